This design comes from an exercise in tuning for small area on the open sky130 flow, not from production work.
RTL that was checked went through simulation tests only; none was proved equivalent to the original.
Order is by start time. A run may have started before the one above it ended, and the first run may already hold edits.
Not every run is shown, and edits may drop behaviour that the tests do not exercise.
Function not checked in runs 3 to 5: the RTL went through the layout flow alone.
Power and IR drop assume default switching activity.

==> flow/design.v <==
package ariane_pkg;
  localparam int unsigned VLEN          = 64;
  localparam int unsigned CFI_LOG_DEPTH = 8;
  localparam int unsigned DROP_CNT_W    = 16;
  typedef struct packed {
    logic [31:0]     instr;
    logic [VLEN-1:0] addr_pc;
    logic [VLEN-1:0] addr_npc;
    logic [VLEN-1:0] addr_target;
  } cfi_log_t;
endpackage
module cfi_log_queue
#(
  parameter int unsigned NR_COMMIT_PORTS = 2,
  parameter int unsigned DEPTH           = ariane_pkg::CFI_LOG_DEPTH
) (
  input  logic                       clk_i,
  input  logic                       rst_i,
  input  logic [NR_COMMIT_PORTS*(32+3*ariane_pkg::VLEN)-1:0] log_i,
  input  logic [NR_COMMIT_PORTS-1:0] log_valid_i,
  output logic [(32+3*ariane_pkg::VLEN)-1:0] log_o,
  output logic                       log_valid_o,
  input  logic                       log_ready_i,
  output logic                       stall_o,
  output logic                       overflow_o,
  output logic [ariane_pkg::DROP_CNT_W-1:0] drop_cnt_o,
  input  logic                       clear_i
);
  localparam int unsigned LW  = 32 + 3*ariane_pkg::VLEN;
  localparam int unsigned PW  = $clog2(DEPTH);
  localparam int unsigned CW  = PW + 1;
  localparam int unsigned DW1 = ariane_pkg::DROP_CNT_W + 1;
  logic [PW-1:0]         rd_ptr_q, rd_ptr_d;
  logic [PW-1:0]         wr_ptr_q, wr_ptr_d;
  logic [CW-1:0]         count_q, count_d;
  logic [CW-1:0]         free, n_valid, n_push, n_drop, slot_sum;
  logic [NR_COMMIT_PORTS-1:0] accept;
  logic [PW-1:0]         slot [NR_COMMIT_PORTS];
  logic                  pop;
  logic [ariane_pkg::DROP_CNT_W-1:0] drop_cnt_q, drop_cnt_d, drop_base;
  logic [DW1-1:0]        drop_sum;
  logic                  overflow_q, overflow_d;
  logic [LW-1:0]         mem_q [DEPTH];
  always_comb begin
    free     = CW'(DEPTH) - count_q;
    n_valid  = '0;
    slot_sum = '0;
    accept   = '0;
    for (int i = 0; i < int'(NR_COMMIT_PORTS); i++) begin
      accept[i] = log_valid_i[i] && (n_valid < free);
      slot_sum  = {1'b0, wr_ptr_q} + n_valid;
      slot[i]   = slot_sum[PW-1:0];
      if (log_valid_i[i]) n_valid = n_valid + CW'(1);
    end
    n_push   = (n_valid < free) ? n_valid : free;
    n_drop   = n_valid - n_push;
    pop      = (count_q != '0) && log_ready_i;
    count_d  = count_q + n_push - CW'(pop);
    wr_ptr_d = wr_ptr_q + n_push[PW-1:0];
    rd_ptr_d = rd_ptr_q + PW'(pop);
    drop_base  = clear_i ? '0 : drop_cnt_q;
    drop_sum   = {1'b0, drop_base} + DW1'(n_drop);
    drop_cnt_d = drop_sum[DW1-1] ? '1 : drop_sum[ariane_pkg::DROP_CNT_W-1:0];
    overflow_d = (overflow_q && !clear_i) || (n_drop != '0);
  end
  always_ff @(posedge clk_i or posedge rst_i) begin
    if (rst_i) begin
      rd_ptr_q   <= '0;
      wr_ptr_q   <= '0;
      count_q    <= '0;
      drop_cnt_q <= '0;
      overflow_q <= 1'b0;
    end else begin
      rd_ptr_q   <= rd_ptr_d;
      wr_ptr_q   <= wr_ptr_d;
      count_q    <= count_d;
      drop_cnt_q <= drop_cnt_d;
      overflow_q <= overflow_d;
    end
  end
  always_ff @(posedge clk_i) begin
    for (int i = 0; i < int'(NR_COMMIT_PORTS); i++) begin
      if (accept[i]) mem_q[slot[i]] <= log_i[i*LW +: LW];
    end
  end
  assign log_valid_o = (count_q != '0);
  assign log_o       = mem_q[rd_ptr_q];
  assign stall_o     = free < CW'(NR_COMMIT_PORTS);
  assign overflow_o  = overflow_q;
  assign drop_cnt_o  = drop_cnt_q;
endmodule
==> flow/run.sh <==
#!/bin/bash
# synth_recipe.tcl (not shown) runs the flow's synth.tcl, then flattens the netlist and writes it again
# the make line also repeats each setting of config.mk as NAME=value (left out here)
make -C /OpenROAD-flow-scripts/flow DESIGN_CONFIG=/design/flow/config.mk WORK_HOME=/design/flow/orfs CLKGATE_MAP_FILE= SYNTH_SCRIPT=/design/flow/synth_recipe.tcl finish
==> flow/config.mk <==
export PLATFORM = sky130hd
export DESIGN_NAME = cfi_log_queue
export DESIGN_NICKNAME = cfi_log_queue
export VERILOG_FILES = /design/flow/design.v
export SDC_FILE = /design/flow/constraint.sdc
export NUM_CORES = 4
export LEC_CHECK = 0
export CAP_MARGIN = 20
export CORE_MARGIN = 2
export CORE_UTILIZATION = 50
export SLEW_MARGIN = 20
==> flow/constraint.sdc <==
create_clock -name core_clock -period 6.0 [get_ports {clk_i}]
set_input_delay 1.2000 -clock core_clock [delete_from_list [all_inputs] [get_ports {clk_i}]]
set_output_delay 1.2000 -clock core_clock [all_outputs]
set_load 0.01 [all_outputs]
==> impl_metrics.csv, run 1 <==
group,metric,value,unit
critical_path,crit_type,"reg2out",
power,swShare,0.334,
synth,synth_edf_count,1792,
placed_design,dpl-instance-area,100000,µm²
final_layout,fillers,13800,
final_layout,finalInstanceArea,106000,µm²
synth,syn_area_per_cell,18.9,µm²
critical_path,cp-start-kind,"register",
final_layout,finish.utilization,0.589,
clock_tree,insertion_delay,830,ps
detailed_routing,postRouteAntennaNets,0,
detailed_routing,drc,0,
timing,max-slew-margin-rel,0.291,
power,clkPwrFrac,0.206,
min_path,hp-class,"reg2reg",
timing,hold_violations,0,
critical_path,end_kind,"output port",
grt,antenna_found_initial,105,
critical_path,worstPathRequired,4800,ps
synth,ys_types,47,
final_layout,layout.nets,5938,
timing,min_period_over_period,0.850,
detailed_routing,first_pass_iters,5,
floorplan,die_h,430,µm
timing,final_max_slew_viol_count,0,
floorplan,io-pin-count,697,
clock_tree,clockBufferDepth,3,
clock_tree,cts_root_buf,"clkbuf_16",
timing,worst_slew_pin_slew,1060,ps
placed_design,dp.final_hpwl,136000,µm
synth,synthArstFlopShare,0.0148,
synth,syn_nets,5277,
detailed_routing,vias,49100,
clock_tree,cts_resized,0,
power,p_switching,18500,µW
grt,overflow,0,
power,pwr-share-comb,0.428,
timing,skew,14.9,ps
timing,timing.hold.ws,598,ps
min_path,holdPathStages,1,
final_layout,drive_gt1_frac,0.494,
synth,syn_inst,4798,
grt,grt_pass1_wl,372000,µm
timing,period_needed,5100,ps
timing,setup_viol,0,
power,p_leak,0.0350,µW
critical_path,cp_max_fo,28,
power,power.internal,36900,µW
detailed_routing,drtIter0Drc,3614,
critical_path,r2r_setup_slack,1110,ps
floorplan,rows,156,
synth,ys_ff_latch,1819,
floorplan,start_util,0.502,
synth,synth-seq-area-share,0.602,
synth,synth_top_area_share,0.594,
synth,synth_commonest_cells,"mux2_2, edfxtp_1, mux4_2, buf_2, clkbuf_1",
grt,grtUsageTotal,0.277,
placed_design,gp_congestion,0.786,
synth,synth_area_leaders,"edfxtp_1, mux2_2, mux4_2",
timing,rsz0062_at_grt,"false",
floorplan,core_area,180000,µm²
floorplan,dieWidth,430,µm
critical_path,cp.arrival,3900,ps
synth,synth_top_area_cell,"edfxtp_1",
clock_tree,cts.sinks,1819,
detailed_routing,wl,256000,µm
status,status,"timing/DRC/antenna clean",
clock_tree,cts_htree_levels,4,
clock_tree,cts_tree,"done",
clock_tree,clk_pin_slew_worst_paths,60,ps
clock_tree,post_cts_buffers,0,
timing,fmax,0.196,GHz
timing,fin_setup_tns,0,ps
grt,grt_max_degree,117,
placed_design,port_buffers,696,
detailed_routing,vias_per_cell,6.11,
floorplan,die-area,185000,µm²
synth,synth_area,90600,µm²
synth,yosysMostFrequentCell,"mux2_2",
clock_tree,cts_hold_buf,0,
run,max_cap_violations,0,
detailed_routing,routedWlPerCell,31.9,µm
final_layout,syn_to_final_growth,17.3,%
power,seqPwrFrac,0.365,
clock_tree,cts_buffers,198,
power,ir_drop,0.774,mV
grt,grt_pass1_vias,52600,
synth,ys.flop_type,"edfxtp_1",
power,cellPowerDensity,521,nW/µm²
critical_path,rr_worst_depth,15,
synth,yosys_warnings,2,
==> through the flow <==
step	cells	setup WS [ps]	total power, µW
floorplan	4798	-1710	35200
global placement	7629	572	44400
finish	8033	902	55400
detailed placement	7629	550	44600
CTS	7983	738	56100
global route	8029	707	57700
==> layout by cell type (no fill, tap or decap), types with 5 or more instances in the layout <==
cell type | netlist | final
a21oi_1 | 5 | 5
buf_12 | 0 | 58
buf_4 | 22 | 34
bufinv_16 | 0 | 5
clkbuf_1 | 79 | 54
clkbuf_16 | 0 | 204
clkdlybuf4s50_1 | 0 | 696
clkinv_1 | 0 | 51
clkinv_2 | 0 | 27
dfrtp_1 | 27 | 24
diode_2 | 0 | 50
edfxtp_1 | 1792 | 1792
ha_1 | 21 | 20
inv_1 | 27 | 26
inv_6 | 0 | 6
mux2_1 | 60 | 60
mux2_2 | 1956 | 1956
mux4_2 | 448 | 448
nand2_1 | 10 | 9
nand2b_1 | 8 | 8
nand3_1 | 11 | 11
nand4_1 | 6 | 6
nor2_1 | 6 | 6
nor2b_1 | 7 | 7
nor3_1 | 12 | 12
o21ai_4 | 0 | 5
o31ai_4 | 6 | 12
xnor2_1 | 6 | 6
==> cells by family (layout without fill, tap and decap cells) <==
family,after synthesis,count (layout),synth area share
XOR/XNOR,10,10,0.000967
adder cells (fa/ha/maj),25,25,0.00379
buffers and inverters,354,1169,0.0217
flip-flops,1819,1819,0.602
AO/OA/AOI/OAI,47,47,0.00475
AND/OR/NAND/NOR,75,75,0.00457
other,0,50,0
multiplexers,2468,2468,0.363
==> worst paths after layout <==
check,from,endpoint
max,rd_ptr_q[0]$_DFF_PP0_,log_o[111]
min,count_q[0]$_DFF_PP0_,count_q[0]$_DFF_PP0_
max reg2reg,count_q[0]$_DFF_PP0_,drop_cnt_q[8]$_DFF_PP0_
min reg2reg,count_q[0]$_DFF_PP0_,count_q[0]$_DFF_PP0_
max in group asynchronous,rst_i,rd_ptr_q[0]$_DFF_PP0_
min in group asynchronous,rst_i,drop_cnt_q[7]$_DFF_PP0_
==> flip-flops by register name, indices dropped and copies added (netlist names) <==
signal and flops:
wr_ptr_q 3, count_q 4, mem_q 1792, drop_cnt_q 16, overflow_q 1, rd_ptr_q 3
==> layer usage <==
metal / vias to the layer above / GRT usage / part of all wire
met5: - / 0 / 0.0015
met4: 58 / 0.135 / 0.046
met1: 26000 / 0.351 / 0.40
li1: 21200 / - / -
met3: 504 / 0.0526 / 0.053
met2: 1323 / 0.460 / 0.50
==> final cells by class <==
type                            instances  area (µm²)  share of cell area
Antenna cell                           50         125             0.00118
Clock buffer                          259        5320              0.0501
Clock inverter                         95         602             0.00566
Inverter                               27         101            0.000954
Multi-Input combinational cell       2625       34300               0.322
Sequential cell                      1819       54500               0.513
Tap cell                             2370        2970              0.0279
Timing Repair Buffer                  788        8380              0.0789
==> power groups by stage <==
| stage | Sequential, µW | Combinational, µW | Clock, µW |
|---|---|---|---|
| 2_1_floorplan | 20800 | 14300 | 0 |
| 3_3_place_gp | 20400 | 24000 | 0 |
| 3_5_place_dp | 20500 | 24000 | 0 |
| 4_1_cts | 20300 | 24100 | 11700 |
| 5_1_grt | 20600 | 25000 | 12100 |
| 6_report | 20200 | 23700 | 11400 |
==> critical path, cell delays in order, from the launching register on <==
cell             delay [ps]
dfrtp_4                 970
buf_4                   580
mux4_2                  580
mux2_2                  280
clkdlybuf4s50_1         640
==> run 2, diff against run 1 <==
==> flow/design.v (replaced) <==
package ariane_pkg;
  localparam int unsigned VLEN          = 64;
  localparam int unsigned CFI_LOG_DEPTH = 8;
  localparam int unsigned DROP_CNT_W    = 16;
  typedef struct packed {
    logic [31:0]     instr;
    logic [VLEN-1:0] addr_pc;
    logic [VLEN-1:0] addr_npc;
    logic [VLEN-1:0] addr_target;
  } cfi_log_t;
endpackage
module cfi_log_queue
#(
  parameter int unsigned NR_COMMIT_PORTS = 2,
  parameter int unsigned DEPTH           = ariane_pkg::CFI_LOG_DEPTH
) (
  input  logic                       clk_i,
  input  logic                       rst_i,
  input  logic [NR_COMMIT_PORTS*(32+3*ariane_pkg::VLEN)-1:0] log_i,
  input  logic [NR_COMMIT_PORTS-1:0] log_valid_i,
  output logic [(32+3*ariane_pkg::VLEN)-1:0] log_o,
  output logic                       log_valid_o,
  input  logic                       log_ready_i,
  output logic                       stall_o,
  output logic                       overflow_o,
  output logic [ariane_pkg::DROP_CNT_W-1:0] drop_cnt_o,
  input  logic                       clear_i
);
  localparam int unsigned LW = 32 + 3*ariane_pkg::VLEN;
  localparam int unsigned DW = ariane_pkg::DROP_CNT_W;
  logic [2:0]    rd_ptr_q, wr_ptr_q, wr_ptr_p1;
  logic [3:0]    count_q;
  logic          full, seven;
  logic          acc0, acc1, first, second, pop;
  logic [1:0]    n_drop;
  logic [7:0]    we, rd_sel;
  logic [LW-1:0] d_even, d_odd;
  logic [DW-1:0] drop_cnt_q, drop_base;
  logic [DW:0]   drop_sum;
  logic          overflow_q;
  logic [LW-1:0] mem_q [8];
  assign full   = count_q[3];
  assign seven  = (count_q == 4'd7);
  assign acc0   = log_valid_i[0] && !full;
  assign acc1   = log_valid_i[1] && !full && !(seven && log_valid_i[0]);
  assign first  = acc0 || acc1;
  assign second = acc0 && acc1;
  assign n_drop = {1'b0, log_valid_i[0] && !acc0} + {1'b0, log_valid_i[1] && !acc1};
  assign pop    = (count_q != 4'd0) && log_ready_i;
  assign wr_ptr_p1 = wr_ptr_q + 3'd1;
  always_comb begin
    for (int k = 0; k < 8; k++) begin
      we[k]     = (first && wr_ptr_q == 3'(k)) || (second && wr_ptr_p1 == 3'(k));
      rd_sel[k] = (rd_ptr_q == 3'(k));
    end
  end
  assign d_even = (!wr_ptr_q[0] && log_valid_i[0]) ? log_i[0 +: LW] : log_i[LW +: LW];
  assign d_odd  = ( wr_ptr_q[0] && log_valid_i[0]) ? log_i[0 +: LW] : log_i[LW +: LW];
  assign drop_base = clear_i ? '0 : drop_cnt_q;
  assign drop_sum  = {1'b0, drop_base} + (DW+1)'(n_drop);
  always_ff @(posedge clk_i or posedge rst_i) begin
    if (rst_i) begin
      rd_ptr_q   <= '0;
      wr_ptr_q   <= '0;
      count_q    <= '0;
      drop_cnt_q <= '0;
      overflow_q <= 1'b0;
    end else begin
      rd_ptr_q   <= rd_ptr_q + 3'(pop);
      wr_ptr_q   <= wr_ptr_q + {1'b0, second, first ^ second};
      count_q    <= count_q + {2'b0, second, first ^ second} - 4'(pop);
      drop_cnt_q <= drop_sum[DW] ? '1 : drop_sum[DW-1:0];
      overflow_q <= (overflow_q && !clear_i) || (n_drop != 2'd0);
    end
  end
  always_ff @(posedge clk_i) begin
    for (int k = 0; k < 8; k += 2) begin
      if (we[k])   mem_q[k]   <= d_even;
      if (we[k+1]) mem_q[k+1] <= d_odd;
    end
  end
  always_comb begin
    log_o = '0;
    for (int k = 0; k < 8; k++) log_o = log_o | ({LW{rd_sel[k]}} & mem_q[k]);
  end
  assign log_valid_o = (count_q != 4'd0);
  assign stall_o     = count_q[3] || seven;
  assign overflow_o  = overflow_q;
  assign drop_cnt_o  = drop_cnt_q;
endmodule
==> run 2 against run 1 <==
- combinational power shrank 25%
- clock skew grew 9.0 ps
- synthesized cell count shrank 17%
- worst hold slack lost 83 ps
- sequential cell count is the same
- fmax shrank 8.4%
- routed wire length shrank 18%
- first-iteration DRC count grew 2.0%
- global-route usage grew 0.23 points
- clock-buffer cell count shrank 12
- critical path type unchanged
- critical endpoint is now log_o[27]
==> impl_metrics.csv, run 2 <==
group,metric,value,unit
status,status,"timing/DRC/antenna clean",
clock_tree,cts_hold_buf,0,
floorplan,rows,140,
detailed_routing,vias_per_cell,6.26,
power,clkPwrFrac,0.237,
detailed_routing,postRouteAntennaNets,0,
min_path,min_from,"overflow_q$_DFF_PP0_",
placed_design,port_buffers,696,
power,ir_drop,0.382,mV
floorplan,dieWidth,387,µm
timing,fmax,0.180,GHz
grt,grt_max_degree,126,
placed_design,place_ws,1250,ps
placed_design,gp_congestion,0.788,
min_path,hp-class,"reg2reg",
grt,antenna_found_initial,33,
synth,yosysMostFrequentCell,"edfxtp_1",
critical_path,r2r_setup_slack,2490,ps
clock_tree,cts_tree,"done",
synth,ys_types,54,
power,p_switching,16000,µW
clock_tree,insertion_delay,810,ps
power,p_leak,0.0286,µW
critical_path,reg2reg_from,"count_q[3]$_DFF_PP0_",
clock_tree,cts_buffers,185,
timing,rsz0062_at_grt,"false",
critical_path,crit_type,"reg2out",
synth,syn_inst,3993,
clock_tree,cts_resized,0,
clock_tree,cts_htree_levels,4,
final_layout,final_cell_mix,"edfxtp_1, clkdlybuf4s50_1, mux2_2",
final_layout,layout.nets,5174,
critical_path,cp-start-kind,"register",
final_layout,drive_gt1_frac,0.225,
clock_tree,cts.sinks,1819,
final_layout,mostFrequentLayoutCell,"edfxtp_1",
synth,synth_top_area_cell,"edfxtp_1",
grt,grt_pass1_vias,43400,
synth,synth_edf_count,1792,
synth,synth_area_leaders,"edfxtp_1, mux2_2, a22oi_1",
floorplan,die_h,387,µm
grt,grtUsageTotal,0.280,
synth,synth-seq-area-share,0.744,
timing,period_needed,5570,ps
synth,yosys_warnings,2,
synth,synthArstFlopShare,0.0148,
power,swShare,0.343,
detailed_routing,first_pass_iters,8,
timing,hold_violations,0,
synth,ys.flop_type,"edfxtp_1",
clock_tree,post_cts_buffers,0,
power,seqPwrFrac,0.382,
synth,syn_nets,4468,
timing,setup_slack,433,ps
timing,final_max_slew_viol_count,0,
power,cellPowerDensity,526,nW/µm²
critical_path,rr_worst_depth,13,
detailed_routing,drtIter0Drc,3685,
floorplan,io-pin-count,697,
clock_tree,clk_pin_slew_worst_paths,60,ps
power,pwr-share-comb,0.381,
grt,grt_pass1_wl,304000,µm
floorplan,die-area,150000,µm²
critical_path,cp_max_fo,35,
detailed_routing,vias,42500,
critical_path,worstPathRequired,4800,ps
final_layout,largest_reg_flops,1792,
timing,setup_viol,0,
final_layout,syn_to_final_growth,21.2,%
min_path,min_to,"overflow_q$_DFF_PP0_",
synth,syn_area_per_cell,18.3,µm²
floorplan,start_util,0.503,
timing,max-slew-margin-rel,0.322,
clock_tree,clockBufferDepth,3,
placed_design,dp.final_hpwl,123000,µm
clock_tree,cts_root_buf,"clkbuf_16",
detailed_routing,drc,0,
detailed_routing,routedWlPerCell,31.2,µm
grt,overflow,0,
timing,min_period_over_period,0.928,
critical_path,cp.arrival,4370,ps
final_layout,finish.utilization,0.610,
min_path,holdPathStages,2,
run,max_cap_violations,0,
critical_path,r2r-end,"drop_cnt_q[8]$_DFF_PP0_",
detailed_routing,wl,211000,µm
critical_path,end_kind,"output port",
power,power.internal,30700,µW
synth,synth_area,73200,µm²
synth,synth_commonest_cells,"edfxtp_1, mux2_2, a22oi_1, a221oi_1, clkbuf_1",
floorplan,core_area,146000,µm²
synth,synth_top_area_share,0.735,
timing,worst_slew_pin_slew,1020,ps
synth,ys_ff_latch,1819,
timing,skew,23.8,ps
-- run 2: changes by cell type after synthesis, sizes merged, moves of 50 or more --
cell    delta
a221o     +56
a221oi   +268
a22o      +50
a22oi    +293
buf       -94
mux2    -1342
mux4     -379
nand2     +80
nand3     +66
nor2      +55
o21ai     +57
-- run 2: area by class of cell --
| class | count | area [µm²] |
|---|---|---|
| antenna | 13 | 32.5 |
| clock buffer | 247 | 5020 |
| clock inverter | 96 | 763 |
| fill | 10800 | 56800 |
| inverter | 31 | 129 |
| multi-input combinational | 1865 | 17600 |
| sequential | 1819 | 54500 |
| tap | 1917 | 2400 |
| timing repair buffer | 797 | 8350 |
-- run 2: logic make-up after synthesis --
logic type	share of synthesized area
XOR/XNOR	0.00120
AO/OA/AOI/OAI	0.0883
flip-flops	0.744
buffers and inverters	0.0191
adder cells (fa/ha/maj)	0.00389
AND/OR/NAND/NOR	0.0187
multiplexers	0.125
-- run 2: worst max path at each step --
stage                                  to  cells after the start  slack (ps)             startpoint
floorplan           mem_q[0][0]$_DFFE_PP_                      4       -3290         log_valid_i[0]
global placement                log_o[27]                      6        1340  rd_ptr_q[2]$_DFF_PP0_
detailed placement              log_o[27]                      6        1250  rd_ptr_q[2]$_DFF_PP0_
CTS                             log_o[27]                      6         330  rd_ptr_q[2]$_DFF_PP0_
global route                    log_o[27]                      6         290  rd_ptr_q[2]$_DFF_PP0_
finish                          log_o[27]                      6         430  rd_ptr_q[2]$_DFF_PP0_
-- run 2: power groups by stage --
stage          combinational (µW)  sequential (µW)  clock (µW)
2_1_floorplan                9300            18300           0
3_3_place_gp                17800            18000           0
3_5_place_dp                17900            18100           0
4_1_cts                     17900            17800       11200
5_1_grt                     18800            18000       11700
6_report                    17800            17800       11100
-- run 2: per-stage QoR --
| step | hold WS (ps) | cells | cell area, µm² | setup TNS (ps) | power [µW] |
|---|---|---|---|---|---|
| after global placement | 512 | 6429 | 82900 | 0 | 35800 |
| after global routing | 575 | 6781 | 88700 | 0 | 48500 |
| after detailed placement | 515 | 6429 | 82900 | 0 | 36000 |
| final | 515 | 6785 | 88800 | 0 | 46700 |
| after CTS | 525 | 6772 | 88700 | 0 | 47000 |
| after floorplan | 473 | 3993 | 73300 | -3434740 | 27600 |
-- run 2: critical path, cell delays in order (launching register included) --
cell and delay (ps):
dfrtp_4 860, inv_2 530, nor2_1 680, buf_4 300, a221oi_1 90, o211ai_1 460
clkdlybuf4s50_1 630
-- run 2: metal layers --
metal,global-route usage,part of all wire,vias up,wire length [µm]
li1,-,-,18100,-
met1,0.388,0.42,22400,87900
met2,0.456,0.49,1709,103000
met3,0.0561,0.079,276,16600
met4,0.0689,0.020,20,4160
met5,0,0.00053,-,113
==> run 3, diff against run 2 <==
--- a/flow/design.v
+++ b/flow/design.v
@@ -81,5 +81,9 @@
   end
-  always_comb begin
-    log_o = '0;
-    for (int k = 0; k < 8; k++) log_o = log_o | ({LW{rd_sel[k]}} & mem_q[k]);
+  for (genvar b = 0; b < LW; b++) begin : g_rd
+    cfi_log_queue_rd_bit u_rd (
+      .sel_i (rd_sel),
+      .d_i   ({mem_q[7][b], mem_q[6][b], mem_q[5][b], mem_q[4][b],
+               mem_q[3][b], mem_q[2][b], mem_q[1][b], mem_q[0][b]}),
+      .q_o   (log_o[b])
+    );
   end
@@ -90 +94,8 @@
 endmodule
+module cfi_log_queue_rd_bit (
+  input  logic [7:0] sel_i,
+  input  logic [7:0] d_i,
+  output logic       q_o
+);
+  assign q_o = |(sel_i & d_i);
+endmodule
--- a/flow/config.mk
+++ b/flow/config.mk
@@ -11 +11,3 @@
 export SLEW_MARGIN = 20
+export SYNTH_HIERARCHICAL = 1
+export SYNTH_MINIMUM_KEEP_SIZE = 0
==> run 3 against run 2 <==
- still clean
- fmax increased by 10%
- core utilization grew 0.94 points
- clock power shrank 5%
- non-clock buffer count decreased by 12
- synthesized area shrank 5.7%
- worst setup slack gained 510 ps
- sequential power barely moved
- sequential cell count is the same
- design area down 4.2%
- routed wire length decreased by 8.9%
- critical path type unchanged
- critical endpoint is now log_o[73]
==> impl_metrics.csv, run 3 <==
group,metric,value,unit
status,status,"timing/DRC/antenna clean",
synth,syn_nets,4083,
synth,yosys_warnings,8,
floorplan,die_h,376,µm
grt,antenna_found_initial,25,
power,ir_drop,0.586,mV
final_layout,mostFrequentLayoutCell,"edfxtp_1",
timing,skew,19.3,ps
timing,rsz0062_at_grt,"false",
synth,synth_area,69100,µm²
timing,timing.hold.ws,527,ps
detailed_routing,first_pass_iters,5,
timing,final_max_slew_viol_count,0,
timing,min_period_over_period,0.843,
floorplan,io-pin-count,697,
synth,synth_commonest_cells,"edfxtp_1, a22oi_1, mux2_2, nand4_1, buf_2",
final_layout,syn_to_final_growth,23.0,%
placed_design,place_ws,1460,ps
synth,ys_types,45,
detailed_routing,drtIter0Drc,3561,
synth,synth_edf_count,1792,
timing,period_needed,5060,ps
timing,setup_slack,943,ps
critical_path,cp-start-kind,"register",
detailed_routing,routedWlPerCell,29.7,µm
power,p_leak,0.0269,µW
floorplan,core_area,137000,µm²
timing,fin_setup_tns,0,ps
critical_path,end_kind,"output port",
detailed_routing,vias,40000,
timing,setup_viol,0,
placed_design,dp.final_hpwl,111000,µm
synth,synth_top_area_cell,"edfxtp_1",
clock_tree,clk_pin_slew_worst_paths,60,ps
critical_path,crit_type,"reg2out",
floorplan,die-area,141000,µm²
clock_tree,cts.sinks,1819,
floorplan,rows,136,
run,max_cap_violations,0,
timing,max-slew-margin-rel,0.237,
clock_tree,cts_hold_buf,0,
detailed_routing,vias_per_cell,6.18,
floorplan,dieWidth,376,µm
floorplan,start_util,0.503,
clock_tree,cts_root_buf,"clkbuf_16",
clock_tree,insertion_delay,810,ps
synth,syn_inst,3608,
clock_tree,cts_tree,"done",
final_layout,final_cell_mix,"edfxtp_1, a22oi_1, clkdlybuf4s50_1",
critical_path,cp.arrival,3860,ps
grt,grt_pass1_vias,40300,
grt,grtUsageTotal,0.269,
clock_tree,cts_resized,0,
detailed_routing,drc,0,
synth,yosysMostFrequentCell,"edfxtp_1",
clock_tree,clockBufferDepth,3,
final_layout,finish.utilization,0.619,
clock_tree,post_cts_buffers,0,
grt,grt_max_degree,149,
final_layout,largest_reg_flops,1792,
synth,ys_ff_latch,1819,
final_layout,layout.nets,4995,
synth,ys.flop_type,"edfxtp_1",
critical_path,worstPathRequired,4800,ps
synth,synth-seq-area-share,0.789,
power,p_total,43400,µW
final_layout,drive_gt1_frac,0.170,
synth,synth_area_leaders,"edfxtp_1, a22oi_1, mux2_2",
placed_design,gp_congestion,0.802,
grt,overflow,0,
synth,syn_area_per_cell,19.2,µm²
timing,fmax,0.198,GHz
synth,synthArstFlopShare,0.0148,
min_path,hp-class,"reg2reg",
clock_tree,cts_buffers,180,
synth,synth_top_area_share,0.779,
critical_path,cp_max_fo,45,
detailed_routing,postRouteAntennaNets,0,
timing,worst_slew_pin_slew,1140,ps
clock_tree,cts_htree_levels,4,
power,cellPowerDensity,510,nW/µm²
detailed_routing,wl,193000,µm
timing,hold_violations,0,
placed_design,port_buffers,696,
grt,grt_pass1_wl,276000,µm
[run 3: cell types whose count changed in the layout (fill, tap and decap cells not counted), sizes merged, moves of 17 or more]
cell / previous run / this run
a21oi: 21 / 4
a221o: 56 / 0
a221oi: 268 / 0
a22o: 50 / 0
a22oi: 293 / 896
mux2: 674 / 449
mux4: 69 / 0
nand2: 90 / 18
nand3: 77 / 8
nand4: 11 / 229
nor2: 62 / 12
o21ai: 66 / 7
o22ai: 23 / 0
[run 3: area by class of cell]
type | instances | area [µm²]
diodes | 14 | 35.0
clock buffers | 231 | 4780
clock inverters | 98 | 639
fillers | 10000 | 52300
inverters | 27 | 101
multi-input cells | 1707 | 14400
flip-flops and latches | 1819 | 54500
well taps | 1794 | 2240
repair buffers | 785 | 8290
[run 3: worst max-delay path, stage by stage, from the launching register on]
cell             delay (ps)
dfrtp_1                 660
and3b_4                 920
buf_4                   530
a22oi_1                 170
nand4_1                 120
clkdlybuf4s50_1         620
[run 3: logic make-up after synthesis]
kind of cell | synth area share
mux | 0.0732
xor+xnor | 0.00152
simple gates | 0.0277
compound gates | 0.0994
buf+inv | 0.00558
fa+ha+maj | 0.00413
flops | 0.789
[run 3: metal layers]
metal	vias up	GRT usage	share of wire
met1	20700	0.370	0.42
met2	1576	0.422	0.47
li1	17500	-	-
met5	-	0	0.00042
met4	14	0.0861	0.027
met3	237	0.0672	0.082
[run 3: through the flow]
step,cells,instance area [µm²]
finish,6475,85000
global route,6474,85000
CTS,6460,85000
detailed placement,6131,79600
global placement,6131,79600
floorplan,3608,69200
[run 3: Yosys stat by module, one instance, submodules excluded]
module / cell area, µm² / times used / cells inside / flip-flops and latches
cfi_log_queue: 61000 / 1 / 2488 / 1819
cfi_log_queue_rd_bit: 36.3 / 224 / 5 / 0
[run 3: final timing paths]
check,from,to,slack [ps],depth (start not counted)
worst min register to register,overflow_q$_DFF_PP0_,overflow_q$_DFF_PP0_,530,2
min in group asynchronous,rst_i,drop_cnt_q[1]$_DFF_PP0_,790,3
max in group asynchronous,rst_i,rd_ptr_q[2]$_DFF_PP0_,4890,3
worst min-delay path,overflow_q$_DFF_PP0_,overflow_q$_DFF_PP0_,530,2
worst max-delay path,rd_ptr_q[0]$_DFF_PP0_,log_o[73],940,5
worst max register to register,count_q[3]$_DFF_PP0_,mem_q[4][210]$_DFFE_PP_,2700,8
[run 3: power breakdown]
| part | internal, µW | switching, µW |
|---|---|---|
| registers | 17200 | 563 |
| clock network | 5830 | 4640 |
| logic | 5950 | 9210 |
==> run 4, diff against run 3 <==
--- a/flow/config.mk
+++ b/flow/config.mk
@@ -10,2 +10,4 @@
 export CORE_UTILIZATION = 50
+export CTS_BUF_LIST = sky130_fd_sc_hd__clkbuf_4
+export CTS_CLUSTER_SIZE = 30
 export SLEW_MARGIN = 20
==> run 4 against run 3 <==
- design area hardly changed
- critical path type unchanged
- critical endpoint unchanged
- first-iteration DRC count is 1.8% higher
- clock power is 7% lower
- largest power group unchanged
==> impl_metrics.csv, run 4 <==
group,metric,value,unit
floorplan,io-pin-count,697,
critical_path,cpLargestDelayFamily,"buffers and inverters",
critical_path,cp.arrival,4310,ps
timing,fmax,0.181,GHz
clock_tree,clk_pin_slew_worst_paths,60,ps
final_layout,syn_to_final_growth,23.1,%
critical_path,cp_max_fo,45,
power,power.internal,28300,µW
grt,grt_max_degree,149,
critical_path,crit_type,"reg2out",
clock_tree,cts_tree,"done",
floorplan,dieWidth,376,µm
floorplan,rows,136,
grt,grt_pass1_wl,280000,µm
run,max_cap_violations,0,
synth,synthArstFlopShare,0.0148,
timing,max-slew-margin-rel,0.216,
synth,syn_nets,4083,
placed_design,placed_cells,6131,
final_layout,fillers,10300,
clock_tree,cts_root_buf,"clkbuf_4",
critical_path,cp-start-kind,"register",
synth,synth-seq-area-share,0.789,
clock_tree,insertion_delay,1310,ps
placed_design,dpl-instance-area,79600,µm²
synth,synth_area_leaders,"edfxtp_1, a22oi_1, mux2_2",
critical_path,cpPeakStageDelay,920,ps
synth,synth_commonest_cells,"edfxtp_1, a22oi_1, mux2_2, nand4_1, buf_2",
synth,syn_inst,3608,
final_layout,final_cell_mix,"edfxtp_1, a22oi_1, clkdlybuf4s50_1",
clock_tree,cts_hold_buf,0,
clock_tree,post_cts_buffers,0,
synth,synth_edf_count,1792,
timing,rsz0062_at_grt,"false",
grt,grtUsageTotal,0.272,
final_layout,finalInstanceArea,85100,µm²
grt,antenna_found_initial,28,
grt,overflow,0,
critical_path,cp_num_buf_inv,2,
final_layout,seqCellArea,54500,µm²
power,p_switching,14400,µW
timing,fin_setup_tns,0,ps
floorplan,die-area,141000,µm²
status,status,"timing/DRC/antenna clean",
floorplan,start_util,0.503,
synth,synth_area,69100,µm²
clock_tree,cts_htree_levels,5,
synth,syn_area_per_cell,19.2,µm²
timing,timing.hold.ws,282,ps
synth,ys.flop_type,"edfxtp_1",
power,ir_drop,0.593,mV
final_layout,layout.nets,5279,
timing,period_needed,5510,ps
detailed_routing,drc,0,
final_layout,drive_gt1_frac,0.245,
detailed_routing,vias_per_cell,6.05,
timing,hold_violations,0,
placed_design,port_buffers,696,
detailed_routing,vias,41900,
clock_tree,clockBufferDepth,4,
synth,synth_top_area_share,0.779,
critical_path,end_kind,"output port",
clock_tree,cts_resized,0,
final_layout,mostFrequentLayoutCell,"edfxtp_1",
clock_tree,cts_buffers,464,
placed_design,gp_congestion,0.802,
floorplan,core_area,137000,µm²
timing,worst_slew_pin_slew,1180,ps
synth,yosys_warnings,8,
synth,ys_ff_latch,1819,
power,p_leak,0.0276,µW
power,pwr-share-comb,0.355,
final_layout,largest_reg_flops,1792,
final_layout,fin_cells,6918,
critical_path,worstPathRequired,4800,ps
detailed_routing,first_pass_iters,5,
power,swShare,0.338,
timing,min_period_over_period,0.919,
synth,synth_top_area_cell,"edfxtp_1",
placed_design,dp.final_hpwl,111000,µm
timing,final_max_slew_viol_count,0,
final_layout,multi_input_comb_area,14400,µm²
grt,grt_pass1_vias,42700,
critical_path,cpMaxStageDelayCell,"and3b_4",
min_path,hp-class,"in2async",
detailed_routing,routedWlPerCell,28.1,µm
detailed_routing,postRouteAntennaNets,0,
power,cellPowerDensity,502,nW/µm²
synth,ys_types,45,
floorplan,die_h,376,µm
critical_path,worstPathCellList,"and3b_4 -> buf_4 -> a22oi_1 -> nand4_1 -> clkdlybuf4s50_1",
synth,yosysMostFrequentCell,"edfxtp_1",
detailed_routing,drtIter0Drc,3626,
timing,setup_viol,0,
clock_tree,cts.sinks,1819,
power,seqPwrFrac,0.416,
power,clkPwrFrac,0.229,
timing,skew,95.7,ps
power,p_total,42700,µW
detailed_routing,wl,195000,µm
==> run 4: Yosys stat by module, one instance, submodules excluded <==
module                cell area [µm²]  cells  flops+latches  times used
cfi_log_queue                   61000   2488           1819           1
cfi_log_queue_rd_bit             36.3      5              0         224
==> run 4: logic make-up (layout without fill, tap and decap cells) <==
| family | after synthesis | in the layout | share of synthesized area |
|---|---|---|---|
| AOI/OAI and AO/OA | 918 | 918 | 0.0994 |
| DFF | 1819 | 1819 | 0.789 |
| buffers and inverters | 82 | 1574 | 0.00558 |
| muxes | 449 | 449 | 0.0732 |
| other | 0 | 24 | 0 |
| xor gates and xnor gates | 12 | 12 | 0.00152 |
| and+or+nand+nor | 307 | 307 | 0.0277 |
| adders and majority gates | 21 | 21 | 0.00413 |
==> run 4: worst paths after layout <==
| check | slack [ps] | depth (start not counted) | start | to |
|---|---|---|---|---|
| min in group core_clock | 520 | 2 | overflow_q$_DFF_PP0_ | overflow_q$_DFF_PP0_ |
| min reg2reg | 520 | 2 | overflow_q$_DFF_PP0_ | overflow_q$_DFF_PP0_ |
| max | 490 | 5 | rd_ptr_q[0]$_DFF_PP0_ | log_o[73] |
| max in group asynchronous | 5340 | 3 | rst_i | rd_ptr_q[2]$_DFF_PP0_ |
| max reg2reg | 2600 | 8 | count_q[3]$_DFF_PP0_ | mem_q[4][169]$_DFFE_PP_ |
| min | 280 | 3 | rst_i | drop_cnt_q[10]$_DFF_PP0_ |
==> run 4: routing by layer <==
layer	global-route usage	vias to the layer above	wire length, µm	part of all wire
met2	0.426	1828	92600	0.48
met3	0.0729	310	16100	0.083
met5	0	-	78	0.00040
met4	0.105	14	5450	0.028
li1	-	18300	-	-
met1	0.364	21400	80300	0.41
==> run 4: power by group through the flow <==
| stage | combinational, µW | sequential (µW) | clock (µW) |
|---|---|---|---|
| final | 15200 | 17800 | 9770 |
| after CTS | 15300 | 17800 | 10000 |
| after detailed placement | 15200 | 18000 | 0 |
| after global routing | 16100 | 17900 | 10700 |
| after floorplan | 7170 | 18400 | 0 |
| after global placement | 15200 | 17900 | 0 |
==> run 4: layout make-up <==
cell class,count,share of cell area
clock inverters,77,0.00362
inverters,27,0.00119
repair buffers,785,0.0975
diodes,24,0.000706
well taps,1794,0.0264
clock buffers,685,0.0604
flip-flops and latches,1819,0.640
multi-input cells,1707,0.170
==> run 4: through the flow <==
step | setup slack [ps] | util
2_1_floorplan | -3210 | -
3_3_place_gp | 1480 | 0.579
3_5_place_dp | 1460 | 0.579
4_1_cts | 248 | 0.619
5_1_grt | 218 | 0.620
6_report | 488 | 0.620
==> run 4: tightest hold or removal path, delay by kind of cell <==
family                 cells  cell delay [ps]
buffers and inverters      3              820
==> run 5, diff against run 4 <==
==> flow/flow/run.sh (new file) <==
#!/bin/bash
# Layout flow: the standard ORFS flow (standard.sh, unchanged synthesis), with
#  - port buffers made of the smallest buffer cell (buf_1) instead of clkdlybuf4s50_1,
#  - a clock tree whose leaf buffers are clkbuf_8 driving clusters of up to 24 flip-flops,
#    with clkbuf_16 for the root and the trunk, and no dummy loads,
#  - power (area) recovery on non-critical cells after global routing.
# make's full output goes to make.log here; each ORFS step's full log is in orfs/logs/.
set -euo pipefail
CTS="-sink_clustering_enable -repair_clock_nets -dont_use_dummy_load"
CTS="$CTS -sink_buffer_max_cap_derate 1.0"
CTS="$CTS -root_buf sky130_fd_sc_hd__clkbuf_16 -tree_buf sky130_fd_sc_hd__clkbuf_16"
CTS="$CTS -buf_list sky130_fd_sc_hd__clkbuf_8 -sink_clustering_buffer sky130_fd_sc_hd__clkbuf_8"
CTS="$CTS -sink_clustering_size 24 -sink_clustering_max_diameter 50"
bash standard.sh \
  "BUFFER_PORTS_ARGS=-buffer_cell sky130_fd_sc_hd__buf_1" \
  "CTS_ARGS=$CTS" \
  RECOVER_POWER=100 \
  finish > make.log 2>&1
==> flow/standard.sh (new file) <==
#!/bin/bash
# synth_recipe.tcl (not shown) runs the flow's synth.tcl, then flattens the netlist and writes it again
# the make line also repeats each setting of config.mk as NAME=value (left out here)
make -C /OpenROAD-flow-scripts/flow DESIGN_CONFIG=/design/flow/config.mk WORK_HOME=/design/flow/orfs CLKGATE_MAP_FILE= SYNTH_SCRIPT=/design/flow/synth_recipe.tcl "${@:-finish}"
--- a/flow/config.mk
+++ b/flow/config.mk
@@ -10,4 +10,2 @@
 export CORE_UTILIZATION = 50
-export CTS_BUF_LIST = sky130_fd_sc_hd__clkbuf_4
-export CTS_CLUSTER_SIZE = 30
 export SLEW_MARGIN = 20
removed: flow/run.sh
==> run 5 against run 4 <==
- now fails the layout checks on capacitance limit, slew limit
- sequential share of layout area rose by 6.9 points
- synthesized area did not move
- core utilization fell by 6.0 points
- clock power fell by 35%
- fmax rose by 5.6%
- via count fell by 5.6%
- cell count fell by 9.2%
- critical endpoint is now mem_q[6][181]$_DFFE_PP_
- highest routed layer unchanged
==> impl_metrics.csv, run 5 <==
group,metric,value,unit
status,status,"finished with violations",
status,so.violations,"capacitance limit, slew limit",
critical_path,r2r-end,"mem_q[3][151]$_DFFE_PP_",
critical_path,cp.arrival,5420,ps
detailed_routing,wl,187000,µm
grt,grtUsageTotal,0.259,
run,max_cap_violations,32,
timing,period_needed,5220,ps
synth,syn_area_per_cell,19.2,µm²
final_layout,layout.nets,4949,
placed_design,place_ws,1980,ps
timing,skew,73.2,ps
placed_design,gp_congestion,0.753,
clock_tree,cts_resized,0,
critical_path,cp_max_fo,111,
synth,synth_top_area_share,0.779,
synth,synth_edf_count,1792,
detailed_routing,routedWlPerCell,29.7,µm
clock_tree,cts_root_buf,"clkbuf_16",
final_layout,mostFrequentLayoutCell,"edfxtp_1",
detailed_routing,drtIter0Drc,3341,
synth,ys_ff_latch,1819,
floorplan,die-area,141000,µm²
floorplan,die_h,376,µm
detailed_routing,vias,39500,
critical_path,cp-start-kind,"primary input",
clock_tree,post_cts_buffers,0,
synth,ys.flop_type,"edfxtp_1",
critical_path,end_kind,"register",
critical_path,crit_type,"in2reg",
clock_tree,cts_tree,"done",
clock_tree,cts_htree_levels,4,
detailed_routing,drc,0,
final_layout,syn_to_final_growth,11.1,%
grt,grt_pass1_wl,267000,µm
min_path,hp-class,"reg2reg",
synth,synth_top_area_cell,"edfxtp_1",
min_path,holdPathStages,2,
synth,synthArstFlopShare,0.0148,
floorplan,core_area,137000,µm²
synth,synth_area,69100,µm²
synth,syn_nets,4083,
placed_design,dpl-instance-area,74900,µm²
timing,max-slew-margin-rel,-1.44,
floorplan,io-pin-count,697,
final_layout,fin_cells,6281,
clock_tree,clockBufferDepth,3,
floorplan,rows,136,
clock_tree,cts_hold_buf,0,
detailed_routing,vias_per_cell,6.29,
grt,overflow,0,
critical_path,critPathCapture,"mem_q[6][181]$_DFFE_PP_",
timing,hold_violations,0,
final_layout,largest_reg_flops,1792,
synth,synth_area_leaders,"edfxtp_1, a22oi_1, mux2_2",
timing,final_max_slew_viol_count,1652,
timing,min_period_over_period,0.870,
timing,fmax,0.192,GHz
synth,yosysMostFrequentCell,"edfxtp_1",
placed_design,dp.final_hpwl,104000,µm
floorplan,dieWidth,376,µm
placed_design,placed_cells,6111,
synth,syn_inst,3608,
critical_path,worstPathRequired,6200,ps
detailed_routing,postRouteAntennaNets,0,
timing,setup_slack,780,ps
synth,synth_commonest_cells,"edfxtp_1, a22oi_1, mux2_2, nand4_1, buf_2",
timing,setup_viol,0,
floorplan,start_util,0.503,
clock_tree,clk_pin_slew_worst_paths,60,ps
synth,ys_types,45,
power,ir_drop,0.500,mV
critical_path,r2r_setup_slack,780,ps
clock_tree,insertion_delay,740,ps
grt,antenna_found_initial,60,
placed_design,port_buffers,696,
timing,rsz0062_at_grt,"false",
power,cellPowerDensity,475,nW/µm²
final_layout,finalInstanceArea,76800,µm²
critical_path,worstSetupStartpoint,"log_valid_i[0]",
final_layout,final_cell_mix,"edfxtp_1, a22oi_1, buf_1",
final_layout,drive_gt1_frac,0.0494,
grt,grt_pass1_vias,39600,
synth,yosys_warnings,8,
critical_path,reg2reg_from,"wr_ptr_q[0]$_DFF_PP0_",
clock_tree,cts_buffers,155,
grt,grt_max_degree,130,
detailed_routing,first_pass_iters,5,
synth,synth-seq-area-share,0.789,
timing,worst_slew_pin_slew,3650,ps
power,p_leak,0.0232,µW
timing,timing.hold.ws,526,ps
clock_tree,cts.sinks,1819,
critical_path,rr_worst_depth,5,
## run 5: cell type report
cell class | count | area [µm²]
clock buffers | 155 | 2320
well taps | 1794 | 2240
flip-flops and latches | 1819 | 54500
diodes | 15 | 37.5
multi-input cells | 1707 | 14200
fillers | 10900 | 60500
repair buffers | 764 | 3330
inverters | 27 | 101
## run 5: power breakdown
part	internal (µW)	switching [µW]	total [µW]	leakage [µW]
clock	2570	3740	6310	0.00120
sequential	17300	543	17900	0.0166
combinational	3310	8920	12200	0.00540
## run 5: logic make-up after synthesis
logic type | after synthesis | synth area share
compound gates | 918 | 0.0994
xor+xnor | 12 | 0.00152
fa+ha+maj | 21 | 0.00413
buf+inv | 82 | 0.00558
flops | 1819 | 0.789
mux | 449 | 0.0732
simple gates | 307 | 0.0277
## run 5: worst min-delay path by stage
stage                         start                 endpoint  slack (ps)
2_1_floorplan  count_q[0]$_DFF_PP0_     count_q[0]$_DFF_PP0_         520
3_3_place_gp   overflow_q$_DFF_PP0_     overflow_q$_DFF_PP0_         510
3_5_place_dp   overflow_q$_DFF_PP0_     overflow_q$_DFF_PP0_         520
4_1_cts                       rst_i  drop_cnt_q[2]$_DFF_PP0_         460
5_1_grt        overflow_q$_DFF_PP0_     overflow_q$_DFF_PP0_         560
6_report       overflow_q$_DFF_PP0_     overflow_q$_DFF_PP0_         530
## run 5: critical path: stages
cell and delay [ps]:
clkbuf_1 130, nand4_1 120, nand3_1 110, ha_1 300, or3_1 420, o21ai_0 380
buf_2 2600
## run 5: per-layer routing
layer,part of all wire,track usage
met1,0.41,0.348
met2,0.48,0.418
met4,0.027,0.0792
met3,0.084,0.0633
met5,0.0029,0
## run 5: modules after synthesis, one instance, submodules excluded
| module | cells inside | flops+latches |
|---|---|---|
| cfi_log_queue | 2488 | 1819 |
| cfi_log_queue_rd_bit | 5 | 0 |
## run 5: stage by stage
stage	setup TNS, ps	util	power [µW]
floorplan	-4196180	-	25600
global placement	0	0.546	30600
detailed placement	0	0.546	30700
CTS	0	0.563	36900
global route	0	0.559	38000
finish	0	0.559	36400
==> run 6, diff against run 5 <==
--- a/flow/design.v
+++ b/flow/design.v
@@ -35,3 +35,3 @@
   logic [1:0]    n_drop;
-  logic [7:0]    we, rd_sel;
+  logic [7:0]    we, rd_sel;   
   logic [LW-1:0] d_even, d_odd;
@@ -53,7 +53,7 @@
       we[k]     = (first && wr_ptr_q == 3'(k)) || (second && wr_ptr_p1 == 3'(k));
-      rd_sel[k] = (rd_ptr_q == 3'(k));
+      rd_sel[k] = (rd_ptr_q != 3'(k));
     end
   end
-  assign d_even = (!wr_ptr_q[0] && log_valid_i[0]) ? log_i[0 +: LW] : log_i[LW +: LW];
-  assign d_odd  = ( wr_ptr_q[0] && log_valid_i[0]) ? log_i[0 +: LW] : log_i[LW +: LW];
+  assign d_even = ~((!wr_ptr_q[0] && log_valid_i[0]) ? log_i[0 +: LW] : log_i[LW +: LW]);
+  assign d_odd  = ~(( wr_ptr_q[0] && log_valid_i[0]) ? log_i[0 +: LW] : log_i[LW +: LW]);
   assign drop_base = clear_i ? '0 : drop_cnt_q;
@@ -99,3 +99,14 @@
 );
-  assign q_o = |(sel_i & d_i);
+  logic [3:0] p;
+  for (genvar g = 0; g < 4; g++) begin : g_pair
+    cfi_log_queue_oai22 u_p (.a_i(sel_i[2*g +: 2]), .b_i(d_i[2*g +: 2]), .y_o(p[g]));
+  end
+  assign q_o = |p;
 endmodule
+module cfi_log_queue_oai22 (
+  input  logic [1:0] a_i,
+  input  logic [1:0] b_i,
+  output logic       y_o
+);
+  assign y_o = ~&(a_i | b_i);
+endmodule
==> flow/flow/run.sh (replaced) <==
#!/bin/bash
# Layout flow: the standard ORFS flow (standard.sh, unchanged synthesis), with
#  - port buffers made of the smallest buffer cell (buf_1) instead of clkdlybuf4s50_1,
#  - a clock tree whose leaf buffers are clkbuf_8 driving clusters of up to 20 flip-flops,
#    with clkbuf_16 for the root and the trunk, and no dummy loads.
# make's full output goes to make.log here; each ORFS step's full log is in orfs/logs/.
set -euo pipefail
CTS="-sink_clustering_enable -repair_clock_nets -dont_use_dummy_load"
CTS="$CTS -sink_buffer_max_cap_derate 1.0"
CTS="$CTS -root_buf sky130_fd_sc_hd__clkbuf_16 -tree_buf sky130_fd_sc_hd__clkbuf_16"
CTS="$CTS -buf_list sky130_fd_sc_hd__clkbuf_8 -sink_clustering_buffer sky130_fd_sc_hd__clkbuf_8"
CTS="$CTS -sink_clustering_size 20 -sink_clustering_max_diameter 40"
bash standard.sh \
  "BUFFER_PORTS_ARGS=-buffer_cell sky130_fd_sc_hd__buf_1" \
  "CTS_ARGS=$CTS" \
  finish > make.log 2>&1
--- a/flow/config.mk
+++ b/flow/config.mk
@@ -7,6 +7,6 @@
 export LEC_CHECK = 0
-export CAP_MARGIN = 20
+export CAP_MARGIN = 5
 export CORE_MARGIN = 2
-export CORE_UTILIZATION = 50
-export SLEW_MARGIN = 20
+export CORE_UTILIZATION = 65
+export SLEW_MARGIN = 5
 export SYNTH_HIERARCHICAL = 1
==> run 6 against run 5 <==
- the run now finishes clean
- highest routed layer unchanged
- sequential share of layout area is 0.78 points higher
- clock power is 4.8% higher
- critical path type is now reg2out
- critical path depth is 1 lower
- largest power group unchanged
- global-route usage is 8.5 points higher
- largest cell class unchanged
==> impl_metrics.csv, run 6 <==
group,metric,value,unit
synth,ys.flop_type,"edfxtp_1",
detailed_routing,vias,40600,
clock_tree,cts_resized,0,
clock_tree,cts.sinks,1819,
detailed_routing,wl,186000,µm
critical_path,cp.arrival,3700,ps
detailed_routing,drtIter0Drc,4142,
floorplan,dieWidth,327,µm
timing,period_needed,4900,ps
floorplan,die-area,107000,µm²
critical_path,end_kind,"output port",
power,ir_drop,0.408,mV
critical_path,cpPeakStageDelay,850,ps
floorplan,rows,118,
final_layout,syn_to_final_growth,12.2,%
power,p_total,37100,µW
critical_path,worstPathCellList,"nor2_1 -> nand2_4 -> buf_4 -> o22ai_1 -> or4_1 -> buf_1",
critical_path,cp-start-kind,"register",
grt,grtUsageTotal,0.343,
grt,overflow,0,
status,status,"timing/DRC/antenna clean",
placed_design,dp.final_hpwl,107000,µm
min_path,hp-class,"in2async",
placed_design,gp_congestion,0.817,
final_layout,drive_gt1_frac,0.0645,
final_layout,mostFrequentLayoutCell,"edfxtp_1",
synth,synth_top_area_share,0.795,
timing,max-slew-margin-rel,0.189,
detailed_routing,highest_layer,"met5",
floorplan,io-pin-count,697,
clock_tree,post_cts_buffers,0,
synth,synth_commonest_cells,"edfxtp_1, o22ai_1, mux2i_1, or4_1, buf_2",
grt,antenna_found_initial,87,
synth,synth-seq-area-share,0.805,
clock_tree,cts_root_buf,"clkbuf_16",
critical_path,crit_type,"reg2out",
timing,setup_viol,0,
critical_path,cp_max_fo,63,
critical_path,worstPathRequired,4800,ps
final_layout,layout.nets,4990,
timing,final_max_slew_viol_count,0,
placed_design,placed_cells,5716,
detailed_routing,postRouteAntennaNets,0,
synth,yosysMostFrequentCell,"edfxtp_1",
clock_tree,cts_hold_buf,0,
clock_tree,clk_pin_slew_worst_paths,80,ps
critical_path,cpLargestDelayFamily,"simple AND/OR/NAND/NOR gates",
detailed_routing,wl_met1,67800,µm
floorplan,start_util,0.655,
synth,synthArstFlopShare,0.0148,
grt,grt_pass1_wl,266000,µm
timing,min_period_over_period,0.817,
detailed_routing,routedWlPerCell,31.3,µm
synth,synth_top_area_cell,"edfxtp_1",
final_layout,final_cell_mix,"edfxtp_1, o22ai_1, buf_1",
final_layout,largest_reg_flops,1792,
critical_path,cpMaxStageDelayCell,"nand2_4",
synth,synth_edf_count,1792,
synth,syn_inst,3607,
detailed_routing,wl_met2,90000,µm
detailed_routing,vias_per_cell,6.83,
detailed_routing,drc,0,
synth,ys_types,43,
power,p_leak,0.0249,µW
grt,grt_pass1_vias,40500,
timing,worst_slew_pin_slew,1210,ps
timing,fmax,0.204,GHz
run,max_cap_violations,0,
detailed_routing,wl_met3,19900,µm
synth,synth_area_leaders,"edfxtp_1, o22ai_1, mux2i_1",
floorplan,core_area,103000,µm²
detailed_routing,first_pass_iters,6,
power,cellPowerDensity,488,nW/µm²
floorplan,die_h,327,µm
placed_design,port_buffers,696,
timing,skew,50.5,ps
clock_tree,cts_buffers,177,
synth,synth_area,67700,µm²
synth,yosys_warnings,8,
critical_path,cp_num_buf_inv,2,
clock_tree,cts_tree,"done",
clock_tree,cts_htree_levels,4,
synth,syn_area_per_cell,18.8,µm²
clock_tree,insertion_delay,750,ps
clock_tree,clockBufferDepth,3,
timing,hold_violations,0,
synth,syn_nets,4082,
final_layout,fin_cells,5945,
grt,grt_max_degree,137,
timing,rsz0062_at_grt,"false",
synth,ys_ff_latch,1819,
==> run 6: cell families (layout without fill, tap and decap cells) <==
logic type                 after synthesis  in the layout  share of synthesized area
adders and majority gates               21             21                    0.00422
and+or+nand+nor                        304            304                     0.0320
AOI/OAI and AO/OA                      918            918                     0.0850
muxes                                  449            449                     0.0664
other                                    0             52                          0
buffers and inverters                   83            989                    0.00564
xor gates and xnor gates                13             13                    0.00168
DFF                                   1819           1819                      0.805
==> run 6: where the power goes <==
| group | total, µW | switching (µW) | internal [µW] | leakage (µW) |
|---|---|---|---|---|
| logic | 12700 | 9060 | 3650 | 0.00695 |
| registers | 17800 | 583 | 17200 | 0.0166 |
| clock network | 6610 | 3730 | 2880 | 0.00136 |
| total | 37100 | 13400 | 23700 | 0.0249 |
==> run 6: modules after synthesis, one instance, submodules excluded <==
module / area (µm²) / cells inside / copies in the design / flip-flops and latches
cfi_log_queue: 60400 / 2487 / 1 / 1819
cfi_log_queue_oai22: 6.26 / 1 / 896 / 0
cfi_log_queue_rd_bit: 7.51 / 1 / 224 / 0
==> run 6: final cells by class <==
cell class | instances | area, µm²
inverters | 27 | 101
well taps | 1380 | 1730
flip-flops and latches | 1819 | 54500
clock buffers | 177 | 2630
repair buffers | 785 | 3880
multi-input cells | 1705 | 13000
diodes | 52 | 130
fillers | 6454 | 27400
==> run 6: worst paths after layout <==
check,startpoint,end,slack (ps),cells after the start
setup / recovery,rd_ptr_q[2]$_DFF_PP0_,log_o[14],1100,6
hold / removal,rst_i,wr_ptr_q[2]$_DFF_PP0_,510,2
setup reg to reg,count_q[3]$_DFF_PP0_,drop_cnt_q[13]$_DFF_PP0_,2500,13
hold reg to reg,overflow_q$_DFF_PP0_,overflow_q$_DFF_PP0_,530,2
max in group asynchronous,rst_i,drop_cnt_q[12]$_DFF_PP0_,4780,3
min in group core_clock,overflow_q$_DFF_PP0_,overflow_q$_DFF_PP0_,530,2
==> run 6: worst register-to-register path: stages, from the launching register on <==
cell,delay [ps]
dfrtp_1,390
inv_1,150
ha_1,200
nand4_1,120
nand3_2,130
nand2_1,80
ha_1,290
ha_1,170
inv_1,70
fa_1,460
nand4b_2,300
nor4_4,430
nand4b_2,440
nand3_2,190
==> run 6: layer usage <==
metal / vias to the layer above / global-route usage
met5: - / 0
met2: 2286 / 0.541
met1: 20500 / 0.453
met4: 78 / 0.157
li1: 17300 / -
met3: 465 / 0.0940
==> run 6: through the flow <==
step	setup slack [ps]	setup TNS, ps	instance area (µm²)	util	hold slack, ps
final	1100	0	75900	0.735	512
after CTS	1090	0	75800	0.734	492
after detailed placement	1730	0	73200	0.708	533
after global placement	1830	0	73200	0.708	513
after floorplan	-3210	-3658760	67800	-	477
after global routing	1010	0	75900	0.735	526
==> run 7, diff against run 6 <==
--- a/flow/config.mk
+++ b/flow/config.mk
@@ -7,6 +7,6 @@
 export LEC_CHECK = 0
-export CAP_MARGIN = 5
+export CAP_MARGIN = 20
 export CORE_MARGIN = 2
-export CORE_UTILIZATION = 65
-export SLEW_MARGIN = 5
+export CORE_UTILIZATION = 50
+export SLEW_MARGIN = 20
 export SYNTH_HIERARCHICAL = 1
==> run 7 against run 6 <==
- via count down 1.2%
- worst setup slack improved by 28 ps
- still clean on timing, DRC and antenna
- largest cell class unchanged
- routed wire length rose by 4.7%
- power rose by 1.5%
- critical path type unchanged
- clock skew is 22 ps higher
- cell count up 6.1%
- critical path depth fell by 1
- die area increased by 30%
- synthesized area unchanged
- fmax grew 0.57%
- core utilization fell by 16 points
==> impl_metrics.csv, run 7 <==
group,metric,value,unit
critical_path,end_kind,"output port",
power,pwr-share-comb,0.337,
critical_path,worstPathRequired,4800,ps
power,power.internal,24100,µW
placed_design,port_buffers,696,
timing,fmax,0.205,GHz
synth,synth_edf_count,1792,
final_layout,largest_reg_flops,1792,
critical_path,reg2reg_from,"count_q[3]$_DFF_PP0_",
placed_design,gp_congestion,0.822,
status,status,"timing/DRC/antenna clean",
grt,overflow,0,
clock_tree,cts_htree_levels,4,
floorplan,die_h,372,µm
grt,grtUsageTotal,0.276,
power,cellPowerDensity,492,nW/µm²
critical_path,crit_type,"reg2out",
final_layout,mostFrequentLayoutCell,"edfxtp_1",
critical_path,cp_num_buf_inv,2,
power,p_switching,13600,µW
timing,worst_slew_pin_slew,1250,ps
detailed_routing,first_pass_iters,5,
power,ir_drop,0.499,mV
timing,final_max_slew_viol_count,0,
final_layout,drive_gt1_frac,0.0651,
critical_path,worstSetupStartpoint,"rd_ptr_q[2]$_DFF_PP0_",
placed_design,dp.final_hpwl,102000,µm
run,max_cap_violations,0,
critical_path,cpLargestDelayFamily,"simple AND/OR/NAND/NOR gates",
synth,synth_top_area_cell,"edfxtp_1",
timing,min_period_over_period,0.812,
final_layout,fin_cells,6309,
timing,skew,72.1,ps
detailed_routing,drc,0,
critical_path,rr_worst_depth,13,
floorplan,dieWidth,372,µm
power,clkPwrFrac,0.190,
critical_path,path_depth,5,
clock_tree,clockBufferDepth,3,
clock_tree,post_cts_buffers,0,
grt,antenna_found_initial,71,
timing,period_needed,4870,ps
grt,grt_pass1_wl,276000,µm
synth,ys_ff_latch,1819,
clock_tree,cts_root_buf,"clkbuf_16",
clock_tree,cts.sinks,1819,
power,p_leak,0.0250,µW
timing,rsz0062_at_grt,"false",
clock_tree,clk_pin_slew_worst_paths,80,ps
detailed_routing,wl_met1,76500,µm
detailed_routing,postRouteAntennaNets,0,
synth,syn_area_per_cell,18.8,µm²
final_layout,layout.nets,4993,
detailed_routing,vias,40100,
detailed_routing,wl_met3,18400,µm
detailed_routing,highest_layer,"met5",
floorplan,io-pin-count,697,
synth,synth_commonest_cells,"edfxtp_1, o22ai_1, mux2i_1, or4_1, buf_2",
synth,ys_types,43,
detailed_routing,drtIter0Drc,3450,
synth,syn_nets,4082,
clock_tree,cts_hold_buf,0,
power,swShare,0.361,
floorplan,rows,134,
synth,synthArstFlopShare,0.0148,
critical_path,cp.arrival,3670,ps
synth,synth_area_leaders,"edfxtp_1, o22ai_1, mux2i_1",
detailed_routing,wl,195000,µm
critical_path,cpMaxStageDelayCell,"or3_4",
critical_path,cpPeakStageDelay,960,ps
min_path,hp-class,"in2async",
final_layout,final_cell_mix,"edfxtp_1, o22ai_1, buf_1",
detailed_routing,routedWlPerCell,30.8,µm
critical_path,worstPathCellList,"or3_4 -> buf_4 -> o22ai_1 -> or4_1 -> buf_1",
final_layout,fillers,10400,
synth,yosys_warnings,8,
synth,syn_inst,3607,
grt,grt_max_degree,126,
synth,synth_area,67700,µm²
timing,max-slew-margin-rel,0.167,
power,p_total,37700,µW
timing,setup_viol,0,
grt,grt_pass1_vias,41000,
critical_path,cp-start-kind,"register",
synth,ys.flop_type,"edfxtp_1",
clock_tree,cts_resized,0,
synth,synth-seq-area-share,0.805,
placed_design,placed_cells,6081,
critical_path,cp_max_fo,56,
timing,hold_violations,0,
power,seqPwrFrac,0.473,
synth,yosysMostFrequentCell,"edfxtp_1",
clock_tree,cts_tree,"done",
synth,synth_top_area_share,0.795,
clock_tree,cts_buffers,203,
floorplan,core_area,134000,µm²
final_layout,syn_to_final_growth,13.0,%
floorplan,die-area,138000,µm²
clock_tree,insertion_delay,800,ps
detailed_routing,wl_met2,94100,µm
floorplan,start_util,0.505,
detailed_routing,vias_per_cell,6.36,
## run 7: power by group through the flow
stage	clock network, µW	logic, µW	registers (µW)
4_1_cts	7320	12700	17800
3_5_place_dp	0	12700	18100
2_1_floorplan	0	7140	18400
3_3_place_gp	0	12700	18000
6_report	7170	12700	17800
5_1_grt	7800	13500	18000
## run 7: worst paths after layout
kind                            slack [ps]                 endpoint
worst min register to register         570     overflow_q$_DFF_PP0_
worst min-delay path                   470  drop_cnt_q[8]$_DFF_PP0_
worst max register to register        2510  drop_cnt_q[4]$_DFF_PP0_
worst max-delay path                  1130                log_o[29]
min in group core_clock                570     overflow_q$_DFF_PP0_
max in group asynchronous             5190     count_q[0]$_DFF_PP0_
## run 7: logic make-up after synthesis
| logic type | Yosys count | share of synthesized area |
|---|---|---|
| XOR/XNOR | 13 | 0.00168 |
| AO/OA/AOI/OAI | 918 | 0.0850 |
| adder cells (fa/ha/maj) | 21 | 0.00422 |
| multiplexers | 449 | 0.0664 |
| buffers and inverters | 83 | 0.00564 |
| AND/OR/NAND/NOR | 304 | 0.0320 |
| flip-flops | 1819 | 0.805 |
## run 7: tightest hold or removal path, cell delays in order
cell,delay [ps]
buf_1,70
inv_1,40
buf_4,350
## run 7: stage by stage
step | TNS [ps] | worst slack (ps) | hold WS, ps | util | cell area [µm²]
floorplan | -3658760 | -3210 | 477 | - | 67800
global placement | 0 | 1830 | 561 | 0.548 | 73400
detailed placement | 0 | 1740 | 553 | 0.548 | 73400
CTS | 0 | 1100 | 423 | 0.570 | 76400
global route | 0 | 992 | 466 | 0.571 | 76500
finish | 0 | 1130 | 469 | 0.571 | 76500
## run 7: cell type report
type	instances	area (µm²)	share of cell area
diodes	25	62.6	0.000818
clock buffers	203	2990	0.0390
inverters	27	101	0.00133
multi-input cells	1705	13000	0.170
flip-flops and latches	1819	54500	0.712
well taps	1768	2210	0.0289
repair buffers	762	3650	0.0477
## run 7: per-layer routing
metal / up-vias / track usage
li1: 17300 / -
met4: 84 / 0.0855
met2: 1694 / 0.448
met5: - / 0
met1: 20700 / 0.357
met3: 382 / 0.0858
## run 7: Yosys stat by module (local to each module, per instance)
| module | cell area (µm²) | cells inside |
|---|---|---|
| cfi_log_queue | 60400 | 2487 |
| cfi_log_queue_rd_bit | 7.51 | 1 |
| cfi_log_queue_oai22 | 6.26 | 1 |
==> run 8, diff against run 7 <==
--- a/flow/flow/run.sh
+++ b/flow/flow/run.sh
@@ -3,3 +3,3 @@
 #  - port buffers made of the smallest buffer cell (buf_1) instead of clkdlybuf4s50_1,
-#  - a clock tree whose leaf buffers are clkbuf_8 driving clusters of up to 20 flip-flops,
+#  - a clock tree whose leaf buffers are clkbuf_8 driving clusters of up to 20 flip-flops within 60 um,
 #    with clkbuf_16 for the root and the trunk, and no dummy loads.
@@ -11,3 +11,3 @@
 CTS="$CTS -buf_list sky130_fd_sc_hd__clkbuf_8 -sink_clustering_buffer sky130_fd_sc_hd__clkbuf_8"
-CTS="$CTS -sink_clustering_size 20 -sink_clustering_max_diameter 40"
+CTS="$CTS -sink_clustering_size 20 -sink_clustering_max_diameter 60"
 bash standard.sh \
--- a/flow/config.mk
+++ b/flow/config.mk
@@ -9,3 +9,4 @@
 export CORE_MARGIN = 2
-export CORE_UTILIZATION = 50
+export CORE_UTILIZATION = 70
+export PLACE_DENSITY = 0.85
 export SLEW_MARGIN = 20
==> run 8 against run 7 <==
- combinational power about the same
- sequential cell count unchanged
- clock skew down 8.7 ps
- routed wire length down 5.9%
- via count up 3.6%
- register-to-register slack better by 30 ps
- first-iteration DRC count up 65%
- worst setup slack better by 100 ps
- critical endpoint is now log_o[13]
==> impl_metrics.csv, run 8 <==
group,metric,value,unit
synth,syn_nets,4082,
power,swShare,0.366,
synth,synth_top_area_cell,"edfxtp_1",
critical_path,cp_max_fo,57,
synth,yosysMostFrequentCell,"edfxtp_1",
floorplan,die_h,315,µm
run,max_cap_violations,0,
timing,min_period_over_period,0.795,
min_path,hp-class,"in2async",
critical_path,cpMaxStageDelayCell,"nand2_4",
synth,synth_edf_count,1792,
synth,synth-seq-area-share,0.805,
clock_tree,cts_hold_buf,0,
detailed_routing,first_pass_iters,8,
power,ir_drop,0.376,mV
timing,skew,63.4,ps
critical_path,worstPathRequired,4800,ps
critical_path,worstPathCellList,"nor2_1 -> nand2_4 -> buf_4 -> o22ai_1 -> or4_1 -> buf_1",
floorplan,dieWidth,315,µm
floorplan,io-pin-count,697,
timing,setup_viol,0,
clock_tree,cts_tree,"done",
final_layout,final_cell_mix,"edfxtp_1, o22ai_1, buf_1",
critical_path,crit_type,"reg2out",
timing,max-slew-margin-rel,0.176,
power,p_switching,13100,µW
critical_path,end_kind,"output port",
synth,synth_commonest_cells,"edfxtp_1, o22ai_1, mux2i_1, or4_1, buf_2",
critical_path,worstSetupStartpoint,"rd_ptr_q[1]$_DFF_PP0_",
power,p_leak,0.0244,µW
clock_tree,cts.sinks,1819,
status,status,"timing/DRC/antenna clean",
critical_path,cpLargestDelayFamily,"simple AND/OR/NAND/NOR gates",
grt,grtUsageTotal,0.360,
synth,yosys_warnings,8,
final_layout,multi_input_comb_area,13000,µm²
synth,synth_area,67700,µm²
critical_path,cpPeakStageDelay,800,ps
final_layout,fillers,5060,
floorplan,start_util,0.703,
clock_tree,cts_resized,0,
final_layout,largest_reg_flops,1792,
clock_tree,insertion_delay,680,ps
timing,hold_violations,0,
detailed_routing,vias,41600,
power,cellPowerDensity,478,nW/µm²
clock_tree,clockBufferDepth,3,
power,clkPwrFrac,0.148,
floorplan,core_area,96300,µm²
detailed_routing,vias_per_cell,7.21,
final_layout,mostFrequentLayoutCell,"edfxtp_1",
power,seqPwrFrac,0.499,
synth,synth_top_area_share,0.795,
critical_path,cp.arrival,3570,ps
final_layout,layout.nets,4922,
placed_design,gp_congestion,0.866,
final_layout,finish.utilization,0.777,
clock_tree,cts_htree_levels,3,
power,power.internal,22700,µW
clock_tree,cts_root_buf,"clkbuf_16",
power,pwr-share-comb,0.353,
synth,ys_types,43,
timing,fmax,0.210,GHz
critical_path,cp_num_buf_inv,2,
timing,rsz0062_at_grt,"false",
floorplan,die-area,99200,µm²
timing,worst_slew_pin_slew,1240,ps
final_layout,fin_cells,5772,
clock_tree,cts_buffers,111,
grt,grt_max_degree,136,
grt,overflow,0,
detailed_routing,drtIter0Drc,5693,
grt,grt_pass1_vias,42100,
detailed_routing,routedWlPerCell,31.7,µm
synth,syn_inst,3607,
synth,ys.flop_type,"edfxtp_1",
synth,synth_area_leaders,"edfxtp_1, o22ai_1, mux2i_1",
grt,antenna_found_initial,62,
critical_path,reg2reg_from,"wr_ptr_q[0]$_DFF_PP0_",
synth,synthArstFlopShare,0.0148,
grt,grt_pass1_wl,261000,µm
detailed_routing,wl,183000,µm
floorplan,rows,114,
final_layout,seqCellArea,54500,µm²
critical_path,cp-start-kind,"register",
timing,final_max_slew_viol_count,0,
final_layout,syn_to_final_growth,10.6,%
clock_tree,clk_pin_slew_worst_paths,110,ps
timing,period_needed,4770,ps
synth,syn_area_per_cell,18.8,µm²
synth,ys_ff_latch,1819,
placed_design,dp.final_hpwl,103000,µm
clock_tree,post_cts_buffers,0,
final_layout,drive_gt1_frac,0.0502,
placed_design,port_buffers,696,
detailed_routing,drc,0,
detailed_routing,postRouteAntennaNets,0,
placed_design,placed_cells,5610,
run 8: cell counts after synthesis:
Identical to the previous run, type by type.
run 8: layout make-up:
cell class,instances,share of cell area
timing repair buffer,783,0.0521
tap,1276,0.0213
sequential,1819,0.728
antenna,51,0.00171
clock buffer,111,0.0218
multi-input combinational,1705,0.174
inverter,27,0.00135
run 8: metrics by stage:
stage	area [µm²]	setup TNS, ps	hold WS, ps	total power [µW]	setup slack [ps]
floorplan	67800	-3658760	477	25500	-3210
CTS	74700	0	505	35400	1280
global route	74800	0	550	36700	1190
finish	74800	0	529	35700	1230
global placement	73000	0	512	30000	1820
detailed placement	73100	0	541	30400	1800
run 8: logic make-up (layout without fill, tap and decap cells):
logic type               Yosys count  count (layout)  synth area share
buffers and inverters             83             921           0.00564
AND/OR/NAND/NOR                  304             304            0.0320
other                              0              51                 0
multiplexers                     449             449            0.0664
AO/OA/AOI/OAI                    918             918            0.0850
flip-flops                      1819            1819             0.805
adder cells (fa/ha/maj)           21              21           0.00422
XOR/XNOR                          13              13           0.00168
run 8: final timing paths:
check,to,cells after the start,slack [ps]
worst min-delay path,drop_cnt_q[1]$_DFF_PP0_,2,530
max in group asynchronous,rd_ptr_q[2]$_DFF_PP0_,3,4930
worst max register to register,mem_q[5][3]$_DFFE_PP_,7,2540
min in group core_clock,overflow_q$_DFF_PP0_,2,550
worst max-delay path,log_o[13],6,1230
worst min register to register,overflow_q$_DFF_PP0_,2,550
run 8: layer usage:
layer / vias to the layer above / wire [µm] / global-route usage
met3: 555 / 23500 / 0.0856
met1: 20600 / 60000 / 0.451
met4: 40 / 9010 / 0.198
met5: - / 260 / 0
li1: 17200 / - / -
met2: 3290 / 90200 / 0.587
run 8: power groups by stage:
stage / Sequential (µW) / Combinational, µW / Clock, µW
3_3_place_gp: 18000 / 12100 / 0
3_5_place_dp: 18100 / 12300 / 0
6_report: 17800 / 12600 / 5280
2_1_floorplan: 18400 / 7140 / 0
4_1_cts: 17800 / 12300 / 5280
5_1_grt: 18000 / 13100 / 5670
run 8: worst reg2reg max path, cell delays in order (launching register included):
cell and delay [ps]:
dfrtp_1 810, and2_1 250, ha_1 280, nand2b_1 210, nor2_1 120, a31oi_1 90, nor2_4 580, buf_12 580
run 8: Yosys stat by module, one instance, submodules excluded:
module / flip-flops and latches / copies in the design / cell area, µm² / cells
cfi_log_queue: 1819 / 1 / 60400 / 2487
cfi_log_queue_oai22: 0 / 896 / 6.26 / 1
cfi_log_queue_rd_bit: 0 / 224 / 7.51 / 1

[what the ideal ports hide]
In the flow no input, the clock included, has a driving cell. The finished layouts below were timed again as built, in two steps. Step 1: set_driving_cell puts a clkbuf_16 on clk_i and a buf_2 on each other input, an assumption about the parent block. Step 2, shift: input delay + t, output delay - t, t = (earliest + latest rising clock arrival at the registers) / 2. This alone moves slack from input paths to output paths. a / b / c = ideal ports / drivers / drivers and shift; a / b = the first two.
| run | shift t [ns] | setup WS [ns] | latest minus earliest clock arrival (ns) | slew at the worst register clock pin (ns) |
|---|---|---|---|---|
| run 1 | 0.915 | 0.902 / 0.814 / 0.473 | 0.021 / 0.021 | 0.06 / 0.06 |
| run 2 | 0.877 | 0.433 / 0.356 / 1.233 | 0.034 / 0.035 | 0.06 / 0.06 |
| run 3 | 0.877 | 0.943 / 0.863 / 1.474 | 0.033 / 0.033 | 0.07 / 0.07 |
| run 4 | 1.340 | 0.488 / 0.412 / 1.413 | 0.103 / 0.103 | 0.08 / 0.08 |
| run 5 | 0.796 | 0.780 / 0.785 / 0.035 | 0.098 / 0.098 | 0.12 / 0.12 |
| run 6 | 0.800 | 1.098 / 1.021 / 1.743 | 0.062 / 0.062 | 0.11 / 0.11 |
| run 7 | 0.827 | 1.126 / 1.047 / 1.725 | 0.105 / 0.105 | 0.10 / 0.10 |
| run 8 | 0.730 | 1.230 / 1.160 / 1.765 | 0.077 / 0.077 | 0.12 / 0.12 |
The setup slack of run 5, which loses most, moves by +0.005 ns with the drivers and by -0.745 ns with both steps.
